Context: an optimization exercise on an open-source flow, tuned for small area and a short achievable clock period. The choices shown serve that exercise and are no tape-out recipe. Function was checked by simulation only, so behaviour that the tests miss may differ from the original. Order is by start time. A run may have started before the one above it ended, and the first run may already hold edits. Not every run is shown, and edits may drop behaviour that the tests do not exercise.

### run.sh
#!/bin/bash
# synth_recipe.tcl (not shown) runs the flow's synth.tcl, then flattens the netlist and writes it again
# the make line also repeats each setting of config.mk as NAME=value (left out here)
make -C /OpenROAD-flow-scripts/flow DESIGN_CONFIG=/design/flow/config.mk WORK_HOME=/design/flow/orfs CLKGATE_MAP_FILE= SYNTH_SCRIPT=/design/flow/synth_recipe.tcl finish
### config.mk
export PLATFORM = sky130hd
export DESIGN_NAME = boot_loader_top
export DESIGN_NICKNAME = boot_loader_top
export VERILOG_FILES = /design/flow/design.v
export SDC_FILE = /design/flow/constraint.sdc
export NUM_CORES = 8
export LEC_CHECK = 0
export CAP_MARGIN = 20
export CORE_MARGIN = 2
export CORE_UTILIZATION = 30
export SLEW_MARGIN = 20
export SYNTH_MEMORY_MAX_BITS = 16384
### constraint.sdc
create_clock -name core_clock -period 5.0 [get_ports {clk}]
set_input_delay 1.0000 -clock core_clock [delete_from_list [all_inputs] [get_ports {clk}]]
set_output_delay 1.0000 -clock core_clock [all_outputs]
set_load 0.01 [all_outputs]
### design.v
package loader_pkg;
    typedef enum logic [1:0] {
        idle,    
        start,   
        recv,    
        stop     
    } uart_state_t;
    typedef logic [8-1:0] uart_byte_t;
    typedef logic [8-1:0] imem_addr_t;
    typedef logic [32-1:0] imem_word_t;
    typedef logic [8:0] word_count_t;
    typedef logic [$clog2(4)-1:0] byte_lane_t;
endpackage
`timescale 1ns/1ps
module uart_rx (
    input  logic       clk,
    input  logic       resetn,
    input  logic       uart_rxd,      
    input  logic       uart_rx_en,    
    output logic       rx_valid,      
    output logic       rx_break,      
    output loader_pkg::uart_byte_t rx_data
);
    localparam int CNT_W = $clog2((10_000_000 / 1_000_000));
    localparam int BIT_W = $clog2(8);
    localparam logic [CNT_W-1:0] BIT_LAST = CNT_W'((10_000_000 / 1_000_000) - 1);
    localparam logic [CNT_W-1:0] BIT_MID  = CNT_W'((10_000_000 / 1_000_000) / 2 - 1);
    localparam logic [BIT_W-1:0] LAST_BIT = BIT_W'(8 - 1);
    logic             rxd_meta;     
    logic             rxd_sync;     
    loader_pkg::uart_state_t      state;
    logic [CNT_W-1:0] cycle_cnt;    
    logic [BIT_W-1:0] bit_cnt;      
    loader_pkg::uart_byte_t       shift_reg;
    logic             mid_bit;
    logic             bit_end;
    always_ff @(posedge clk) begin
        if (!resetn) begin
            rxd_meta <= 1'b1;   
            rxd_sync <= 1'b1;
        end else if (uart_rx_en) begin
            rxd_meta <= uart_rxd;
            rxd_sync <= rxd_meta;
        end
    end
    assign mid_bit = (cycle_cnt == BIT_MID);    
    assign bit_end = (cycle_cnt == BIT_LAST);
    always_ff @(posedge clk) begin
        if (!resetn) begin
            cycle_cnt <= '0;
        end else if (state == loader_pkg::idle || bit_end) begin
            cycle_cnt <= '0;   
        end else begin
            cycle_cnt <= cycle_cnt + 1'b1;
        end
    end
    always_ff @(posedge clk) begin
        if (state == loader_pkg::recv && mid_bit) begin
            shift_reg <= {rxd_sync, shift_reg[8-1:1]};
        end
    end
    always_ff @(posedge clk) begin
        if (!resetn) begin
            state    <= loader_pkg::idle;
            bit_cnt  <= '0;
            rx_valid <= 1'b0;
            rx_break <= 1'b0;
            rx_data  <= '0;
        end else begin
            rx_valid <= 1'b0;   
            rx_break <= 1'b0;
            case (state)
                loader_pkg::idle: begin
                    bit_cnt <= '0;
                    if (!rxd_sync) begin
                        state <= loader_pkg::start;   
                    end
                end
                loader_pkg::start: begin
                    if (mid_bit && rxd_sync) begin
                        state <= loader_pkg::idle;   
                    end else if (bit_end) begin
                        state <= loader_pkg::recv;
                    end
                end
                loader_pkg::recv: begin
                    if (bit_end) begin
                        if (bit_cnt == LAST_BIT) begin
                            state <= loader_pkg::stop;
                        end else begin
                            bit_cnt <= bit_cnt + 1'b1;
                        end
                    end
                end
                loader_pkg::stop: begin
                    if (mid_bit) begin
                        rx_valid <= 1'b1;
                        rx_break <= (shift_reg == '0);
                        rx_data  <= shift_reg;
                        state    <= loader_pkg::idle;
                    end
                end
                default: state <= loader_pkg::idle;
            endcase
        end
    end
endmodule
`timescale 1ns/1ps
module word_loader (
    input  logic        clk,
    input  logic        resetn,
    input  logic        rx_valid,
    input  loader_pkg::uart_byte_t  rx_data,
    output logic        wr_en,        
    output loader_pkg::imem_addr_t  wr_addr,
    output loader_pkg::imem_word_t  wr_data,
    output loader_pkg::word_count_t word_count,   
    output logic        write_done    
);
    localparam loader_pkg::byte_lane_t LANE_LAST = loader_pkg::byte_lane_t'(4 - 1);
    loader_pkg::byte_lane_t lane;         
    loader_pkg::imem_word_t word_buf;     
    loader_pkg::imem_word_t word_next;    
    logic       mem_full;
    logic       accept;
    logic       word_full;
    assign mem_full  = (word_count == loader_pkg::word_count_t'(256));
    assign accept    = rx_valid && !write_done && !mem_full;
    assign word_full = accept && (lane == LANE_LAST);   
    always_comb begin
        word_next = word_buf;
        word_next[lane*8 +: 8] = rx_data;
    end
    always_ff @(posedge clk) begin
        if (accept) begin
            word_buf <= word_next;
        end
        if (word_full) begin
            wr_data <= word_next;
            wr_addr <= word_count[8-1:0];   
        end
    end
    always_ff @(posedge clk) begin
        if (!resetn) begin
            lane       <= '0;
            wr_en      <= 1'b0;
            word_count <= '0;
            write_done <= 1'b0;
        end else begin
            wr_en <= 1'b0;
            if (mem_full) begin
                write_done <= 1'b1;   
            end
            if (accept) begin
                lane <= lane + 1'b1;   
            end
            if (word_full) begin
                if (word_next == 32'hffff_ffff) begin
                    write_done <= 1'b1;
                end else begin
                    wr_en      <= 1'b1;
                    word_count <= word_count + 1'b1;
                end
            end
        end
    end
endmodule
`timescale 1ns/1ps
module imem_sram (
    input  logic       clk,
    input  logic       wr_en,
    input  loader_pkg::imem_addr_t wr_addr,
    input  loader_pkg::imem_word_t wr_data,
    input  logic       fetch_en,
    input  loader_pkg::imem_addr_t fetch_addr,
    output loader_pkg::imem_word_t fetch_data    
);
    loader_pkg::imem_word_t mem [256];   
    always_ff @(posedge clk) begin
        if (wr_en) begin
            mem[wr_addr] <= wr_data;   
        end
    end
    always_ff @(posedge clk) begin
        if (fetch_en) begin
            fetch_data <= mem[fetch_addr];
        end
    end
endmodule
`timescale 1ns/1ps
module boot_loader_top (
    input  logic        clk,
    input  logic        resetn,
    input  logic        uart_rxd,
    input  logic        uart_rx_en,
    output logic        uart_rx_valid,
    output logic        uart_rx_break,
    output loader_pkg::uart_byte_t  uart_rx_data,
    input  logic        fetch_en,
    input  loader_pkg::imem_addr_t  fetch_addr,
    output loader_pkg::imem_word_t  fetch_data,
    output loader_pkg::word_count_t word_count,
    output logic        write_done
);
    logic       wr_en;
    loader_pkg::imem_addr_t wr_addr;
    loader_pkg::imem_word_t wr_data;
    uart_rx u_uart_rx (
        .clk        (clk),
        .resetn     (resetn),
        .uart_rxd   (uart_rxd),
        .uart_rx_en (uart_rx_en),
        .rx_valid   (uart_rx_valid),
        .rx_break   (uart_rx_break),
        .rx_data    (uart_rx_data)
    );
    word_loader u_word_loader (
        .clk        (clk),
        .resetn     (resetn),
        .rx_valid   (uart_rx_valid),
        .rx_data    (uart_rx_data),
        .wr_en      (wr_en),
        .wr_addr    (wr_addr),
        .wr_data    (wr_data),
        .word_count (word_count),
        .write_done (write_done)
    );
    imem_sram u_imem_sram (
        .clk        (clk),
        .wr_en      (wr_en),
        .wr_addr    (wr_addr),
        .wr_data    (wr_data),
        .fetch_en   (fetch_en),
        .fetch_addr (fetch_addr),
        .fetch_data (fetch_data)
    );
endmodule
==> results by group, run 1 <==
Setup path
  • CP Launch Type: register
  • Top cell by count, worst path: buf_4
  • Critical-path cell list: nor2b_1, nand3_2, buf_4, nor2_4, buf_4
  • Crit path to: u_imem_sram.mem[213][21]
  • Setup slack, reg-to-reg: between 0.5 and 0.6 ns
  • Crit Path Class: register to register
  • Arrival time at the worst endpoint: approximately 5.3 ns
  • Critical path's slowest cell: edfxtp_1
  • Crit path buf inv count: 2
  • Nature of the critical path endpoint: register
  • Critical Path Source: u_word_loader.wr_addr[0]
  • Required @ worst endpoint: roughly 5.9 ns
  • Crit-path max cell delay: ~0.88 ns
  • CP Depth: 5
  • Origin of the critical flop-to-flop path: u_word_loader.wr_addr[0]
  • Worst r2r dst: u_imem_sram.mem[213][21]
  • Crit-path leading delay family: simple AND/OR/NAND/NOR gates
  • CP max FO: 23
  • R2R cell count: 5

Timing
  • Clock skew: slightly below 0.08 ns
  • RSZ-0062 raised after global routing: no
  • Final WS setup: 0.588 ns
  • Tmin final: around 4.4 ns
  • Final setup viols: 0
  • Slew Limit Fails: 0
  • Period utilisation layout: 88.2%
  • Final Hold Viols: 0
  • F_max: between 0.2 and 0.25 GHz
  • Worst-Margin Slew: between 1 and 1.5 ns
  • Slew headroom: 7.53%

GRT
  • Initial antenna violation count: just over 90
  • Largest net degree at the start of global routing: between 150 and 200
  • Grt total ovfl: 0
  • GRT Overall Usage: 16.5%
  • Grt peak-use layer: met2
  • Met3 GRT Util: 3.79%
  • M1 GR Usage: a little under a quarter
  • Global-route wire length before repair: 1,260,000 um
  • M2 GR Usage: around a quarter
  • Vias in the first global route: between 150k and 200k

Cells and area
  • Top reg by flops: u_imem_sram.mem
  • Layout Utilization: approximately a third
  • Proportion of layout cells with a drive suffix above 1: 25.8%
  • Area delta synth->final: 16.6%
  • Fillers: 97,200
  • Post-layout net count: around 15,000
  • Post-route cell area: roughly 370,000 sq um
  • Largest register FFs: ~8,200

CTS
  • Clock insertion delay at the later pin of the skew report: around 1.2 ns
  • Post-CTS Setup Repair Bufs: 0
  • Hold buffers post-CTS: 0
  • H-tree Lvls: 6
  • Post-CTS Resized: 0
  • CTS buffer count: 806
  • CTS max path bufs: 4
  • TritonCTS clock tree: built
  • Clk root buf: clkbuf_16
  • Clock sink count: 8,338
  • Clk slew on worst S/H paths: 0.06 ns

Synth
  • Post-synth EDFFs: 8,304
  • Synth area leader: edfxtp_1
  • Most frequent cell after synthesis: edfxtp_1
  • Top FF cell, synth: edfxtp_1
  • Commonest cells post-synth: edfxtp_1 (8,304), mux4_2 (1,664), mux2i_1 (1,388), o22ai_1 (544), clkbuf_1 (397)
  • Library cells used by synthesis: between 60 and 70
  • Synth top area share: between 70% and 80%
  • Cells after Synth: approximately 14,000
  • Mean Syn Cell Area: 22.2 sq um
  • Warnings, synthesis: 3
  • Yosys reg bits: 8,338
  • Async S/R FF share, synth: 0%
  • Synthesized area: between 300,000 and 400,000 sq um
  • Synth top area cells: edfxtp_1 (79%), mux4_2 (12%), mux2i_1 (4.4%)
  • Seq/Total Area, Yosys: roughly four fifths
  • Syn Nets: ~14,000

Floorplanning
  • Die Y: about 1000 um
  • Die outline width: 1030 um
  • Initial Util: 30.0%
  • Num rows: between 300 and 400
  • Die area: 1,070,000 sq um
  • Ports: 65
  • Core box area: around 1,100,000 sq um

Placement
  • Placer Congestion: 0.818
  • HPWL reported at the end of detailed placement: between 500,000 and 600,000 um
  • Port bufs: 64
  • Area after DPL: approximately 340,000 sq um
  • Post-placement setup slack: -0.375 ns

Routing
  • Post-route DRC: 0
  • Routed vias: approximately 160k
  • Pre-antenna DRT Iters: 12
  • Routed vias/inst: ~5.3
  • Initial DRC count: 23,800
  • Antenna-violating nets left: 0
  • DR WL/cell: about 30 um
  • Post-Route WL: 917,000 um

Worst hold path
  • Hold crit path type: register to register

Run
  • Max Cap Viol: 0

Outcome
  • Status: finished clean
==> worst reg2reg max path, cell delays in order, from the launching register on <==
cell	delay [ns]
edfxtp_1	0.88
nor2b_1	0.73
nand3_2	0.82
buf_4	0.53
nor2_4	0.84
buf_4	0.34
==> worst min path at each step <==
stage,to,slack (ns),cells past startpoint,startpoint
final,u_uart_rx.shift_reg[5],0.48,0,u_uart_rx.shift_reg[6]
after global routing,u_uart_rx.shift_reg[0],0.51,0,u_uart_rx.shift_reg[1]
after CTS,u_uart_rx.rxd_meta,0.45,3,uart_rxd
after detailed placement,u_uart_rx.shift_reg[5],0.47,0,u_uart_rx.shift_reg[6]
after global placement,u_uart_rx.rxd_sync,0.46,2,u_uart_rx.rxd_meta
after floorplan,u_uart_rx.rxd_meta,0.44,2,u_uart_rx.rxd_meta
==> metrics by stage <==
stage / hold WS (ns) / instances / setup TNS, ns
floorplan: 0.441 / 14300 / 0
global placement: 0.462 / 28600 / -13.03
detailed placement: 0.467 / 28700 / -2.16
CTS: 0.455 / 30100 / 0
global route: 0.505 / 30100 / 0
finish: 0.479 / 30200 / 0
==> cell type report <==
class / instances / area, sq um / area share, %
clock inverters: 440 / 4040 / 1.09
well taps: 14100 / 17600 / 4.75
repair buffers: 1100 / 10800 / 2.93
clock buffers: 1045 / 21200 / 5.72
diodes: 75 / 188 / 0.0507
flip-flops and latches: 8338 / 250000 / 67.5
inverters: 22 / 82.6 / 0.0223
multi-input cells: 5138 / 66200 / 17.9
==> cell families (layout without fill, tap and decap cells) <==
kind of cell | after synthesis | count (layout) | share of synthesized area, %
AOI/OAI and AO/OA | 1135 | 1135 | 2.32
other | 0 | 75 | 0
buffers and inverters | 852 | 2607 | 1.21
and+or+nand+nor | 901 | 901 | 1.39
adders and majority gates | 13 | 13 | 0.0512
DFF | 8338 | 8338 | 78.7
muxes | 3085 | 3085 | 16.3
xor gates and xnor gates | 4 | 4 | 0.0110
==> cells in the final DEF (no fill, tap or decap), types with 33 or more instances in the layout <==
cell type        instances
dfxtp_1                 34
a221oi_1                50
a22oi_1                 99
edfxtp_1              8304
clkbuf_16              812
mux4_2                1664
or4_1                   35
a21oi_1                 73
nor2_4                 258
o21ai_1                 35
o211ai_1                42
buf_4                  840
clkinv_1               202
nand4_1                 51
o21ai_0                160
clkbuf_1               233
mux2i_1               1388
buf_12                 172
nor3_1                 223
mux2_2                  33
o22ai_1                544
bufinv_16               47
a22o_1                  47
clkdlybuf4s50_1         55
nor4_1                  51
nor2_1                 127
diode_2                 75
clkinv_2               111
==> metal layers <==
layer  share of wire [%]  routed length (um)  vias to the layer above
met5               0.038                 344                        -
met4                 2.8               25900                       38
met3                  11               98300                     1193
met2                  46              419000                     8575
met1                  41              373000                    86300
li1                    -                   -                    63100
Power of run 1 is not shown: the default activity estimate is doubtful for this run.
==> run 2, diff against run 1 <==
--- a/design.v
+++ b/design.v
@@ -113,6 +113,6 @@
     input  loader_pkg::uart_byte_t  rx_data,
     output logic        wr_en,        
-    output loader_pkg::imem_addr_t  wr_addr,
-    output loader_pkg::imem_word_t  wr_data,
+    output loader_pkg::imem_addr_t  wr_addr,      
+    output loader_pkg::imem_word_t  wr_data,      
     output loader_pkg::word_count_t word_count,   
     output logic        write_done    
@@ -120,21 +120,20 @@
     localparam loader_pkg::byte_lane_t LANE_LAST = loader_pkg::byte_lane_t'(4 - 1);
     loader_pkg::byte_lane_t lane;         
-    loader_pkg::imem_word_t word_buf;     
+    logic [23:0] word_buf;                
     loader_pkg::imem_word_t word_next;    
     logic       mem_full;
     logic       accept;
     logic       word_full;
+    logic       word_end;
     assign mem_full  = (word_count == loader_pkg::word_count_t'(256));
     assign accept    = rx_valid && !write_done && !mem_full;
     assign word_full = accept && (lane == LANE_LAST);   
-    always_comb begin
-        word_next = word_buf;
-        word_next[lane*8 +: 8] = rx_data;
-    end
-    always_ff @(posedge clk) begin
-        if (accept) begin
-            word_buf <= word_next;
-        end
-        if (word_full) begin
+    assign word_next = {rx_data, word_buf};
+    assign word_end  = (word_next == 32'hffff_ffff);
+    always_ff @(posedge clk) begin
+        if (accept && lane != LANE_LAST) begin
+            word_buf[lane*8 +: 8] <= rx_data;
+        end
+        if (word_full && !word_end) begin
             wr_data <= word_next;
             wr_addr <= word_count[8-1:0];   
@@ -156,5 +155,5 @@
             end
             if (word_full) begin
-                if (word_next == 32'hffff_ffff) begin
+                if (word_end) begin
                     write_done <= 1'b1;
                 end else begin
@@ -169,4 +168,5 @@
 module imem_sram (
     input  logic       clk,
+    input  logic       resetn,
     input  logic       wr_en,
     input  loader_pkg::imem_addr_t wr_addr,
@@ -176,15 +176,125 @@
     output loader_pkg::imem_word_t fetch_data    
 );
-    loader_pkg::imem_word_t mem [256];   
-    always_ff @(posedge clk) begin
-        if (wr_en) begin
-            mem[wr_addr] <= wr_data;   
-        end
+    localparam int N = 16;                        
+    localparam int W = 32;
+    logic [N-1:0] phase;                          
+    logic       wr_pend;
+    logic       wr_wait;                          
+    logic [N-1:0] wr_take;                        
+    logic [N-1:0][N-1:0][W-1:0] ring_n;           
+    logic [N-1:0] ring_sel_n;                     
+    logic [N-1:0] place_sel;                      
+    logic [N-1:0][W-1:0] place_word;              
+    loader_pkg::imem_word_t read_word;
+    always_ff @(posedge clk) begin
+        if (!resetn) begin
+            phase <= N'(1);
+        end else begin
+            phase <= {phase[N-2:0], phase[N-1]};
+        end
+    end
+    assign wr_wait = wr_en || wr_pend;
+    always_ff @(posedge clk) begin
+        if (!resetn) begin
+            wr_pend <= 1'b0;
+            wr_take <= '0;
+        end else begin
+            wr_pend <= wr_wait && !(|wr_take);
+            for (int r = 0; r < N; r++) begin
+                wr_take[r] <= wr_wait && !(|wr_take) && (wr_addr[7:4] == r)
+                              && phase[(~wr_addr[3:0] - 4'd1) & 4'hf];
+            end
+        end
+    end
+    for (genvar r = 0; r < N; r++) begin : g_ring
+        logic take;
+        logic take_n;
+        loader_pkg::imem_word_t ring_in;
+        assign take   = wr_take[r];
+        assign take_n = !wr_take[r];
+        for (genvar b = 0; b < W; b++) begin : g_in
+            rd_ao22 u_in (.a1(~wr_data[b]), .a2(take), .b1(ring_n[r][N-1][b]), .b2(take_n), .y(ring_in[b]));
+        end
+        always_ff @(posedge clk) begin
+            ring_n[r][0] <= ring_in;
+            for (int p = 1; p < N; p++) begin
+                ring_n[r][p] <= ring_n[r][p-1];
+            end
+        end
+    end
+    imem_ring_dec u_ring_dec (
+        .addr  (fetch_addr[7:4]),
+        .sel_n (ring_sel_n)
+    );
+    imem_place_dec u_place_dec (
+        .addr  (fetch_addr[3:0]),
+        .phase (phase),
+        .sel   (place_sel)
+    );
+    for (genvar p = 0; p < N; p++) begin : g_place
+        for (genvar b = 0; b < W; b++) begin : g_bit
+            logic [7:0] pair;    
+            for (genvar i = 0; i < 8; i++) begin : g_pair
+                rd_oai22 u (.a1(ring_n[2*i][p][b]), .a2(ring_sel_n[2*i]),
+                            .b1(ring_n[2*i+1][p][b]), .b2(ring_sel_n[2*i+1]), .y(pair[i]));
+            end
+            rd_or8 u_or (.x(pair), .y(place_word[p][b]));
+        end
+    end
+    for (genvar b = 0; b < W; b++) begin : g_bit
+        logic [N-1:0] col;
+        logic [1:0]   half;
+        for (genvar p = 0; p < N; p++) begin : g_col
+            assign col[p] = place_word[p][b];
+        end
+        rd_andor8 u_lo (.x(col[7:0]),  .s(place_sel[7:0]),  .y(half[0]));
+        rd_andor8 u_hi (.x(col[15:8]), .s(place_sel[15:8]), .y(half[1]));
+        assign read_word[b] = half[0] | half[1];
     end
     always_ff @(posedge clk) begin
         if (fetch_en) begin
-            fetch_data <= mem[fetch_addr];
-        end
-    end
+            fetch_data <= (fetch_addr == wr_addr) ? wr_data : read_word;
+        end
+    end
+endmodule
+module imem_ring_dec (
+    input  logic [3:0]  addr,
+    output logic [15:0] sel_n
+);
+    always_comb begin
+        for (int r = 0; r < 16; r++) begin
+            sel_n[r] = (addr != r);
+        end
+    end
+endmodule
+module imem_place_dec (
+    input  logic [3:0]  addr,
+    input  logic [15:0] phase,
+    output logic [15:0] sel
+);
+    logic [15:0] addr_hot;
+    always_comb begin
+        for (int i = 0; i < 16; i++) begin
+            addr_hot[i] = (addr == i);
+        end
+        for (int p = 0; p < 16; p++) begin
+            sel[p] = 1'b0;
+            for (int i = 0; i < 16; i++) begin
+                sel[p] = sel[p] | (addr_hot[i] & phase[(p - i + 16) % 16]);
+            end
+        end
+    end
+endmodule
+module rd_ao22 (input logic a1, input logic a2, input logic b1, input logic b2, output logic y);
+    assign y = (a1 & a2) | (b1 & b2);
+endmodule
+module rd_oai22 (input logic a1, input logic a2, input logic b1, input logic b2, output logic y);
+    assign y = ~((a1 | a2) & (b1 | b2));
+endmodule
+module rd_or8 (input logic [7:0] x, output logic y);
+    assign y = |x;
+endmodule
+module rd_andor8 (input logic [7:0] x, input logic [7:0] s, output logic y);
+    assign y = |(x & s);
 endmodule
 `timescale 1ns/1ps
@@ -228,4 +338,5 @@
     imem_sram u_imem_sram (
         .clk        (clk),
+        .resetn     (resetn),
         .wr_en      (wr_en),
         .wr_addr    (wr_addr),
--- a/config.mk
+++ b/config.mk
@@ -8,5 +8,9 @@
 export CAP_MARGIN = 20
 export CORE_MARGIN = 2
-export CORE_UTILIZATION = 30
+export CORE_UTILIZATION = 60
+export CTS_CLUSTER_DIAMETER = 80
+export CTS_CLUSTER_SIZE = 30
+export SETUP_SLACK_MARGIN = 2.3
 export SLEW_MARGIN = 20
+export SYNTH_HIERARCHICAL = 1
 export SYNTH_MEMORY_MAX_BITS = 16384
==> run 2 against run 1 <==
  * Largest cell class unchanged
  * Critical path depth is 9 higher
  * Via count is 3.5% lower
  * Synthesized area shrank 32%
  * Critical endpoint is now u_imem_sram.fetch_data[2]
  * Worst hold slack worse by 0.15 ns
  * Sequential share of layout area decreased by 1.4 points
  * Non-clock buffer count increased by 223
==> results by group, run 2 <==
Outcome
  • Status: finished clean

Floorplanning
  • Die area: ~360,000 sq um
  • Die outline width: approximately 600 um
  • Initial Util: about three fifths
  • Ports: 65
  • Die Y: between 600 and 700 um
  • Num rows: between 200 and 250
  • Core box area: approximately 360,000 sq um

Synth
  • Synth top area cells: dfxtp_1 (77%), o22ai_1 (12%), nor4_1 (3.0%)
  • Top FF cell, synth: dfxtp_1
  • Mean Syn Cell Area: about 14 sq um
  • Most frequent cell after synthesis: dfxtp_1
  • Warnings, synthesis: 11
  • Library cells used by synthesis: approximately 70
  • Yosys reg bits: 8,363
  • Seq/Total Area, Yosys: roughly 79%
  • Synth top area share: 77.1%
  • Post-synth EDFFs: roughly 100
  • Cells after Synth: ~16,000
  • Syn Nets: ~16,000
  • Synthesized area: approximately 210,000 sq um
  • Synth area leader: dfxtp_1
  • Async S/R FF share, synth: 0%
  • Commonest cells post-synth: dfxtp_1 (8,259), o22ai_1 (4,105), nor4_1 (1,039), nand2_1 (603), a22o_1 (526)

CTS
  • Clk slew on worst S/H paths: between 0.1 and 0.15 ns
  • Clk root buf: clkbuf_16
  • Clock insertion delay at the later pin of the skew report: between 1 and 1.5 ns
  • CTS max path bufs: 4
  • CTS buffer count: approximately 320
  • H-tree Lvls: 5
  • TritonCTS clock tree: built
  • Clock sink count: 8,363

Timing
  • Final setup viols: 0
  • Final Hold Viols: 0
  • Slew headroom: approximately 14%
  • F_max: ~0.33 GHz
  • RSZ-0062 raised after global routing: yes
  • Worst-Margin Slew: about 1.3 ns
  • Tmin final: about 3.0 ns
  • WHS: ~0.33 ns
  • Clock skew: 0.0597 ns
  • Slew Limit Fails: 0
  • Period utilisation layout: around three fifths

Setup path
  • Critical path's slowest cell: nor4_2
  • Crit-path max cell delay: between 0.4 and 0.5 ns
  • Nature of the critical path endpoint: register
  • CP max FO: 23
  • R2R cell count: 11
  • Origin of the critical flop-to-flop path: u_imem_sram.phase[12]
  • Worst r2r dst: u_imem_sram.fetch_data[3]
  • CP Launch Type: primary input
  • Crit path buf inv count: 6
  • Crit-path leading delay family: buffers and inverters
  • Critical-path cell list: buf_4, buf_16, buf_4, nand4bb_4, buf_12, buf_16, buf_6, o22ai_1, nor4_2, nand2_1, a22oi_1, nand4_1, nor2_1, mux2i_1
  • Required @ worst endpoint: between 5 and 6 ns
  • Arrival time at the worst endpoint: ~3.7 ns
  • Setup slack, reg-to-reg: 2.06 ns
  • Crit Path Class: primary input to register

GRT
  • Largest net degree at the start of global routing: 68
  • GRT Overall Usage: 40.2%
  • Grt total ovfl: 0
  • Global-route wire length before repair: roughly 1,100,000 um
  • Initial antenna violation count: between 70 and 80
  • Vias in the first global route: ~150k

Worst hold path
  • Start point of the worst hold path: u_imem_sram.ring_n[1414]
  • Hold crit path type: register to register
  • Hold depth: 0
  • Worst Hold End: u_imem_sram.ring_n[1446]

Cells and area
  • Area delta synth->final: 18.9%
  • Post-layout net count: 17,300
  • Commonest non-fill, non-tap cell in the layout: dfxtp_1
  • Proportion of layout cells with a drive suffix above 1: 15.1%
  • Top reg by flops: u_imem_sram.ring_n
  • Multi-input logic area: 51,700 sq um
  • Fillers: approximately 24,000
  • Commonest non-fill, non-tap cells in the layout: dfxtp_1 (8,214), o22ai_1 (3,945), buf_4 (606)
  • Largest register FFs: between 8,000 and 9,000
  • Largest registers: u_imem_sram.ring_n x8192, u_imem_sram.fetch_data x32, u_word_loader.wr_data x32
  • Layout Utilization: a little under three quarters
  • FF+latch area: between 150,000 and 200,000 sq um

Routing
  • Initial DRC count: 21,800
  • Routed vias: approximately 150k
  • Antenna-violating nets left: 0
  • Pre-antenna DRT Iters: 8
  • Post-route DRC: 0
  • Post-Route WL: approximately 780,000 um
  • Routed vias/inst: around 6.9
  • DR WL/cell: 35.1 um

Placement
  • HPWL reported at the end of detailed placement: approximately 420,000 um
  • Placer Congestion: 0.934
  • Port bufs: 64

Run
  • Max Cap Viol: 0
run 2: cell types whose count changed in the layout (fill, tap and decap cells not counted), moves of 569 or more:
cell,delta
edfxtp_1,-8200
dfxtp_1,+8180
o22ai_1,+3401
mux4_2,-1662
mux2i_1,-1316
nand2_1,+569
run 2: logic make-up after synthesis:
family | share of synthesized area [%]
flops | 78.5
compound gates | 15.5
simple gates | 5.12
buf+inv | 0.318
mux | 0.424
xor+xnor | 0.0571
fa+ha+maj | 0.0758
run 2: final cells by class:
type	count	share of cell area (%)
clock buffer	389	3.38
tap	4751	2.33
clock inverter	8	0.0388
antenna	76	0.0746
multi-input combinational	7149	20.3
sequential	8363	66.1
inverter	76	0.128
timing repair buffer	1323	7.68
run 2: per-stage QoR:
step	cells	setup WS (ns)	cell area, sq um	TNS [ns]
global route	22100	2.00	255000	0
finish	22100	2.00	255000	0
detailed placement	21100	0.00322	228000	0
floorplan	15700	-10.02	215000	-320.54
global placement	21100	0.0392	228000	0
CTS	21900	2.05	250000	0
run 2: what timing repair did:
action	CTS	global route
gates cloned	144	48
hold buffers	0	0
setup buffers	290	118
pin swaps	314	363
setup endpoints to repair	154	78
resized for setup	1303	532
run 2: how the worst max path moves through the flow:
| stage | startpoint | endpoint | slack [ns] | cells past startpoint |
|---|---|---|---|---|
| global route | fetch_addr[5] | u_imem_sram.fetch_data[3] | 2.00 | 18 |
| finish | fetch_addr[6] | u_imem_sram.fetch_data[2] | 2.00 | 14 |
| detailed placement | fetch_addr[4] | u_imem_sram.fetch_data[8] | 0.003 | 13 |
| global placement | fetch_addr[6] | u_imem_sram.fetch_data[8] | 0.04 | 12 |
| CTS | fetch_addr[5] | u_imem_sram.fetch_data[2] | 2.05 | 16 |
| floorplan | fetch_addr[4] | u_imem_sram.fetch_data[10] | -10.02 | 9 |
run 2: Yosys stat by module (local to each module, per instance), excerpt:
module | cell area, sq um | cells inside | flops+latches
imem_sram | 167000 | 8452 | 8257
word_loader | 3060 | 222 | 77
imem_place_dec | 2490 | 395 | 0
uart_rx | 1200 | 112 | 29
imem_ring_dec | 186 | 20 | 0
rd_andor8 | 36.3 | 5 | 0
rd_or8 | 16.3 | 3 | 0
rd_ao22 | 8.76 | 1 | 0
rd_oai22 | 6.26 | 1 | 0
run 2: routing by layer:
| layer | track usage, % | up-vias | part of all wire [%] |
|---|---|---|---|
| li1 | - | 63800 | - |
| met1 | 53.9 | 76500 | 39 |
| met2 | 58.3 | 10900 | 42 |
| met3 | 11.0 | 2414 | 12 |
| met4 | 24.2 | 29 | 6.8 |
| met5 | 0 | - | 0.027 |
Power of run 2 is not shown: the default activity estimate is doubtful for this run.
==> run 3, diff against run 2 <==
--- a/design.v
+++ b/design.v
@@ -182,9 +182,11 @@
     logic       wr_wait;                          
     logic [N-1:0] wr_take;                        
-    logic [N-1:0][N-1:0][W-1:0] ring_n;           
-    logic [N-1:0] ring_sel_n;                     
-    logic [N-1:0] place_sel;                      
-    logic [N-1:0][W-1:0] place_word;              
+    logic [N-1:0][N-1:0][W-1:0] ring;             
+    logic [N-1:0] ring_sel;                       
+    logic [N-1:0] place_sel_n;                    
+    logic       bypass;
+    logic [N-1:0][W-1:0] place_word_n;            
     loader_pkg::imem_word_t read_word;
+    loader_pkg::imem_word_t by_word;
     always_ff @(posedge clk) begin
         if (!resetn) begin
@@ -214,45 +216,53 @@
         assign take_n = !wr_take[r];
         for (genvar b = 0; b < W; b++) begin : g_in
-            rd_ao22 u_in (.a1(~wr_data[b]), .a2(take), .b1(ring_n[r][N-1][b]), .b2(take_n), .y(ring_in[b]));
+            rd_ao22 u_in (.a1(wr_data[b]), .a2(take), .b1(ring[r][N-1][b]), .b2(take_n), .y(ring_in[b]));
         end
         always_ff @(posedge clk) begin
-            ring_n[r][0] <= ring_in;
+            ring[r][0] <= ring_in;
             for (int p = 1; p < N; p++) begin
-                ring_n[r][p] <= ring_n[r][p-1];
+                ring[r][p] <= ring[r][p-1];
             end
         end
     end
     imem_ring_dec u_ring_dec (
-        .addr  (fetch_addr[7:4]),
-        .sel_n (ring_sel_n)
+        .addr (fetch_addr[7:4]),
+        .sel  (ring_sel)
     );
+    assign bypass = (fetch_addr == wr_addr);
     imem_place_dec u_place_dec (
-        .addr  (fetch_addr[3:0]),
-        .phase (phase),
-        .sel   (place_sel)
+        .addr   (fetch_addr[3:0]),
+        .phase  (phase),
+        .bypass (bypass),
+        .sel_n  (place_sel_n)
     );
     for (genvar p = 0; p < N; p++) begin : g_place
         for (genvar b = 0; b < W; b++) begin : g_bit
-            logic [7:0] pair;    
-            for (genvar i = 0; i < 8; i++) begin : g_pair
-                rd_oai22 u (.a1(ring_n[2*i][p][b]), .a2(ring_sel_n[2*i]),
-                            .b1(ring_n[2*i+1][p][b]), .b2(ring_sel_n[2*i+1]), .y(pair[i]));
+            logic [N-1:0] col;
+            logic [1:0]   half;
+            for (genvar r = 0; r < N; r++) begin : g_col
+                assign col[r] = ring[r][p][b];
             end
-            rd_or8 u_or (.x(pair), .y(place_word[p][b]));
+            rd_andor8 u_lo (.x(col[7:0]),  .s(ring_sel[7:0]),  .y(half[0]));
+            rd_andor8 u_hi (.x(col[15:8]), .s(ring_sel[15:8]), .y(half[1]));
+            rd_nor2   u_or (.a(half[0]), .b(half[1]), .y(place_word_n[p][b]));
         end
     end
     for (genvar b = 0; b < W; b++) begin : g_bit
-        logic [N-1:0] col;
-        logic [1:0]   half;
-        for (genvar p = 0; p < N; p++) begin : g_col
-            assign col[p] = place_word[p][b];
-        end
-        rd_andor8 u_lo (.x(col[7:0]),  .s(place_sel[7:0]),  .y(half[0]));
-        rd_andor8 u_hi (.x(col[15:8]), .s(place_sel[15:8]), .y(half[1]));
-        assign read_word[b] = half[0] | half[1];
+        logic [7:0] pair;    
+        logic [3:0] quad_n;
+        for (genvar i = 0; i < 8; i++) begin : g_pair
+            rd_oai22 u (.a1(place_word_n[2*i][b]), .a2(place_sel_n[2*i]),
+                        .b1(place_word_n[2*i+1][b]), .b2(place_sel_n[2*i+1]), .y(pair[i]));
+        end
+        assign by_word[b] = bypass & wr_data[b];
+        rd_nor3 u_q0 (.a(pair[0]), .b(pair[1]), .c(by_word[b]), .y(quad_n[0]));
+        rd_nor2 u_q1 (.a(pair[2]), .b(pair[3]), .y(quad_n[1]));
+        rd_nor2 u_q2 (.a(pair[4]), .b(pair[5]), .y(quad_n[2]));
+        rd_nor2 u_q3 (.a(pair[6]), .b(pair[7]), .y(quad_n[3]));
+        rd_nand4 u_or (.a(quad_n[0]), .b(quad_n[1]), .c(quad_n[2]), .d(quad_n[3]), .y(read_word[b]));
     end
     always_ff @(posedge clk) begin
         if (fetch_en) begin
-            fetch_data <= (fetch_addr == wr_addr) ? wr_data : read_word;
+            fetch_data <= read_word;
         end
     end
@@ -260,9 +270,9 @@
 module imem_ring_dec (
     input  logic [3:0]  addr,
-    output logic [15:0] sel_n
+    output logic [15:0] sel
 );
     always_comb begin
         for (int r = 0; r < 16; r++) begin
-            sel_n[r] = (addr != r);
+            sel[r] = (addr == r);
         end
     end
@@ -271,7 +281,9 @@
     input  logic [3:0]  addr,
     input  logic [15:0] phase,
-    output logic [15:0] sel
+    input  logic        bypass,
+    output logic [15:0] sel_n
 );
     logic [15:0] addr_hot;
+    logic [15:0] sel;
     always_comb begin
         for (int i = 0; i < 16; i++) begin
@@ -283,4 +295,5 @@
                 sel[p] = sel[p] | (addr_hot[i] & phase[(p - i + 16) % 16]);
             end
+            sel_n[p] = !(sel[p] && !bypass);
         end
     end
@@ -292,10 +305,16 @@
     assign y = ~((a1 | a2) & (b1 | b2));
 endmodule
-module rd_or8 (input logic [7:0] x, output logic y);
-    assign y = |x;
-endmodule
 module rd_andor8 (input logic [7:0] x, input logic [7:0] s, output logic y);
     assign y = |(x & s);
 endmodule
+module rd_nor2 (input logic a, input logic b, output logic y);
+    assign y = ~(a | b);
+endmodule
+module rd_nor3 (input logic a, input logic b, input logic c, output logic y);
+    assign y = ~(a | b | c);
+endmodule
+module rd_nand4 (input logic a, input logic b, input logic c, input logic d, output logic y);
+    assign y = ~(a & b & c & d);
+endmodule
 `timescale 1ns/1ps
 module boot_loader_top (
--- a/config.mk
+++ b/config.mk
@@ -11,5 +11,5 @@
 export CTS_CLUSTER_DIAMETER = 80
 export CTS_CLUSTER_SIZE = 30
-export SETUP_SLACK_MARGIN = 2.3
+export SETUP_SLACK_MARGIN = 2.5
 export SLEW_MARGIN = 20
 export SYNTH_HIERARCHICAL = 1
==> run 3 against run 2 <==
  * Core utilization is 4.7 points lower
  * Clock-buffer cell count did not move
  * Maximum frequency decreased by 0.97%
  * Still clean on timing, DRC and antenna
  * Worst setup slack got worse by 0.029 ns
  * Wire length is 14% lower
  * Largest cell class unchanged
  * Register-to-register slack got worse by 0.09 ns
  * Via count shrank 7.9%
==> results by group, run 3 <==
Synth
  • Mux share of post-synthesis cell area: less than 1%
  • Async S/R FF share, synth: 0%
  • Warnings, synthesis: 11
  • Synth area leader: dfxtp_1
  • Simple-gate area share of the yosys netlist: 5.05%
  • Yosys reg bits: about 8,400
  • Synthesized area: about 220,000 sq um
  • Syn Nets: between 15,000 and 20,000
  • Post-synthesis xor/xnor area fraction: less than 1%
  • Library cells used by synthesis: 75
  • Synth top area share: between 70 and 80%
  • Top FF cell, synth: dfxtp_1
  • Commonest cells post-synth: dfxtp_1 (8,259), a22oi_1 (4,106), nand4_1 (1,072), nor2_1 (629), a22o_1 (512)
  • Adder-cell share of the synthesized area: less than 1%
  • Synth top area cells: dfxtp_1 (76%), a22oi_1 (14%), nand4_1 (3.1%)
  • Most frequent cell after synthesis: dfxtp_1
  • Seq/Total Area, Yosys: between 70% and 80%
  • Compound-Gate Fraction of Synth Area: 17.2%
  • Mean Syn Cell Area: about 14 sq um
  • Cells after Synth: roughly 16,000
  • Post-synth EDFFs: 104
  • Largest family of logic cells by synthesized area: compound AO/OA/AOI/OAI gates

Routing
  • Post-Route WL: around 670,000 um
  • Post-route DRC: 0
  • Routed vias: around 140k
  • Antenna-violating nets left: 0
  • Pre-antenna DRT Iters: 7
  • Routed vias/inst: around 6.6
  • DR WL/cell: around 31 um
  • Initial DRC count: around 17,000

Run
  • Max Cap Viol: 0

Placement
  • Placer Congestion: roughly 0.90
  • HPWL reported at the end of detailed placement: about 410,000 um
  • Post-placement setup slack: roughly 0.21 ns
  • Placed Cells: 20,700
  • Port bufs: 64

Worst hold path
  • Worst Hold End: u_imem_sram.ring[5119]
  • Start point of the worst hold path: u_imem_sram.ring[5087]
  • Hold depth: 0
  • Hold crit path type: register to register

Floorplanning
  • Die outline width: between 600 and 700 um
  • Core box area: between 300,000 and 400,000 sq um
  • Ports: 65
  • Num rows: around 220
  • Die area: about 370,000 sq um
  • Die Y: about 600 um
  • Initial Util: about three fifths

Setup path
  • Origin of the critical flop-to-flop path: u_word_loader.wr_addr[7]
  • Arrival time at the worst endpoint: between 3 and 4 ns
  • Required @ worst endpoint: 5.72 ns
  • Critical-path cell list: buf_12, xnor2_2, nand4_1, nor2_4, clkinvlp_4, and3_4, a311oi_4, buf_12, buf_12, buf_16, o22ai_2, nor2_1, nand4_1
  • Worst r2r dst: u_imem_sram.fetch_data[3]
  • Nature of the critical path endpoint: register
  • Crit Path Class: register to register
  • CP max FO: 7
  • Crit-path leading delay family: buffers and inverters
  • Top cell by count, worst path: buf_12
  • Crit-path max cell delay: about 0.44 ns
  • Critical path's slowest cell: edfxtp_1
  • Crit path buf inv count: 5
  • CP Launch Type: register
  • Setup slack, reg-to-reg: 1.97 ns
  • R2R cell count: 13

Cells and area
  • Largest register FFs: roughly 8,000
  • Fin cells: between 20,000 and 25,000
  • Post-layout net count: approximately 16,000
  • Commonest non-fill, non-tap cells in the layout: dfxtp_1 (8,222), a22oi_1 (4,106), nand4_1 (1,072)
  • Area delta synth->final: 11.0%
  • Proportion of layout cells with a drive suffix above 1: roughly 7.5%
  • Top reg by flops: u_imem_sram.ring
  • Largest registers: u_imem_sram.ring x8192, u_imem_sram.fetch_data x32, u_word_loader.wr_data x32
  • Commonest non-fill, non-tap cell in the layout: dfxtp_1

Timing
  • TNS Setup: 0 ns
  • Clock skew: between 0.04 and 0.05 ns
  • Final setup viols: 0
  • Tmin final: between 3 and 4 ns
  • RSZ-0062 raised after global routing: yes
  • Final WS setup: between 1.5 and 2 ns
  • Slew headroom: roughly 18%
  • Final Hold Viols: 0
  • Slew Limit Fails: 0
  • F_max: 0.330 GHz
  • Worst-Margin Slew: ~1.2 ns
  • Period utilisation layout: between 60% and 70%

GRT
  • M1 GR Usage: 48.9%
  • Met3 GRT Util: between 7 and 8%
  • Largest net degree at the start of global routing: 97
  • M2 GR Usage: approximately 52%
  • GRT Overall Usage: 34.8%
  • Grt peak-use layer: met2
  • Global-route wire length before repair: 961,000 um
  • Vias in the first global route: about 140k
  • Grt total ovfl: 0
  • Initial antenna violation count: 42

Outcome
  • Status: finished clean

CTS
  • Clk root buf: clkbuf_16
  • CTS buffer count: 317
  • H-tree Lvls: 5
  • CTS max path bufs: 4
  • Clock sink count: roughly 8,400
  • TritonCTS clock tree: built
  • Clk slew on worst S/H paths: 0.12 ns
  • Clock insertion delay at the later pin of the skew report: 1.00 ns
==> run 3: cell types whose count changed in the layout (fill, tap and decap cells not counted), sizes merged, moves of 581 or more <==
| cell | previous run | this run |
|---|---|---|
| buf | 1217 | 618 |
| nand4 | 84 | 1073 |
| nor2 | 49 | 630 |
| a22oi | 275 | 4106 |
| nor4 | 1041 | 20 |
| o22ai | 4105 | 256 |
==> run 3: through the flow <==
step	area, sq um	hold WS (ns)	util [%]
final	243000	0.327	66.9
after global routing	242000	0.343	66.9
after CTS	242000	0.331	66.8
after detailed placement	230000	0.335	63.5
after global placement	230000	0.332	63.5
after floorplan	219000	0.332	-
==> run 3: kinds of logic (layout without fill, tap and decap cells) <==
group,Yosys count,after routing
xor+xnor,15,15
simple gates,1993,2000
buf+inv,95,1090
compound gates,4971,4971
fa+ha+maj,13,13
mux,54,55
other cells,0,31
flops,8363,8363
==> run 3: how the worst max path moves through the flow <==
stage                         startpoint                    endpoint  cells after the start
6_report        u_word_loader.wr_addr[7]   u_imem_sram.fetch_data[3]                     13
5_1_grt                    fetch_addr[3]   u_imem_sram.fetch_data[5]                      9
4_1_cts        u_imem_sram.fetch_data[7]               fetch_data[7]                      1
3_5_place_dp               fetch_addr[0]  u_imem_sram.fetch_data[12]                     12
3_3_place_gp               fetch_addr[0]  u_imem_sram.fetch_data[12]                     12
2_1_floorplan              fetch_addr[6]   u_imem_sram.fetch_data[0]                      8
==> run 3: cell type report <==
class,count,area [sq um]
repair buffers,632,8220
flip-flops and latches,8363,169000
diodes,31,77.6
multi-input cells,7054,50700
fillers,26000,120000
inverters,54,246
clock inverters,15,146
clock buffers,389,8570
well taps,4794,6000
==> run 3: timing repair <==
action,in CTS,in global routing
hold endpoints to repair,0,0
setup endpoints to repair,160,97
resized for setup,489,49
setup buffers,138,19
cloned,20,3
pin swaps,112,52
hold buffers,0,0
==> run 3: routing by layer <==
| layer | vias up | wire (um) | part of all wire, % |
|---|---|---|---|
| met1 | 71400 | 285000 | 43 |
| li1 | 61300 | - | - |
| met2 | 7295 | 291000 | 44 |
| met3 | 1530 | 59500 | 8.9 |
| met4 | 12 | 33600 | 5.0 |
| met5 | - | 76 | 0.011 |
==> run 3: modules after synthesis (local to each module, per instance), a selection <==
module          flip-flops and latches  times used
word_loader                         77           1
rd_nor3                              0          32
imem_sram                         8257           1
imem_place_dec                       0           1
uart_rx                             29           1
rd_nand4                             0          32
rd_nor2                              0         608
Power of run 3 is not shown: the default activity estimate is doubtful for this run.
==> run 4, diff against run 3 <==
--- a/design.v
+++ b/design.v
@@ -131,4 +131,5 @@
     assign word_next = {rx_data, word_buf};
     assign word_end  = (word_next == 32'hffff_ffff);
+    assign wr_data   = word_next;
     always_ff @(posedge clk) begin
         if (accept && lane != LANE_LAST) begin
@@ -136,5 +137,4 @@
         end
         if (word_full && !word_end) begin
-            wr_data <= word_next;
             wr_addr <= word_count[8-1:0];   
         end
@@ -183,10 +183,15 @@
     logic [N-1:0] wr_take;                        
     logic [N-1:0][N-1:0][W-1:0] ring;             
-    logic [N-1:0] ring_sel;                       
+    logic [W-1:0][N-1:0] ring_sel;                
     logic [N-1:0] place_sel_n;                    
     logic       bypass;
     logic [N-1:0][W-1:0] place_word_n;            
-    loader_pkg::imem_word_t read_word;
-    loader_pkg::imem_word_t by_word;
+    loader_pkg::imem_word_t fetch_hold;
+    loader_pkg::imem_word_t hold_next;
+    loader_pkg::imem_word_t data_next;
+    loader_pkg::imem_word_t data_other;
+    logic       data_keep;
+    logic       data_keep_n;
+    logic       bypass_n;
     always_ff @(posedge clk) begin
         if (!resetn) begin
@@ -225,13 +230,14 @@
         end
     end
-    imem_ring_dec u_ring_dec (
-        .addr (fetch_addr[7:4]),
-        .sel  (ring_sel)
-    );
-    assign bypass = (fetch_addr == wr_addr);
+    for (genvar b = 0; b < W; b++) begin : g_ring_dec
+        imem_ring_dec u_ring_dec (
+            .addr (fetch_addr[7:4]),
+            .sel  (ring_sel[b])
+        );
+    end
+    assign bypass = wr_wait && (fetch_addr == wr_addr);
     imem_place_dec u_place_dec (
         .addr   (fetch_addr[3:0]),
         .phase  (phase),
-        .bypass (bypass),
         .sel_n  (place_sel_n)
     );
@@ -243,6 +249,6 @@
                 assign col[r] = ring[r][p][b];
             end
-            rd_andor8 u_lo (.x(col[7:0]),  .s(ring_sel[7:0]),  .y(half[0]));
-            rd_andor8 u_hi (.x(col[15:8]), .s(ring_sel[15:8]), .y(half[1]));
+            rd_andor8 u_lo (.x(col[7:0]),  .s(ring_sel[b][7:0]),  .y(half[0]));
+            rd_andor8 u_hi (.x(col[15:8]), .s(ring_sel[b][15:8]), .y(half[1]));
             rd_nor2   u_or (.a(half[0]), .b(half[1]), .y(place_word_n[p][b]));
         end
@@ -255,16 +261,23 @@
                         .b1(place_word_n[2*i+1][b]), .b2(place_sel_n[2*i+1]), .y(pair[i]));
         end
-        assign by_word[b] = bypass & wr_data[b];
-        rd_nor3 u_q0 (.a(pair[0]), .b(pair[1]), .c(by_word[b]), .y(quad_n[0]));
+        rd_nor2 u_q0 (.a(pair[0]), .b(pair[1]), .y(quad_n[0]));
         rd_nor2 u_q1 (.a(pair[2]), .b(pair[3]), .y(quad_n[1]));
         rd_nor2 u_q2 (.a(pair[4]), .b(pair[5]), .y(quad_n[2]));
         rd_nor2 u_q3 (.a(pair[6]), .b(pair[7]), .y(quad_n[3]));
-        rd_nand4 u_or (.a(quad_n[0]), .b(quad_n[1]), .c(quad_n[2]), .d(quad_n[3]), .y(read_word[b]));
+        rd_out u_hold (.q(quad_n), .s(bypass), .s_n(bypass_n), .d(wr_data[b]), .y(hold_next[b]));
+        rd_out u_data (.q(quad_n), .s(data_keep), .s_n(data_keep_n), .d(data_other[b]), .y(data_next[b]));
     end
+    assign data_keep  = !fetch_en || bypass;
+    assign data_keep_n = !data_keep;
+    assign bypass_n    = !bypass;
+    assign data_other = fetch_en ? wr_data : fetch_hold;
     always_ff @(posedge clk) begin
         if (fetch_en) begin
-            fetch_data <= read_word;
+            fetch_hold <= hold_next;
         end
     end
+    always_ff @(posedge clk) begin
+        fetch_data <= data_next;
+    end
 endmodule
 module imem_ring_dec (
@@ -272,8 +285,16 @@
     output logic [15:0] sel
 );
-    always_comb begin
-        for (int r = 0; r < 16; r++) begin
-            sel[r] = (addr == r);
-        end
+    logic [3:0] addr_n;
+    logic [3:0] lo_n;      
+    logic [3:0] hi_n;      
+    for (genvar i = 0; i < 4; i++) begin : g_inv
+        rd_inv u (.a(addr[i]), .y(addr_n[i]));
+    end
+    for (genvar k = 0; k < 4; k++) begin : g_pre
+        rd_nand2 u_lo (.a(k[0] ? addr[0] : addr_n[0]), .b(k[1] ? addr[1] : addr_n[1]), .y(lo_n[k]));
+        rd_nand2 u_hi (.a(k[0] ? addr[2] : addr_n[2]), .b(k[1] ? addr[3] : addr_n[3]), .y(hi_n[k]));
+    end
+    for (genvar r = 0; r < 16; r++) begin : g_sel
+        rd_nor2 u (.a(lo_n[r%4]), .b(hi_n[r/4]), .y(sel[r]));
     end
 endmodule
@@ -281,21 +302,37 @@
     input  logic [3:0]  addr,
     input  logic [15:0] phase,
-    input  logic        bypass,
     output logic [15:0] sel_n
 );
-    logic [15:0] addr_hot;
-    logic [15:0] sel;
-    always_comb begin
-        for (int i = 0; i < 16; i++) begin
-            addr_hot[i] = (addr == i);
-        end
-        for (int p = 0; p < 16; p++) begin
-            sel[p] = 1'b0;
-            for (int i = 0; i < 16; i++) begin
-                sel[p] = sel[p] | (addr_hot[i] & phase[(p - i + 16) % 16]);
-            end
-            sel_n[p] = !(sel[p] && !bypass);
-        end
-    end
+    logic [3:0]  addr_n;
+    logic [15:0] phase_n;
+    logic [3:0]  lo_n;      
+    logic [3:0]  hi_n;      
+    logic [15:0] turn_n;    
+    for (genvar i = 0; i < 4; i++) begin : g_inv
+        rd_inv u (.a(addr[i]), .y(addr_n[i]));
+    end
+    for (genvar i = 0; i < 16; i++) begin : g_ph
+        rd_inv u (.a(phase[i]), .y(phase_n[i]));
+    end
+    for (genvar k = 0; k < 4; k++) begin : g_pre
+        rd_nand2 u_lo (.a(k[0] ? addr[0] : addr_n[0]), .b(k[1] ? addr[1] : addr_n[1]), .y(lo_n[k]));
+        rd_nand2 u_hi (.a(k[0] ? addr[2] : addr_n[2]), .b(k[1] ? addr[3] : addr_n[3]), .y(hi_n[k]));
+    end
+    for (genvar p = 0; p < 16; p++) begin : g_turn
+        rd_and4n u_t (.x({phase_n[(p+13)%16], phase_n[(p+14)%16], phase_n[(p+15)%16], phase_n[p]}),
+                      .s(lo_n), .y(turn_n[p]));
+        rd_and4n u_s (.x({turn_n[(p+4)%16], turn_n[(p+8)%16], turn_n[(p+12)%16], turn_n[p]}),
+                      .s(hi_n), .y(sel_n[p]));
+    end
+endmodule
+module rd_and4n (
+    input  logic [3:0] x,
+    input  logic [3:0] s,
+    output logic       y
+);
+    logic [1:0] h;
+    rd_oai22 u_a (.a1(x[0]), .a2(s[0]), .b1(x[1]), .b2(s[1]), .y(h[0]));
+    rd_oai22 u_b (.a1(x[2]), .a2(s[2]), .b1(x[3]), .b2(s[3]), .y(h[1]));
+    rd_nor2  u_y (.a(h[0]), .b(h[1]), .y(y));
 endmodule
 module rd_ao22 (input logic a1, input logic a2, input logic b1, input logic b2, output logic y);
@@ -308,9 +345,21 @@
     assign y = |(x & s);
 endmodule
+module rd_inv (input logic a, output logic y);
+    assign y = ~a;
+endmodule
+module rd_nand2 (input logic a, input logic b, output logic y);
+    assign y = ~(a & b);
+endmodule
 module rd_nor2 (input logic a, input logic b, output logic y);
     assign y = ~(a | b);
 endmodule
-module rd_nor3 (input logic a, input logic b, input logic c, output logic y);
-    assign y = ~(a | b | c);
+module rd_out (input logic [3:0] q, input logic s, input logic s_n, input logic d, output logic y);
+    logic r;
+    logic a;
+    logic b;
+    rd_nand4 u_r (.a(q[0]), .b(q[1]), .c(q[2]), .d(q[3]), .y(r));
+    rd_nand2 u_a (.a(r), .b(s_n), .y(a));
+    rd_nand2 u_b (.a(d), .b(s), .y(b));
+    rd_nand2 u_y (.a(a), .b(b), .y(y));
 endmodule
 module rd_nand4 (input logic a, input logic b, input logic c, input logic d, output logic y);
--- a/config.mk
+++ b/config.mk
@@ -11,5 +11,5 @@
 export CTS_CLUSTER_DIAMETER = 80
 export CTS_CLUSTER_SIZE = 30
-export SETUP_SLACK_MARGIN = 2.5
+export SETUP_SLACK_MARGIN = 2.6
 export SLEW_MARGIN = 20
 export SYNTH_HIERARCHICAL = 1
==> run 4 against run 3 <==
  * Clock skew fell by 0.0065 ns
  * Critical endpoint is now uart_rx_valid
  * Wire length rose by 2.8%
  * First-iteration DRC count rose by 4.1%
  * Critical path depth fell by 12
==> results by group, run 4 <==
GRT
  • GRT Overall Usage: approximately a third
  • Vias in the first global route: ~140k
  • Initial antenna violation count: just over 70
  • Global-route wire length before repair: 969,000 um
  • Grt total ovfl: 0
  • Largest net degree at the start of global routing: 35

Cells and area
  • Largest registers: u_imem_sram.ring x8192, u_imem_sram.fetch_data x32, u_imem_sram.fetch_hold x32
  • Commonest non-fill, non-tap cells in the layout: dfxtp_1 (8,222), a22oi_1 (3,962), nand4_1 (1,102)
  • Commonest non-fill, non-tap cell in the layout: dfxtp_1
  • Area delta synth->final: 12.5%
  • Fin cells: roughly 23,000
  • Largest register FFs: between 8,000 and 9,000
  • Post-layout net count: about 18,000
  • Proportion of layout cells with a drive suffix above 1: a little over a tenth
  • Top reg by flops: u_imem_sram.ring

CTS
  • TritonCTS clock tree: built
  • H-tree Lvls: 5
  • CTS max path bufs: 4
  • Clock sink count: about 8,400
  • Clk slew on worst S/H paths: roughly 0.12 ns
  • Clk root buf: clkbuf_16
  • Clock insertion delay at the later pin of the skew report: 1.04 ns
  • CTS buffer count: roughly 320

Timing
  • Period utilisation layout: between 50% and 60%
  • Final WS setup: 2.33 ns
  • Slew Limit Fails: 0
  • Slew headroom: 16.1%
  • WHS: 0.333 ns
  • Worst-Margin Slew: roughly 1.3 ns
  • Tmin final: approximately 2.7 ns
  • TNS Setup: 0 ns
  • RSZ-0062 raised after global routing: yes
  • Final setup viols: 0
  • Final Hold Viols: 0
  • F_max: between 0.3 and 0.4 GHz
  • Clock skew: around 0.036 ns

Floorplanning
  • Die Y: 611 um
  • Num rows: approximately 220
  • Ports: 65
  • Initial Util: 60.2%
  • Core box area: between 300,000 and 400,000 sq um
  • Die outline width: about 610 um
  • Die area: roughly 370,000 sq um

Synth
  • Post-synth EDFFs: slightly above 70
  • Syn Nets: 16,600
  • Async S/R FF share, synth: 0%
  • Commonest cells post-synth: dfxtp_1 (8,291), a22oi_1 (4,096), nor2_1 (1,195), nand4_1 (1,102), nand2_1 (524)
  • Most frequent cell after synthesis: dfxtp_1
  • Top FF cell, synth: dfxtp_1
  • Seq/Total Area, Yosys: roughly 76%
  • Cells after Synth: 16,600
  • Synth top area cells: dfxtp_1 (75%), a22oi_1 (14%), nand4_1 (3.1%)
  • Synthesized area: approximately 220,000 sq um
  • Yosys reg bits: between 8,000 and 9,000
  • Mean Syn Cell Area: ~13 sq um
  • Synth area leader: dfxtp_1
  • Synth top area share: 75.0%
  • Library cells used by synthesis: 45
  • Warnings, synthesis: 9

Setup path
  • Setup slack, reg-to-reg: 2.36 ns
  • Nature of the critical path endpoint: output pin
  • Crit path buf inv count: 1
  • Critical Path Source: u_uart_rx.rx_valid
  • CP max FO: 3
  • Crit Path Class: register to output pin
  • CP Depth: 1
  • Crit-path leading delay family: flip-flops
  • CP Launch Type: register
  • Critical-path cell list: buf_6
  • Required @ worst endpoint: around 4.0 ns
  • Worst r2r dst: u_imem_sram.fetch_data[28]
  • R2R cell count: 13
  • Origin of the critical flop-to-flop path: u_word_loader.wr_addr[0]
  • Crit-path max cell delay: 0.51 ns
  • Crit path to: uart_rx_valid
  • Critical path's slowest cell: dfxtp_4
  • Arrival time at the worst endpoint: between 1.5 and 2 ns

Routing
  • DR WL/cell: just over 30 um
  • Routed vias/inst: 6.42
  • Post-Route WL: roughly 700,000 um
  • Pre-antenna DRT Iters: 12
  • Antenna-violating nets left: 0
  • Post-route DRC: 0
  • Routed vias: 146,000
  • Initial DRC count: between 15,000 and 20,000

Placement
  • Port bufs: 64
  • Post-placement setup slack: roughly 0.41 ns
  • Placed Cells: about 22,000
  • Placer Congestion: roughly 0.86
  • HPWL reported at the end of detailed placement: just under 400,000 um

Worst hold path
  • Hold crit path type: register to register

Run
  • Max Cap Viol: 0

Outcome
  • Status: finished clean
run 4: cell count changes in the layout (fill, tap and decap cells not counted), moves of 122 or more:
cell	delta
nor2_1	+449
buf_4	+299
nand2_1	+263
a22oi_1	-144
a22oi_2	+134
buf_12	-123
inv_1	+122
run 4: worst min-delay path by stage:
stage                                        end  depth (start not counted)  slack (ns)              startpoint
after global placement    u_imem_sram.ring[2799]                          0        0.33  u_imem_sram.ring[2767]
after floorplan           u_imem_sram.ring[1000]                          0        0.33   u_imem_sram.ring[968]
after detailed placement  u_imem_sram.ring[3831]                          0        0.34  u_imem_sram.ring[3799]
final                     u_imem_sram.ring[7590]                          0        0.33  u_imem_sram.ring[7558]
after global routing      u_imem_sram.ring[7590]                          0        0.34  u_imem_sram.ring[7558]
after CTS                 u_imem_sram.ring[4690]                          0        0.34  u_imem_sram.ring[4658]
run 4: per-module statistics from Yosys (local to each module, per instance), excerpt:
module / times used / cell area, sq um / flip-flops and latches
rd_andor8: 1024 / 36.3 / 0
rd_oai22: 320 / 6.26 / 0
rd_nor2: 1184 / 3.75 / 0
rd_inv: 148 / 3.75 / 0
word_loader: 1 / 2160 / 45
imem_sram: 1 / 167000 / 8289
run 4: metal layers:
metal | up-vias | global-route usage, % | routed length, um
met5 | - | 0.0775 | 317
met4 | 32 | 15.7 | 33100
met3 | 1481 | 10.7 | 73400
met2 | 7390 | 51.5 | 294000
met1 | 72200 | 48.3 | 287000
li1 | 65000 | - | -
run 4: cell families (layout without fill, tap and decap cells):
logic type | Yosys count | after routing | share of synthesized area (%)
fa+ha+maj | 13 | 13 | 0.0735
flops | 8363 | 8363 | 75.9
xor+xnor | 14 | 14 | 0.0554
buf+inv | 223 | 1519 | 0.403
simple gates | 2913 | 2920 | 6.31
compound gates | 4965 | 4966 | 16.9
other cells | 0 | 78 | 0
mux | 62 | 63 | 0.316
run 4: worst register-to-register path, cell delays in order, from the launching register on:
cell	delay, ns
edfxtp_1	0.53
buf_6	0.17
buf_6	0.11
xnor2_2	0.10
nand4_1	0.09
or4_4	0.56
buf_16	0.19
buf_12	0.13
nand2_8	0.14
buf_12	0.16
buf_6	0.10
buf_8	0.14
nand2_1	0.07
nand2_1	0.07
run 4: final cells by class:
type	count	area (sq um)
clock buffer	368	8300
clock inverter	14	120
antenna	78	195
fill	26900	119000
multi-input combinational	7976	55000
tap	4837	6050
sequential	8363	168000
inverter	199	805
timing repair buffer	938	10300
run 4: timing repair:
item	CTS	global route
cloned	46	19
hold buffers	0	0
gates resized for setup	808	434
pin swaps	158	212
endpoints found under the setup margin	203	174
setup buffers	172	52
run 4: metrics by stage:
| stage | util (%) | instance area [sq um] |
|---|---|---|
| 2_1_floorplan | - | 222000 |
| 3_3_place_gp | 63.3 | 233000 |
| 3_5_place_dp | 63.4 | 233000 |
| 4_1_cts | 67.0 | 246000 |
| 5_1_grt | 67.7 | 249000 |
| 6_report | 67.7 | 249000 |
Power of run 4 is not shown: the default activity estimate is doubtful for this run.
==> run 5, diff against run 4 <==
--- a/config.mk
+++ b/config.mk
@@ -15,2 +15,3 @@
 export SYNTH_HIERARCHICAL = 1
 export SYNTH_MEMORY_MAX_BITS = 16384
+export TNS_END_PERCENT = 10
==> run 5 against run 4 <==
  * First-iteration DRC count fell by 5.3%
  * Core utilization down 0.50 points
  * Now fails the layout checks on antenna violations
  * Largest cell class unchanged
  * Clock-buffer cell count is 8 higher
  * Global-route usage decreased by 0.28 points
  * Non-clock buffer count shrank 60
  * Design area down 0.74%
  * Die area stayed put
  * Final cell count is 0.43% lower
  * Worst hold slack worse by 0.0037 ns
  * Worst setup slack lost 0.046 ns
  * Maximum frequency shrank 1.7%
  * Register-to-register slack lost 0.05 ns
==> results by group, run 5 <==
Setup path
  • Crit-path max cell delay: 0.30 ns
  • Crit path buf inv count: 4
  • Arrival time at the worst endpoint: 3.46 ns
  • Critical path's slowest cell: nor2_1
  • Required @ worst endpoint: between 5 and 6 ns
  • Critical-path cell list: clkbuf_16, buf_6, inv_1, nand2_2, nor2_2, buf_4, a22oi_1, nand4_1, nor2_1, o22ai_1, nor2_1, nand4_1, nand2_1, nand2_1
  • Crit-path leading delay family: simple AND/OR/NAND/NOR gates
  • Crit Path Class: primary input to register
  • Nature of the critical path endpoint: register
  • CP max FO: 10
  • CP Launch Type: primary input

Synth
  • Top FF cell, synth: dfxtp_1
  • Synthesized area: roughly 220,000 sq um
  • Most frequent cell after synthesis: dfxtp_1
  • Largest family of logic cells by synthesized area: compound AO/OA/AOI/OAI gates
  • Mux share of post-synthesis cell area: less than 1%
  • Simple-gate area share of the yosys netlist: under 10%
  • Compound-Gate Fraction of Synth Area: 16.9%
  • Synth top area share: between 70% and 80%
  • Commonest cells post-synth: dfxtp_1 (8,291), a22oi_1 (4,096), nor2_1 (1,195), nand4_1 (1,102), nand2_1 (524)
  • Seq/Total Area, Yosys: approximately three quarters
  • Yosys reg bits: 8,363
  • Mean Syn Cell Area: around 13 sq um
  • Async S/R FF share, synth: 0%
  • Post-synthesis xor/xnor area fraction: less than 1%
  • Post-synth EDFFs: 72
  • Synth area leader: dfxtp_1
  • Library cells used by synthesis: between 40 and 50
  • Cells after Synth: 16,600
  • Synth top area cells: dfxtp_1 (75%), a22oi_1 (14%), nand4_1 (3.1%)
  • Syn Nets: roughly 17,000
  • Adder-cell share of the synthesized area: less than 1%
  • Warnings, synthesis: 9

Outcome
  • Violated checks: antenna violations
  • Status: finished with violations

Routing
  • DRT met1 WL: roughly 280,000 um
  • DR WL/cell: 30.1 um
  • Routed vias: 145,000
  • Met3 routed WL: around 64,000 um
  • Initial DRC count: about 17,000
  • Post-Route WL: a little under 700,000 um
  • Highest Signal Layer: met5
  • Pre-antenna DRT Iters: 8
  • DR WL met2: a little under 300,000 um
  • Routed vias/inst: between 6 and 7
  • Antenna-violating nets left: 1
  • Post-route DRC: 0

Timing
  • F_max: around 0.37 GHz
  • TNS Setup: 0 ns
  • RSZ-0062 raised after global routing: yes
  • Slew Limit Fails: 0
  • Tmin final: 2.72 ns
  • Clock skew: roughly 0.045 ns
  • Final Hold Viols: 0
  • Period utilisation layout: a little over half
  • Slew headroom: 17.8%
  • Final setup viols: 0
  • Worst-Margin Slew: around 1.2 ns

GRT
  • Vias in the first global route: about 140k
  • Global-route wire length before repair: slightly below 1,000,000 um
  • Largest net degree at the start of global routing: between 50 and 60
  • GRT Overall Usage: 35.0%
  • Grt total ovfl: 0
  • Initial antenna violation count: 43

CTS
  • TritonCTS clock tree: built
  • Clock insertion delay at the later pin of the skew report: 0.99 ns
  • Clk slew on worst S/H paths: 0.11 ns
  • Clk root buf: clkbuf_16
  • Hold buffers post-CTS: 0
  • H-tree Lvls: 5
  • CTS max path bufs: 4
  • CTS buffer count: ~320
  • Clock sink count: roughly 8,400

Floorplanning
  • Die Y: 611 um
  • Die outline width: between 600 and 700 um
  • Ports: 65
  • Num rows: around 220
  • Initial Util: roughly 60%
  • Die area: 374,000 sq um
  • Core box area: between 300,000 and 400,000 sq um

Cells and area
  • Post-layout net count: between 15,000 and 20,000
  • Commonest non-fill, non-tap cells in the layout: dfxtp_1 (8,215), a22oi_1 (4,056), nand4_1 (1,102)
  • Top reg by flops: u_imem_sram.ring
  • Largest register FFs: slightly above 8,000
  • Proportion of layout cells with a drive suffix above 1: under 10%
  • Commonest non-fill, non-tap cell in the layout: dfxtp_1
  • Largest registers: u_imem_sram.ring x8192, u_imem_sram.fetch_data x32, u_imem_sram.fetch_hold x32
  • Area delta synth->final: 11.7%

Placement
  • Port bufs: 64
  • Placer Congestion: 0.866
  • HPWL reported at the end of detailed placement: between 300,000 and 400,000 um

Run
  • Max Cap Viol: 0

Worst hold path
  • Hold crit path type: register to register
run 5: cell counts after synthesis:
Identical to the previous run, type by type.
run 5: per-module statistics from Yosys (local to each module, per instance), excerpt:
module       times used  cells
rd_andor8          1024      5
imem_sram             1   8424
rd_nand2            456      1
rd_nor2            1184      1
rd_nand4             64      1
uart_rx               1    112
rd_oai22            320      1
rd_inv              148      1
word_loader           1    213
run 5: final timing paths:
check	start	endpoint	slack (ns)	depth (start not counted)
worst max register to register	u_imem_sram.wr_take[7]	u_imem_sram.ring[3612]	2.31	3
worst min register to register	u_imem_sram.ring[5222]	u_imem_sram.ring[5254]	0.33	0
worst min-delay path	u_imem_sram.ring[5222]	u_imem_sram.ring[5254]	0.33	0
worst max-delay path	fetch_addr[4]	u_imem_sram.fetch_hold[2]	2.28	14
run 5: logic make-up (layout without fill, tap and decap cells):
kind of cell / after synthesis / in the layout
adders and majority gates: 13 / 13
muxes: 62 / 63
AOI/OAI and AO/OA: 4965 / 4965
buffers and inverters: 223 / 1470
other: 0 / 34
DFF: 8363 / 8363
xor gates and xnor gates: 14 / 14
and+or+nand+nor: 2913 / 2915
run 5: timing repair:
| item | CTS | global route |
|---|---|---|
| setup buffers | 148 | 65 |
| gates cloned | 30 | 7 |
| gates resized for setup | 536 | 228 |
| setup endpoints to repair | 193 | 165 |
| pin swaps | 105 | 47 |
run 5: layout make-up:
type	instances	area, sq um
fill	27200	121000
timing repair buffer	878	9170
antenna	34	85.1
tap	4837	6050
clock inverter	17	181
clock buffer	376	8550
inverter	199	833
sequential	8363	168000
multi-input combinational	7970	54100
run 5: routing by layer:
metal | vias to the layer above | GRT usage [%]
met5 | - | 0
met4 | 18 | 18.1
met3 | 1408 | 8.52
met2 | 6571 | 52.5
met1 | 71800 | 47.1
li1 | 64800 | -
run 5: worst reg2reg max path, delay by kind of cell (launching register included):
kind	cells	cell delay (ns)
AO/OA/AOI/OAI	1	0.67
buffers and inverters	2	1.04
flip-flops	1	0.84
run 5: per-stage QoR:
stage	instances	instance area, sq um	hold WS, ns	utilization (%)	setup slack [ns]
finish	22700	247000	0.329	67.2	2.28
global route	22600	247000	0.339	67.2	2.32
CTS	22600	246000	0.332	66.8	2.26
detailed placement	22000	233000	0.335	63.3	0.262
global placement	22000	233000	0.332	63.3	0.321
floorplan	16600	222000	0.332	-	2.18
Power of run 5 is not shown: the default activity estimate is doubtful for this run.
==> run 6, diff against run 5 <==
--- a/config.mk
+++ b/config.mk
@@ -15,3 +15,3 @@
 export SYNTH_HIERARCHICAL = 1
 export SYNTH_MEMORY_MAX_BITS = 16384
-export TNS_END_PERCENT = 10
+export TNS_END_PERCENT = 20
==> run 6 against run 5 <==
  * First-iteration DRC count up 0.49%
  * Maximum frequency up 1.0%
  * Non-clock buffer count up 33
  * Wire length up 0.45%
  * Synthesized area unchanged
  * Flip-flop and latch count unchanged
  * Worst setup slack better by 0.028 ns
  * Core utilization up 0.24 points
  * Sequential share of layout area down 0.25 points
  * Synthesized cell count unchanged
  * Register-to-register slack about the same
  * The run now finishes clean
==> results by group, run 6 <==
Outcome
  • Status: finished clean

GRT
  • GRT Overall Usage: between 30% and 40%
  • Grt total ovfl: 0
  • Largest net degree at the start of global routing: a little under 60
  • Initial antenna violation count: 47
  • Vias in the first global route: around 140k
  • Global-route wire length before repair: 965,000 um

Synth
  • Mean Syn Cell Area: approximately 13 sq um
  • Synth top area cells: dfxtp_1 (75%), a22oi_1 (14%), nand4_1 (3.1%)
  • Async S/R FF share, synth: 0%
  • Cells after Synth: around 17,000
  • Synth area leader: dfxtp_1
  • Synthesized area: 221,000 sq um
  • Synth top area share: between 70 and 80%
  • Most frequent cell after synthesis: dfxtp_1
  • Syn Nets: 16,600
  • Commonest cells post-synth: dfxtp_1 (8,291), a22oi_1 (4,096), nor2_1 (1,195), nand4_1 (1,102), nand2_1 (524)
  • Library cells used by synthesis: 45
  • Yosys reg bits: approximately 8,400
  • Post-synth EDFFs: 72
  • Top FF cell, synth: dfxtp_1
  • Seq/Total Area, Yosys: 75.9%
  • Warnings, synthesis: 9

CTS
  • CTS buffer count: around 320
  • Clk slew on worst S/H paths: around 0.11 ns
  • CTS max path bufs: 4
  • Clock sink count: 8,363
  • TritonCTS clock tree: built
  • H-tree Lvls: 5
  • Clk root buf: clkbuf_16
  • Clock insertion delay at the later pin of the skew report: approximately 1 ns

Timing
  • Slew Limit Fails: 0
  • Tmin final: between 2 and 3 ns
  • Final WS setup: approximately 2.3 ns
  • Final Hold Viols: 0
  • Clock skew: about 0.036 ns
  • F_max: 0.372 GHz
  • RSZ-0062 raised after global routing: yes
  • Period utilisation layout: a little over half
  • TNS Setup: 0 ns
  • Slew headroom: approximately 14%
  • Final setup viols: 0
  • Worst-Margin Slew: around 1.3 ns

Cells and area
  • Post-layout net count: roughly 18,000
  • Largest registers: u_imem_sram.ring x8192, u_imem_sram.fetch_data x32, u_imem_sram.fetch_hold x32
  • Proportion of layout cells with a drive suffix above 1: around a tenth
  • Largest register FFs: a little over 8,000
  • Top reg by flops: u_imem_sram.ring
  • Commonest non-fill, non-tap cell in the layout: dfxtp_1
  • Area delta synth->final: 12.1%
  • Layout Utilization: between 60% and 70%
  • Commonest non-fill, non-tap cells in the layout: dfxtp_1 (8,214), a22oi_1 (4,002), nand4_1 (1,102)

Routing
  • Initial DRC count: approximately 17,000
  • Post-route DRC: 0
  • Antenna-violating nets left: 0
  • Pre-antenna DRT Iters: 8
  • Routed vias: about 150k
  • Post-Route WL: 685,000 um
  • DR WL/cell: between 30 and 40 um
  • Routed vias/inst: around 6.4

Setup path
  • Crit Path Class: register to register
  • Nature of the critical path endpoint: register
  • Arrival time at the worst endpoint: around 3.6 ns
  • Origin of the critical flop-to-flop path: u_imem_sram.wr_take[15]
  • Crit-path max cell delay: 1.00 ns
  • CP Launch Type: register
  • Setup slack, reg-to-reg: ~2.3 ns
  • Required @ worst endpoint: approximately 5.9 ns
  • Critical path's slowest cell: dfxtp_4
  • Critical-path cell list: inv_4, buf_4, a22o_1
  • R2R cell count: 3
  • CP max FO: 24
  • Worst r2r dst: u_imem_sram.ring[7704]

Floorplanning
  • Die outline width: slightly above 600 um
  • Initial Util: 60.2%
  • Num rows: roughly 220
  • Die Y: 611 um
  • Ports: between 60 and 70
  • Die area: 374,000 sq um
  • Core box area: roughly 370,000 sq um

Worst hold path
  • Start point of the worst hold path: u_imem_sram.ring[8007]
  • Worst Hold End: u_imem_sram.ring[8039]
  • Hold crit path type: register to register
  • Hold depth: 0

Placement
  • Post-placement setup slack: between 0.2 and 0.3 ns
  • Port bufs: 64
  • Placer Congestion: roughly 0.87
  • HPWL reported at the end of detailed placement: ~400,000 um

Run
  • Max Cap Viol: 0
-- run 6: changes by cell type in the layout (fill, tap and decap cells not counted), sizes merged --
cell	before	now
buf	814	858
bufbuf	4	3
clkbuf	404	399
clkdlybuf4s15	17	14
clkinvlp	2	4
diode	34	35
dlygate4sd2	12	10
inv	208	206
-- run 6: routing by layer --
layer / vias up / track usage, % / wire length, um
li1: 64900 / - / -
met1: 72300 / 47.2 / 283000
met2: 6799 / 52.6 / 297000
met3: 1493 / 8.51 / 65600
met4: 28 / 17.8 / 39600
met5: - / 0 / 171
-- run 6: worst max-delay path, delay by kind of cell, from the launching register on --
kind,cells,cell delay (ns)
buffers and inverters,2,0.93
flip-flops,1,1.00
AO/OA/AOI/OAI,1,0.41
-- run 6: layout make-up --
cell class                      count  area, sq um
Sequential cell                  8363       168000
Fill cell                       27100       120000
Multi-Input combinational cell   7970        54500
Timing Repair Buffer              911         9690
Clock buffer                      376         8550
Tap cell                         4837         6050
Inverter                          199          838
Clock inverter                     17          181
Antenna cell                       35         87.6
-- run 6: kinds of logic (layout without fill, tap and decap cells) --
group | Yosys count | after routing | share of synthesized area [%]
XOR/XNOR | 14 | 14 | 0.0554
multiplexers | 62 | 63 | 0.316
buffers and inverters | 223 | 1503 | 0.403
adder cells (fa/ha/maj) | 13 | 13 | 0.0735
other | 0 | 35 | 0
AND/OR/NAND/NOR | 2913 | 2915 | 6.31
flip-flops | 8363 | 8363 | 75.9
AO/OA/AOI/OAI | 4965 | 4965 | 16.9
-- run 6: per-stage QoR --
| step | cell area (sq um) | std cells | hold WS, ns |
|---|---|---|---|
| 5_1_grt | 248000 | 22700 | 0.339 |
| 4_1_cts | 246000 | 22600 | 0.332 |
| 3_5_place_dp | 233000 | 22000 | 0.335 |
| 6_report | 248000 | 22700 | 0.335 |
| 3_3_place_gp | 233000 | 22000 | 0.332 |
| 2_1_floorplan | 222000 | 16600 | 0.332 |
-- run 6: per-module statistics from Yosys (local to each module, per instance), a selection --
module | cells | times used | flip-flops and latches | area, sq um
rd_oai22 | 1 | 320 | 0 | 6.26
rd_nand2 | 1 | 456 | 0 | 3.75
imem_sram | 8424 | 1 | 8289 | 167000
rd_nand4 | 1 | 64 | 0 | 6.26
rd_andor8 | 5 | 1024 | 0 | 36.3
uart_rx | 112 | 1 | 29 | 1200
rd_nor2 | 1 | 1184 | 0 | 3.75
word_loader | 213 | 1 | 45 | 2160
rd_inv | 1 | 148 | 0 | 3.75
rd_ao22 | 1 | 512 | 0 | 8.76
-- run 6: how the worst max path moves through the flow --
stage                                  from                    endpoint  cells past startpoint
detailed placement            fetch_addr[1]  u_imem_sram.fetch_hold[22]                     14
CTS                    u_uart_rx.rx_data[5]             uart_rx_data[5]                      1
global placement              fetch_addr[1]  u_imem_sram.fetch_hold[22]                     14
finish              u_imem_sram.wr_take[15]      u_imem_sram.ring[7704]                      3
global route           u_uart_rx.rx_data[5]             uart_rx_data[5]                      2
floorplan                     fetch_addr[1]  u_imem_sram.fetch_hold[10]                     11
-- run 6: repair_timing --
action,4_1_cts,5_1_grt
gates cloned,30,6
hold buffers,0,0
pin swaps,136,84
setup buffers,154,93
resized for setup,604,328
endpoints found under the setup margin,193,165
Power of run 6 is not shown: the default activity estimate is doubtful for this run.

==> afterwards: timing with drivers on the ports <==
Ports are ideal in the flow. The routed layouts listed here were re-timed in OpenROAD. Step 1 (the two cells are an assumption about what drives the block):
set clk [get_ports {clk}]
set_driving_cell -lib_cell sky130_fd_sc_hd__clkbuf_16 $clk
set_driving_cell -lib_cell sky130_fd_sc_hd__buf_2 [delete_from_list [all_inputs] $clk]
Step 2 moves the port delays by t, midway between the first and last clock arrival at a register: inputs arrive t later, outputs are due t later. That takes back most of the time a late clock gives input paths. Three values: no drivers, after step 1, after step 2; two values: the first two.
run | t (ns) | setup WS [ns] | worst setup path at the end | pins driven straight from the clock port
run 1 | 1.314 | 0.588 / 0.588 / -0.478 | input to register | 1
run 2 | 1.091 | 1.996 / 2.005 / 0.915 | input to register | 1
run 3 | 1.091 | 1.967 / 1.967 / 0.970 | input to register | 1
run 4 | 1.108 | 2.331 / 1.961 / 0.853 | input to register | 1
run 5 | 1.083 | 2.285 / 1.848 / 0.765 | input to register | 1
run 6 | 1.094 | 2.313 / 1.903 / 0.809 | input to register | 1
Met with ideal ports but missed after step 2: setup timing in run 1. The setup slack of run 5, which loses most, moves by -0.437 ns with the drivers and by -1.520 ns with both steps.
